Context: an optimization exercise on an open-source flow, tuned for small area, a short achievable clock period and few clock cycles. The choices shown serve that exercise and are no tape-out recipe.
The RTL was checked by simulation tests, not by an equivalence proof against the original design.
Runs are listed by start time; runs that overlapped did not see each other's results, and the first one shown may already differ from the original design.
Not every run is shown, and edits may drop behaviour that the tests do not exercise.
Power figures rest on the tool's default switching activity, not on a simulated workload.

[design/flow/config.mk]
export PLATFORM = sky130hd
export DESIGN_NAME = legv8Top
export DESIGN_NICKNAME = legv8Top
export VERILOG_FILES = /design/flow/design.v
export SDC_FILE = /design/flow/constraint.sdc
export NUM_CORES = 4
export LEC_CHECK = 0
export CAP_MARGIN = 20
export CELL_PAD_IN_SITES_GLOBAL_PLACEMENT = 2
export CORE_MARGIN = 2
export CORE_UTILIZATION = 25
export PLACE_DENSITY = 0.35
export SETUP_SLACK_MARGIN = 0.8
export SLEW_MARGIN = 20
[design/flow/constraint.sdc]
create_clock -name core_clock -period 12.5 [get_ports {clk}]
set_input_delay 2.5000 -clock core_clock [delete_from_list [all_inputs] [get_ports {clk}]]
set_output_delay 2.5000 -clock core_clock [all_outputs]
set_load 0.01 [all_outputs]
[design/flow/design.v]
package isaPkg;
	typedef enum logic [3:0] {
		OP_LDUR,
		OP_STUR,
		OP_ADD,
		OP_ADDI,
		OP_SUB,
		OP_AND,
		OP_ORR,
		OP_CBZ,
		OP_CBNZ,
		OP_B,
		OP_HALT,
		OP_ILLEGAL
	} opcodeT;
	typedef enum logic [2:0] {
		ALU_ADD   = 3'd0,
		ALU_SUB   = 3'd1,
		ALU_AND   = 3'd2,
		ALU_ORR   = 3'd3,
		ALU_PASSB = 3'd4
	} aluFuncT;
	typedef enum logic [1:0] {
		SRC_REG  = 2'b00,
		SRC_DIMM = 2'b01,  
		SRC_IIMM = 2'b10   
	} aluSrcT;
endpackage
package hostPkg;
	typedef enum logic [2:0] {
		IDLE,
		FETCH,
		DECODE,
		EXECUTE,
		MEMORY,
		WRITEBACK,
		HALTED,
		FAULT
	} seqStateT;
	typedef enum logic [1:0] {
		REG_CTRL,
		REG_STATUS,
		REGION_IMEM,
		REGION_DMEM
	} apbRegionT;
endpackage
`timescale 1ns/1ps
import isaPkg::*;
module cpuControl (
	input  logic [10:0]      opField,
	output isaPkg::opcodeT   opcode,
	output logic             reg2Loc,
	output logic             uncondBranch,
	output logic             branchZero,
	output logic             branchNonZero,
	output logic             memRead,
	output logic             memToReg,
	output logic             memWrite,
	output logic             regWriteEn,
	output isaPkg::aluSrcT   aluSrc,
	output isaPkg::aluFuncT  aluFunc,
	output logic             illegal
);
	always_comb begin
		opcode = OP_ILLEGAL;
		reg2Loc = 1'b0;
		uncondBranch = 1'b0;
		branchZero = 1'b0;
		branchNonZero = 1'b0;
		memRead = 1'b0;
		memToReg = 1'b0;
		memWrite = 1'b0;
		regWriteEn = 1'b0;
		aluSrc = SRC_REG;
		aluFunc = ALU_ADD;
		illegal = 1'b0;
		if (opField == 11'b11111000010) begin  
			opcode = OP_LDUR;
			memRead = 1'b1;
			memToReg = 1'b1;
			aluSrc = SRC_DIMM;
			regWriteEn = 1'b1;
		end else if (opField == 11'b11111000000) begin  
			opcode = OP_STUR;
			reg2Loc = 1'b1;  
			memWrite = 1'b1;
			aluSrc = SRC_DIMM;
		end else if (opField == 11'b10001011000) begin
			opcode = OP_ADD;
			regWriteEn = 1'b1;
		end else if (opField[10:1] == 10'b1001000100) begin
			opcode = OP_ADDI;
			aluSrc = SRC_IIMM;
			regWriteEn = 1'b1;
		end else if (opField == 11'b11001011000) begin
			opcode = OP_SUB;
			aluFunc = ALU_SUB;
			regWriteEn = 1'b1;
		end else if (opField == 11'b10001010000) begin
			opcode = OP_AND;
			aluFunc = ALU_AND;
			regWriteEn = 1'b1;
		end else if (opField == 11'b10101010000) begin
			opcode = OP_ORR;
			aluFunc = ALU_ORR;
			regWriteEn = 1'b1;
		end else if (opField[10:3] == 8'b10110100) begin
			opcode = OP_CBZ;
			reg2Loc = 1'b1;
			branchZero = 1'b1;
			aluFunc = ALU_PASSB;  
		end else if (opField[10:3] == 8'b10110101) begin
			opcode = OP_CBNZ;
			reg2Loc = 1'b1;
			branchNonZero = 1'b1;
			aluFunc = ALU_PASSB;
		end else if (opField[10:5] == 6'b000101) begin
			opcode = OP_B;
			uncondBranch = 1'b1;
			aluFunc = ALU_PASSB;
		end else if (opField == 11'b11111111111) begin
			opcode = OP_HALT;
		end else begin
			illegal = 1'b1;
		end
	end
endmodule
`timescale 1ns/1ps
import isaPkg::*;
import hostPkg::*;
module sequencer (
	input  logic              clk,
	input  logic              rst,
	input  logic              start,
	input  isaPkg::opcodeT    opcode,
	input  logic              illegal,
	input  logic              uncondBranch,
	input  logic              branchZero,
	input  logic              branchNonZero,
	input  logic              memWrite,
	input  logic              regWriteEn,
	input  logic              aluZero,
	output hostPkg::seqStateT state,
	output logic              irLoad,
	output logic              pcStep,
	output logic              pcBranch,
	output logic              pcClear,
	output logic              dmemWrite,
	output logic              regWrite
);
	hostPkg::seqStateT nextState;
	logic stopped;
	logic taken;
	assign stopped = (state == IDLE) || (state == HALTED) || (state == FAULT);
	assign taken = uncondBranch || (branchZero && aluZero) || (branchNonZero && !aluZero);
	always_comb begin
		nextState = state;
		case (state)
			IDLE, HALTED, FAULT: begin
				if (start) begin
					nextState = FETCH;
				end
			end
			FETCH: nextState = DECODE;
			DECODE: begin
				if (illegal) begin
					nextState = FAULT;
				end else if (opcode == OP_HALT) begin
					nextState = HALTED;  
				end else begin
					nextState = EXECUTE;
				end
			end
			EXECUTE: nextState = MEMORY;
			MEMORY: nextState = WRITEBACK;
			WRITEBACK: nextState = FETCH;
			default: nextState = IDLE;
		endcase
	end
	always_ff @(posedge clk) begin
		if (rst) begin
			state <= IDLE;
		end else begin
			state <= nextState;
		end
	end
	assign irLoad = (state == FETCH);
	assign pcStep = (state == EXECUTE) && !taken;
	assign pcBranch = (state == EXECUTE) && taken;
	assign pcClear = start && stopped;  
	assign dmemWrite = (state == MEMORY) && memWrite;
	assign regWrite = (state == WRITEBACK) && regWriteEn;
endmodule
`timescale 1ns/1ps
module programCounter (
	input  logic                          clk,
	input  logic                          rst,
	input  logic                          clear,
	input  logic                          step,
	input  logic                          branch,
	input  logic signed [32-1:0] branchOffset,
	output logic        [32-1:0] pc
);
	localparam logic [32-1:0] wordBytes = 4;
	always_ff @(posedge clk) begin
		if (rst || clear) begin
			pc <= '0;
		end else if (step) begin
			pc <= pc + wordBytes;
		end else if (branch) begin
			pc <= pc + (branchOffset <<< 2);  
		end
	end
endmodule
`timescale 1ns/1ps
module regFile (
	input  logic                           clk,
	input  logic [$clog2(32)-1:0]  readAddrA,
	input  logic [$clog2(32)-1:0]  readAddrB,
	input  logic [$clog2(32)-1:0]  writeAddr,
	input  logic [32-1:0]         writeData,
	input  logic                           writeEn,
	output logic [32-1:0]         readDataA,
	output logic [32-1:0]         readDataB
);
	localparam int addrW = $clog2(32);
	localparam logic [addrW-1:0] xzr = addrW'(32 - 1);
	logic [32-1:0] regs [32];
	assign readDataA = (readAddrA == xzr) ? '0 : regs[readAddrA];
	assign readDataB = (readAddrB == xzr) ? '0 : regs[readAddrB];
	always_ff @(posedge clk) begin
		if (writeEn && writeAddr != xzr) begin  
			regs[writeAddr] <= writeData;
		end
	end
endmodule
`timescale 1ns/1ps
import isaPkg::*;
module alu (
	input  logic [32-1:0] a,
	input  logic [32-1:0] b,
	input  isaPkg::aluFuncT        func,
	output logic [32-1:0] result,
	output logic                   zero
);
	always_comb begin
		case (func)
			ALU_ADD:   result = a + b;
			ALU_SUB:   result = a - b;
			ALU_AND:   result = a & b;
			ALU_ORR:   result = a | b;
			ALU_PASSB: result = b;  
			default:   result = '0;
		endcase
	end
	assign zero = (result == '0);
endmodule
`timescale 1ns/1ps
import hostPkg::*;
module cpuMemories (
	input  logic                       clk,
	input  logic                       rst,
	input  logic                       pSel,
	input  logic                       pEnable,
	input  logic                       pWrite,
	input  logic [12-1:0] pAddr,
	input  logic [32-1:0]     pWdata,
	output logic [32-1:0]     pRdata,
	output logic                       pReady,
	output logic                       pSlvErr,
	input  logic [32-1:0]     pc,
	input  logic [32-1:0]     dataAddr,
	input  logic [32-1:0]     storeData,
	input  logic                       dmemWrite,
	input  hostPkg::seqStateT          state,
	output logic [32-1:0]     instruction,
	output logic [32-1:0]     loadData,
	output logic                       start
);
	localparam int imemAddrW = $clog2(64);
	localparam int dmemAddrW = $clog2(64);
	logic [32-1:0] imem [64];
	logic [32-1:0] dmem [64];
	hostPkg::apbRegionT region;
	logic mapped;
	logic running;
	logic accessErr;
	logic hostWrite;
	logic [32-1:0] status;
	always_comb begin
		region = REG_CTRL;
		mapped = 1'b0;
		case (pAddr[11:10])
			2'b00: begin
				region = pAddr[2] ? REG_STATUS : REG_CTRL;
				mapped = (pAddr[9:3] == '0) && (pAddr[1:0] == '0);
			end
			2'b01: begin
				region = REGION_IMEM;
				mapped = (pAddr[9:2] < 64) && (pAddr[1:0] == '0);
			end
			2'b10: begin
				region = REGION_DMEM;
				mapped = (pAddr[9:2] < 64) && (pAddr[1:0] == '0);
			end
			default: mapped = 1'b0;
		endcase
	end
	assign running = !((state == IDLE) || (state == HALTED) || (state == FAULT));
	assign accessErr = !mapped || (running && (region == REGION_IMEM || region == REGION_DMEM));
	assign hostWrite = pSel && pEnable && pWrite && !accessErr;
	assign pSlvErr = pSel && pEnable && accessErr;
	assign pReady = 1'b1;
	assign status = {{(32-16){1'b0}}, pc[9:2], 5'b0,
		state == FAULT, state == HALTED, running};
	always_comb begin
		pRdata = '0;
		if (pSel && !pWrite && !accessErr) begin
			case (region)
				REG_STATUS:  pRdata = status;
				REGION_IMEM: pRdata = imem[pAddr[imemAddrW+1:2]];
				REGION_DMEM: pRdata = dmem[pAddr[dmemAddrW+1:2]];
				default:     pRdata = '0;  
			endcase
		end
	end
	assign instruction = imem[pc[imemAddrW+1:2]];
	assign loadData = dmem[dataAddr[dmemAddrW+1:2]];
	always_ff @(posedge clk) begin
		if (hostWrite && region == REGION_IMEM) begin
			imem[pAddr[imemAddrW+1:2]] <= pWdata;
		end
		if (hostWrite && region == REGION_DMEM) begin
			dmem[pAddr[dmemAddrW+1:2]] <= pWdata;
		end else if (dmemWrite) begin
			dmem[dataAddr[dmemAddrW+1:2]] <= storeData;
		end
	end
	always_ff @(posedge clk) begin
		if (rst) begin
			start <= 1'b0;
		end else begin
			start <= hostWrite && region == REG_CTRL && pWdata[0];
		end
	end
endmodule
`timescale 1ns/1ps
import isaPkg::*;
import hostPkg::*;
module legv8Top (
	input  logic                       clk,
	input  logic                       rst,
	input  logic                       pSel,
	input  logic                       pEnable,
	input  logic                       pWrite,
	input  logic [12-1:0] pAddr,
	input  logic [32-1:0]     pWdata,
	output logic [32-1:0]     pRdata,
	output logic                       pReady,
	output logic                       pSlvErr
);
	logic [32-1:0] instruction;
	logic [32-1:0] instReg;
	isaPkg::opcodeT opcode;
	isaPkg::aluFuncT aluFunc;
	isaPkg::aluSrcT aluSrc;
	hostPkg::seqStateT state;
	logic reg2Loc, uncondBranch, branchZero, branchNonZero;
	logic memRead, memToReg, memWrite, regWriteEn, illegal;
	logic irLoad, pcStep, pcBranch, pcClear, dmemWrite, regWrite, start, aluZero;
	logic [$clog2(32)-1:0] readAddrB;
	logic [32-1:0] pc, branchOffset, readDataA, readDataB;
	logic [32-1:0] aluB, aluResult, loadData, wbData;
	always_ff @(posedge clk) begin
		if (irLoad) begin
			instReg <= instruction;
		end
	end
	assign readAddrB = reg2Loc ? instReg[4:0] : instReg[20:16];  
	always_comb begin
		case (aluSrc)
			SRC_DIMM: aluB = {{(32-9){instReg[20]}}, instReg[20:12]};
			SRC_IIMM: aluB = {{(32-12){1'b0}}, instReg[21:10]};
			default:  aluB = readDataB;
		endcase
	end
	assign branchOffset = uncondBranch ? {{(32-26){instReg[25]}}, instReg[25:0]}
		: {{(32-19){instReg[23]}}, instReg[23:5]};
	assign wbData = (memRead && memToReg) ? loadData : aluResult;
	cpuControl i_cpuControl (
		.opField(instReg[31:21]), .opcode(opcode), .reg2Loc(reg2Loc),
		.uncondBranch(uncondBranch), .branchZero(branchZero), .branchNonZero(branchNonZero),
		.memRead(memRead), .memToReg(memToReg), .memWrite(memWrite),
		.regWriteEn(regWriteEn), .aluSrc(aluSrc), .aluFunc(aluFunc), .illegal(illegal)
	);
	sequencer i_sequencer (
		.clk(clk), .rst(rst), .start(start), .opcode(opcode), .illegal(illegal),
		.uncondBranch(uncondBranch), .branchZero(branchZero), .branchNonZero(branchNonZero),
		.memWrite(memWrite), .regWriteEn(regWriteEn), .aluZero(aluZero), .state(state),
		.irLoad(irLoad), .pcStep(pcStep), .pcBranch(pcBranch), .pcClear(pcClear),
		.dmemWrite(dmemWrite), .regWrite(regWrite)
	);
	programCounter i_programCounter (
		.clk(clk), .rst(rst), .clear(pcClear), .step(pcStep), .branch(pcBranch),
		.branchOffset(branchOffset), .pc(pc)
	);
	regFile i_regFile (
		.clk(clk), .readAddrA(instReg[9:5]), .readAddrB(readAddrB),
		.writeAddr(instReg[4:0]), .writeData(wbData), .writeEn(regWrite),
		.readDataA(readDataA), .readDataB(readDataB)
	);
	alu i_alu (
		.a(readDataA), .b(aluB), .func(aluFunc), .result(aluResult), .zero(aluZero)
	);
	cpuMemories i_cpuMemories (
		.clk(clk), .rst(rst), .pSel(pSel), .pEnable(pEnable), .pWrite(pWrite),
		.pAddr(pAddr), .pWdata(pWdata), .pRdata(pRdata), .pReady(pReady),
		.pSlvErr(pSlvErr), .pc(pc), .dataAddr(aluResult), .storeData(readDataB),
		.dmemWrite(dmemWrite), .state(state), .instruction(instruction),
		.loadData(loadData), .start(start)
	);
endmodule
[design/flow/run.sh]
#!/bin/bash
# synth_recipe.tcl (not shown) runs the flow's synth.tcl, then flattens the netlist and writes it again
# the make line also repeats each setting of config.mk as NAME=value (left out here)
make -C /OpenROAD-flow-scripts/flow DESIGN_CONFIG=/design/flow/config.mk WORK_HOME=/design/flow/orfs CLKGATE_MAP_FILE= SYNTH_SCRIPT=/design/flow/synth_recipe.tcl finish
==> qor.yml, run 1 <==
vdd_drop_max_mv: 0.8830
gp_congestion: 0.8451
min_period_ps: 11590
yosys_warnings: 7
ios: 83
hold_viol: 0
hold_path_class: "flop to flop"
drt-pass1-iter-count: 7
setup_ws_ps: 905.2
final_nets: 17970
die_h_um: 982.1
die_area_sq_um: 964500
end_kind: "output pin"
critPathKind: "input port to output pin"
fmax_mhz: 86.25
status: "timing/DRC/antenna clean"
ys_ff_latch: 5164
endpoint: "pRdata[9]"
fp.dieW_um: 982.1
layout_common_cells: "edfxtp_1, nand2_1, a22oi_1"
clk_path_buf_depth: 5
avgViaCountPerCell: 5.869
critPathRequiredTime_ps: 10000
grt_overflow_total: 0
r2r_start: "instReg[23]$_DFFE_PP_"
ant_nets: 0
place_ws_ps: 735.4
yosysTopAreaCell: "edfxtp_1"
syn-cell-area_sq_um: 239200
switching_share_pct: 52.96
rsz0062_at_grt: "no"
syn_inst: 17280
comb_power_share_pct: 59.3
pwr-share-seq_pct: 21.5
cts_tree: "done"
grt_max_degree: 149
ctsHoldBuffers: 0
slew_headroom_pct: 13.65
drive_gt1_share_pct: 19.02
yosysUniqueCellTypes: 107
crit_arrival_ps: 9090
cts_made_buffers: 680
clock_latency_ps: 1100
core.rowCount: 359
final_common_cell: "edfxtp_1"
wl_per_cell_um: 47.34
htreeDepth: 6
async_flop_share_pct: 0
finalSetupTns_ps: 0
remaining_drc_errors: 0
port_buffers: 81
vias: 182900
grt.total_usage_pct: 29.57
p_clk_share_pct: 19.2
wl_um: 1476000
synth_top_area_share_pct: 64.69
crit_start: "pAddr[2]"
grt_pass1_wl_um: 1895000
hpwl_um: 921000
cts.clk_slew.worst_paths_ps: 60
worstSetupStartpointType: "input port"
start_util_pct: 25.05
clkSinkCount: 5164
leakage_nw: 90.17
power.internal_w: 0.04750
reg2reg_depth: 49
maxCapViolations: 0
holdPathStages: 2
initialDrtViolationCount: 22690
synthTopCellsByArea: "edfxtp_1, mux4_2, a22oi_1"
grt_pass1_vias: 179400
tightest_slew_ps: 1287
p_per_area_nw_per_um2: 352.9
r2r_end: "i_programCounter.pc[9]$_SDFFE_PP0P_"
setup_viol: 0
fp.coreArea_sq_um: 954500
fin_skew_ps: 92.10
slew_violations: 0
synth_flop_cell: "edfxtp_1"
holdWs_ps: 637.3
syn_to_final_growth_pct: 19.65
avgSynthCellArea_sq_um: 13.84
p_sw_w: 0.05348
cts_root_buffer: "clkbuf_16"
path_max_fanout: 21
ys_seq_area_share_pct: 64.79
antenna_found_initial: 143
synth_edf_count: 5152
r2r_slack_ps: 1150
finalCritPeriodShare_pct: 92.76
## metrics by stage
step / cell area [sq um] / total power, W / util [%] / std cells
floorplan: 239300 / 0.05079 / - / 17310
global placement: 263600 / 0.08199 / 27.62 / 29780
detailed placement: 264100 / 0.08164 / 27.66 / 29790
CTS: 285400 / 0.1012 / 29.90 / 31010
global route: 286000 / 0.1047 / 29.96 / 31110
finish: 286100 / 0.1010 / 29.98 / 31170
## synthesized netlist by cell type, types with 26 or more instances
master	number
buf_1	412
and2_1	27
or3_1	27
and3_1	206
inv_1	45
nand3_1	1152
o22ai_1	96
nor4_1	101
ha_1	54
mux2_2	55
a32oi_1	32
mux2i_1	517
o211ai_1	59
a22oi_1	1540
a41oi_1	154
xor2_1	26
clkbuf_1	893
a21oi_1	314
a22o_1	306
o221ai_1	147
buf_2	131
nand2_1	2658
a31oi_1	388
a311oi_1	284
mux4_2	794
xnor2_1	35
a221o_1	43
o21ai_0	215
nor2_1	394
nand4_1	135
a211oi_1	48
a221oi_1	316
nor3_1	119
edfxtp_1	5152
a21o_1	29
## critical path, cell delays in order
cell	delay, ps
clkdlybuf4s50_1	1180
inv_1	360
and3_4	590
buf_4	450
a22o_1	310
a221oi_1	270
a31oi_1	160
nor4_1	580
buf_4	240
nand3_1	630
a31oi_2	1030
nor2_1	90
clkdlybuf4s50_1	540
## sequential cells by signal, summed over array words and instances, names as in the netlist
register	flops
i_cpuMemories.dmem	2048
i_cpuMemories.imem	2048
i_regFile.regs	1024
instReg	32
i_programCounter.pc	8
i_sequencer.state	3
i_cpuMemories.start	1
## metal layers
layer / global-route usage, % / share of wire (%) / wire length (um) / vias to the layer above
li1: - / - / - / 71690
met2: 46.78 / 45 / 670800 / 9629
met1: 41.07 / 44 / 651000 / 99630
met4: 10.00 / 3.8 / 55550 / 34
met5: 0 / 0.015 / 217 / -
met3: 5.159 / 6.6 / 98080 / 1945
## layout make-up
class                           instances  area (sq um)
Fill cell                           94540        668400
Sequential cell                      5164        155000
Multi-Input combinational cell      10630         81010
Clock buffer                          825         17820
Tap cell                            12640         15810
Timing Repair Buffer                 1336         12530
Clock inverter                        391          3471
Antenna cell                          137         342.8
Inverter                               49         187.7
## worst min-delay path by stage
stage,from,to,slack [ps]
3_3_place_gp,i_programCounter.pc[8]$_SDFFE_PP0P_,i_programCounter.pc[8]$_SDFFE_PP0P_,680
5_1_grt,i_programCounter.pc[8]$_SDFFE_PP0P_,i_programCounter.pc[8]$_SDFFE_PP0P_,670
4_1_cts,i_programCounter.pc[8]$_SDFFE_PP0P_,i_programCounter.pc[8]$_SDFFE_PP0P_,660
3_5_place_dp,i_programCounter.pc[8]$_SDFFE_PP0P_,i_programCounter.pc[8]$_SDFFE_PP0P_,650
2_1_floorplan,i_programCounter.pc[8]$_SDFFE_PP0P_,i_programCounter.pc[8]$_SDFFE_PP0P_,480
6_report,i_programCounter.pc[8]$_SDFFE_PP0P_,i_programCounter.pc[8]$_SDFFE_PP0P_,640
## timing repair
| action | 4_1_cts | 5_1_grt |
|---|---|---|
| endpoints found under the setup margin | 1 | 4 |
| gates resized for setup | 5 | 42 |
| setup buffers | 0 | 18 |
| pin swaps | 0 | 8 |
## power by group through the flow
stage	registers, W	clock network (W)	logic, W
finish	0.0217	0.0194	0.0599
global route	0.0217	0.0204	0.0626
CTS	0.0217	0.0198	0.0597
detailed placement	0.0221	0	0.0596
global placement	0.0221	0	0.0599
floorplan	0.0221	0	0.0287
## kinds of logic after synthesis
logic type,share of synthesized area [%]
xor gates and xnor gates,0.2328
muxes,9.914
DFF,64.79
AOI/OAI and AO/OA,13.13
buffers and inverters,2.511
adders and majority gates,0.3202
and+or+nand+nor,9.100
other,0.003140
Testbench counts, summed over its fixed seeds: cycles 270,684.
==> run 2: changes to the inputs <==
==> design/flow/design.v (replaced) <==
package isaPkg;
	typedef enum logic [3:0] {
		OP_LDUR,
		OP_STUR,
		OP_ADD,
		OP_ADDI,
		OP_SUB,
		OP_AND,
		OP_ORR,
		OP_CBZ,
		OP_CBNZ,
		OP_B,
		OP_HALT,
		OP_ILLEGAL
	} opcodeT;
	typedef enum logic [2:0] {
		ALU_ADD   = 3'd0,
		ALU_SUB   = 3'd1,
		ALU_AND   = 3'd2,
		ALU_ORR   = 3'd3,
		ALU_PASSB = 3'd4
	} aluFuncT;
	typedef enum logic [1:0] {
		SRC_REG  = 2'b00,
		SRC_DIMM = 2'b01,  
		SRC_IIMM = 2'b10   
	} aluSrcT;
endpackage
package hostPkg;
	typedef enum logic [2:0] {
		IDLE,
		FETCH,
		DECODE,
		EXECUTE,
		MEMORY,
		WRITEBACK,
		HALTED,
		FAULT
	} seqStateT;
	typedef enum logic [1:0] {
		REG_CTRL,
		REG_STATUS,
		REGION_IMEM,
		REGION_DMEM
	} apbRegionT;
endpackage
`timescale 1ns/1ps
module legv8Top (
	input  logic                       clk,
	input  logic                       rst,
	input  logic                       pSel,
	input  logic                       pEnable,
	input  logic                       pWrite,
	input  logic [12-1:0] pAddr,
	input  logic [32-1:0]     pWdata,
	output logic [32-1:0]     pRdata,
	output logic                       pReady,
	output logic                       pSlvErr
);
	localparam logic [1:0] SEL_ZERO = 2'd0;
	localparam logic [1:0] SEL_STATUS = 2'd1;
	localparam logic [1:0] SEL_IMEM = 2'd2;
	localparam logic [1:0] SEL_DMEM = 2'd3;
	logic [31:0] imem [64];
	logic [31:0] dmem [64];
	logic [31:0] regs [31];  
	logic        running, halted, fault;
	logic [7:0]  pc;    
	logic [31:0] ir;
	logic [31:0] dreg;
	logic [1:0]  rSel;
	logic        errReg;
	logic aligned, isCtrlStatus, isMem, accessErr, hostWr, hostWrI, hostWrD, startNow;
	assign aligned = pAddr[1:0] == 2'b00;
	assign isCtrlStatus = pAddr[11:10] == 2'b00 && pAddr[9:3] == '0 && aligned;
	assign isMem = (pAddr[11:10] == 2'b01 || pAddr[11:10] == 2'b10) && pAddr[9:8] == 2'b00
		&& aligned;
	assign accessErr = !(isCtrlStatus || isMem) || (running && isMem);
	assign hostWr = pSel && pEnable && pWrite && !accessErr;
	assign hostWrI = hostWr && pAddr[11:10] == 2'b01;
	assign hostWrD = hostWr && pAddr[11:10] == 2'b10;
	assign startNow = hostWr && pAddr[11:10] == 2'b00 && !pAddr[2] && pWdata[0] && !running;
	logic [10:0] op;
	logic isLdur, isStur, isAdd, isAddi, isSub, isAnd, isOrr, isCbz, isCbnz, isB, isHalt;
	logic illegal, regWe;
	assign op = ir[31:21];
	assign isLdur = op == 11'b11111000010;
	assign isStur = op == 11'b11111000000;
	assign isAdd = op == 11'b10001011000;
	assign isAddi = op[10:1] == 10'b1001000100;
	assign isSub = op == 11'b11001011000;
	assign isAnd = op == 11'b10001010000;
	assign isOrr = op == 11'b10101010000;
	assign isCbz = op[10:3] == 8'b10110100;
	assign isCbnz = op[10:3] == 8'b10110101;
	assign isB = op[10:5] == 6'b000101;
	assign isHalt = op == 11'b11111111111;
	assign illegal = !(isLdur || isStur || isAdd || isAddi || isSub || isAnd || isOrr
		|| isCbz || isCbnz || isB || isHalt);
	assign regWe = isLdur || isAdd || isAddi || isSub || isAnd || isOrr;
	logic [4:0] rn, rb, rd;
	logic [31:0] a, b;
	assign rn = ir[9:5];
	assign rb = ir[28] ? ir[4:0] : ir[20:16];
	assign rd = ir[4:0];
	assign a = (rn == 5'd31) ? '0 : regs[rn];
	assign b = (rb == 5'd31) ? '0 : regs[rb];
	logic [31:0] opB, sum, aluRes;
	logic [7:0] memAddr;
	assign opB = isAddi ? {20'd0, ir[21:10]} : isSub ? ~b : b;
	assign sum = a + opB + {31'd0, isSub};
	always_comb begin
		if (isAnd) aluRes = a & b;
		else if (isOrr) aluRes = a | b;
		else aluRes = sum;
	end
	assign memAddr = a[7:0] + ir[19:12];
	logic [5:0] dAddr;
	logic [31:0] dRd, wbData;
	logic dWe;
	assign dAddr = running ? memAddr[7:2] : pAddr[7:2];
	assign dRd = dmem[dAddr];
	assign dWe = hostWrD || (running && isStur);
	assign wbData = isLdur ? dRd : aluRes;
	always_ff @(posedge clk) begin
		if (dWe) begin
			dmem[dAddr] <= running ? b : pWdata;
		end
	end
	always_ff @(posedge clk) begin
		if (running && regWe && rd != 5'd31) begin
			regs[rd] <= wbData;
		end
	end
	logic bZero, taken;
	logic [7:0] off, nextPc;
	logic [5:0] iAddr;
	assign bZero = b == '0;
	assign taken = isB || (isCbz && bZero) || (isCbnz && !bZero);
	assign off = isB ? ir[7:0] : ir[12:5];
	assign nextPc = taken ? pc + off : pc + 8'd1;
	assign iAddr = running ? nextPc[5:0] : pAddr[7:2];
	always_ff @(posedge clk) begin
		if (hostWrI) begin
			imem[pAddr[7:2]] <= pWdata;
		end
	end
	always_ff @(posedge clk) begin
		ir <= imem[iAddr];
		dreg <= dRd;
	end
	always_ff @(posedge clk) begin
		if (rst) begin
			running <= 1'b0;
			halted <= 1'b0;
			fault <= 1'b0;
			pc <= '0;
		end else if (running) begin
			if (isHalt) begin
				running <= 1'b0;
				halted <= 1'b1;
			end else if (illegal) begin
				running <= 1'b0;
				fault <= 1'b1;
			end else begin
				pc <= nextPc;
			end
		end else if (startNow) begin
			running <= 1'b1;
			halted <= 1'b0;
			fault <= 1'b0;
			pc <= '0;
		end
	end
	logic [31:0] status;
	assign status = {16'd0, pc, 5'd0, fault || (running && illegal),
		halted || (running && isHalt), running && !isHalt && !illegal};
	always_ff @(posedge clk) begin
		errReg <= accessErr;
		if (!(isCtrlStatus || isMem)) rSel <= SEL_ZERO;
		else if (pAddr[11:10] == 2'b01) rSel <= SEL_IMEM;
		else if (pAddr[11:10] == 2'b10) rSel <= SEL_DMEM;
		else if (pAddr[2]) rSel <= SEL_STATUS;
		else rSel <= SEL_ZERO;
	end
	always_comb begin
		case (rSel)
			SEL_STATUS: pRdata = status;
			SEL_IMEM:   pRdata = ir;
			SEL_DMEM:   pRdata = dreg;
			default:    pRdata = '0;
		endcase
	end
	assign pReady = 1'b1;
	assign pSlvErr = errReg;
endmodule
==> run 2 against run 1 <==
Against the previous run:
- clock power is 4% lower
- still clean
- sequential share of layout area is 4.9 points higher
- synthesized cell count is 19% lower
- design area is 8.6% lower
- first-iteration DRC count is 44% lower
- utilization hardly changed
- routed wire length is 29% lower
- count of clock-buffer cells in the layout is 14 higher
- die area is 8.4% lower
- non-clock buffer count is 381 lower
- critical endpoint is now ir[19]$_DFF_P_
- clock skew is 9.3 ps lower
==> qor.yml, run 2 <==
port_buffers: 81  # unchanged
instances_no_fill: 26860  # was 31170
yosysTopAreaCell: "edfxtp_1"  # unchanged
final_nets: 14690  # was 17970
gr-max-usage-layer: "met2"  # unchanged
power.internal_w: 0.03396  # was 0.04750 W
crit_arrival_ps: 11850  # was 9090 ps
slew_violations: 0  # unchanged
htreeDepth: 6  # unchanged
cts_root_buffer: "clkbuf_16"  # unchanged
grt_overflow_total: 0  # unchanged
die_area_sq_um: 883500  # was 964500 sq um
maxCapViolations: 0  # unchanged
gp_congestion: 0.7935  # was 0.8451
final_common_cell: "edfxtp_1"  # unchanged
path_max_fanout: 35  # was 21
tightest_slew_ps: 1230  # was 1287 ps
grt_pass1_wl_um: 1383000  # was 1895000 um
fp.dieW_um: 939.9  # was 982.1 um
worstSetupStartpointType: "flop"  # was input port
syn-cell-area_sq_um: 219000  # was 239200 sq um
avgSynthCellArea_sq_um: 15.64  # was 13.84 sq um
grtUsageMet3_pct: 2.414  # was 5.159%
hold_path_class: "flop to flop"  # unchanged
fp.coreArea_sq_um: 872500  # was 954500 sq um
avgViaCountPerCell: 5.113  # was 5.869
synth_top_area_share_pct: 69.77  # was 64.69%
pwr-share-seq_pct: 42.3  # was 21.5%
remaining_drc_errors: 0  # unchanged
core.rowCount: 343  # was 359
comb_power_share_pct: 19.8  # was 59.3%
finalCritPeriodShare_pct: 88.25  # was 92.76%
synthTopCellsByArea: "edfxtp_1, mux4_2, nand2_1"  # was edfxtp_1, mux4_2, a22oi_1
leakage_nw: 83.58  # was 90.17 nW
initialDrtViolationCount: 12660  # was 22690
cpPeakStageDelay_ps: 830  # was 1180 ps
wl_per_cell_um: 39.22  # was 47.34 um
drive_gt1_share_pct: 20.41  # was 19.02%
final_area_sq_um: 261600  # was 286100 sq um
ant_nets: 0  # unchanged
postCtsResizedCells: 0  # was 5
hold_viol: 0  # unchanged
critPathKind: "flop to flop"  # was input port to output pin
end_kind: "flop"  # was output pin
ios: 83  # unchanged
p_sw_w: 0.01533  # was 0.05348 W
clock_latency_ps: 1150  # was 1100 ps
antenna_found_initial: 109  # was 143
cpMostUsedCell: "buf_4"
crit_slowest_cell: "a211oi_1"  # was clkdlybuf4s50_1
endpoint: "ir[19]$_DFF_P_"  # was pRdata[9]
r2r_slack_ps: 1470  # was 1150 ps
r2r_start: "ir[0]$_DFF_P_"  # was instReg[23]$_DFFE_PP_
clk_path_buf_depth: 4  # was 5
syn_inst: 14000  # was 17280
clkSinkCount: 5166  # was 5164
path_cells: "inv_4, buf_4, a211oi_1, nor3_1, a311oi_1, nor3_1, nor3_2, nand4_1, nor4_2, nand2_1, xnor2_1, and2_1, a22oi_1, ha_1, a21oi_4, buf_4, buf_4, buf_4, mux4_2, nor2b_1, a211oi_1, a21oi_1, a21oi_1, a21oi_1"  # was clkdlybuf4s50_1, inv_1, and3_4, buf_4, a22o_1, a221oi_1, a31oi_1, nor4_1, buf_4, nand3_1, a31oi_2, nor2_1, clkdlybuf4s50_1
start_util_pct: 25.10  # was 25.05%
hpwl_um: 666200  # was 921000 um
grt_pass1_vias: 138900  # was 179400
cts_tree: "done"  # unchanged
vias: 137300  # was 182900
placedCellCount: 25490  # was 29790
rsz0062_at_grt: "no"  # unchanged
yosys-top-cells-count: "edfxtp_1, nand2_1, mux4_2"  # was edfxtp_1, nand2_1, a22oi_1
die_h_um: 939.9  # was 982.1 um
yosysMostFrequentCell: "edfxtp_1"  # unchanged
grt_max_degree: 94  # was 149
setup_viol: 0  # unchanged
post_cts_buffers: 0  # unchanged
status: "timing/DRC/antenna clean"  # unchanged
fmax_mhz: 90.65  # was 86.25 MHz
ys_ff_latch: 5166  # was 5164
syn_to_final_growth_pct: 19.45  # was 19.65%
layout_common_cells: "edfxtp_1, nand2_1, mux4_2"  # was edfxtp_1, nand2_1, a22oi_1
slew_headroom_pct: 17.83  # was 13.65%
finalSetupTns_ps: 0  # unchanged
yosysUniqueCellTypes: 93  # was 107
synth_flop_cell: "edfxtp_1"  # unchanged
switching_share_pct: 31.11  # was 52.96%
met1_usage_pct: 31.21  # was 41.07%
use_met2_pct: 39.79  # was 46.78%
ys_seq_area_share_pct: 70.48  # was 64.79%
ctsHoldBuffers: 0  # unchanged
crit_start: "ir[0]$_DFF_P_"  # was pAddr[2]
grt.total_usage_pct: 23.12  # was 29.57%
drt-pass1-iter-count: 9  # was 7
vdd_drop_max_mv: 0.1663  # was 0.8830 mV
fin_skew_ps: 82.80  # was 92.10 ps
cts_made_buffers: 654  # was 680
p_per_area_nw_per_um2: 188.4  # was 352.9 nW/um^2
post_dp_cell_area_sq_um: 240200  # was 264100 sq um
r2r_end: "ir[19]$_DFF_P_"  # was i_programCounter.pc[9]$_SDFFE_PP0P_
synth_edf_count: 5088  # was 5152
reg2reg_depth: 24  # was 49
async_flop_share_pct: 0  # unchanged
cts.clk_slew.worst_paths_ps: 60  # about the same
fin_util_pct: 29.98  # about the same
min_period_ps: 11030  # was 11590 ps
critPathRequiredTime_ps: 13310  # was 10000 ps
yosys_warnings: 1  # was 7
wl_um: 1053000  # was 1476000 um
p_clk_share_pct: 37.9  # was 19.2%
==> run 2: changes by cell type in the layout (fill, tap and decap cells not counted), moves of 143 or more <==
cell	before	now
a31oi_1	383	159
a41oi_1	153	0
a22o_1	306	22
a221oi_1	313	111
a211oi_1	46	456
a22oi_1	1540	32
nand2_1	2636	2012
nor2b_1	11	184
a311oi_1	279	136
a21oi_1	288	565
nand3_1	1147	672
buf_4	1058	794
==> run 2: worst min path at each step <==
stage                          endpoint                 from  depth (start not counted)  slack (ps)
global placement     fault$_SDFFE_PP0P_   fault$_SDFFE_PP0P_                          2         480
floorplan           halted$_SDFFE_PP0P_  halted$_SDFFE_PP0P_                          2         440
detailed placement   fault$_SDFFE_PP0P_   fault$_SDFFE_PP0P_                          2         490
finish               fault$_SDFFE_PP0P_   fault$_SDFFE_PP0P_                          2         500
CTS                  fault$_SDFFE_PP0P_   fault$_SDFFE_PP0P_                          2         500
global route         fault$_SDFFE_PP0P_   fault$_SDFFE_PP0P_                          2         520
==> run 2: critical path: cells and delay by family (launching register included) <==
kind / cells / cell delay, ps
compound gates: 8 / 3930
simple gates: 8 / 2810
buf+inv: 5 / 1780
flops: 1 / 690
mux: 1 / 510
fa+ha+maj: 1 / 400
xor+xnor: 1 / 200
==> run 2: area by class of cell <==
cell class	count	area, sq um
clock buffers	839	17280
clock inverters	353	3627
diodes	172	430.4
inverters	49	192.7
repair buffers	955	8561
flip-flops and latches	5166	154400
multi-input cells	7766	62640
fillers	86290	610900
well taps	11560	14460
==> run 2: cells by family (layout without fill, tap and decap cells) <==
group | count (synthesis) | in the layout | share of synthesized area, %
compound gates | 2358 | 2358 | 7.353
xor+xnor | 66 | 66 | 0.2640
buf+inv | 1066 | 2196 | 2.062
flops | 5166 | 5166 | 70.48
mux | 1502 | 1502 | 11.90
fa+ha+maj | 62 | 62 | 0.3497
simple gates | 3777 | 3777 | 7.586
other cells | 1 | 173 | 0.001712
==> run 2: through the flow <==
stage	setup slack [ps]	total power (W)	hold WS [ps]
floorplan	4342	0.02563	438.4
detailed placement	1127	0.03117	486.8
CTS	1041	0.05006	496.8
global placement	-378.0	0.03103	480.5
global route	1078	0.05104	521.5
finish	1469	0.04929	500.6
==> run 2: layer usage <==
layer | part of all wire [%] | vias up | wire length (um)
li1 | - | 57240 | -
met1 | 44 | 75290 | 462100
met2 | 49 | 3796 | 517200
met3 | 3.9 | 1010 | 41560
met4 | 3.1 | 2 | 32520
met5 | 0.0012 | - | 13
==> run 2: power by group through the flow <==
stage,Combinational [W],Clock [W],Sequential [W]
after detailed placement,0.00998,0,0.0212
after CTS,0.00998,0.0193,0.0208
after global routing,0.0103,0.0199,0.0208
after global placement,0.00984,0,0.0212
after floorplan,0.00451,0,0.0211
final,0.00976,0.0187,0.0208
Testbench counts for the RTL of run 2, summed over its fixed seeds: cycles 54,324.
==> run 3: changes to the inputs <==
--- a/design/flow/design.v
+++ b/design/flow/design.v
@@ -57,19 +57,19 @@
 	output logic                       pReady,
 	output logic                       pSlvErr
 );
-	localparam logic [1:0] SEL_ZERO = 2'd0;
-	localparam logic [1:0] SEL_STATUS = 2'd1;
-	localparam logic [1:0] SEL_IMEM = 2'd2;
-	localparam logic [1:0] SEL_DMEM = 2'd3;
 	logic [31:0] imem [64];
 	logic [31:0] dmem [64];
 	logic [31:0] regs [31];  
 	logic        running, halted, fault;
-	logic [7:0]  pc;    
+	logic [7:0]  pc;     
+	logic [7:0]  pc1;    
 	logic [31:0] ir;
-	logic [31:0] dreg;
-	logic [1:0]  rSel;
+	logic [31:0] prd;
 	logic        errReg;
+	logic        wValid, wLoad;
+	logic [4:0]  wRd;
+	logic [31:0] wData;
+	logic [5:0]  wAddr;
 	logic aligned, isCtrlStatus, isMem, accessErr, hostWr, hostWrI, hostWrD, startNow;
 	assign aligned = pAddr[1:0] == 2'b00;
 	assign isCtrlStatus = pAddr[11:10] == 2'b00 && pAddr[9:3] == '0 && aligned;
@@ -82,7 +82,7 @@
 	assign startNow = hostWr && pAddr[11:10] == 2'b00 && !pAddr[2] && pWdata[0] && !running;
 	logic [10:0] op;
 	logic isLdur, isStur, isAdd, isAddi, isSub, isAnd, isOrr, isCbz, isCbnz, isB, isHalt;
-	logic illegal, regWe;
+	logic illegal, regWe, usesRn, usesRb;
 	assign op = ir[31:21];
 	assign isLdur = op == 11'b11111000010;
 	assign isStur = op == 11'b11111000000;
@@ -98,13 +98,24 @@
 	assign illegal = !(isLdur || isStur || isAdd || isAddi || isSub || isAnd || isOrr
 		|| isCbz || isCbnz || isB || isHalt);
 	assign regWe = isLdur || isAdd || isAddi || isSub || isAnd || isOrr;
+	assign usesRn = isLdur || isStur || isAdd || isAddi || isSub || isAnd || isOrr;
+	assign usesRb = isStur || isAdd || isSub || isAnd || isOrr || isCbz || isCbnz;
 	logic [4:0] rn, rb, rd;
 	logic [31:0] a, b;
+	logic [30:0] zflag;
+	logic fwdA, fwdB, stall, bZero;
 	assign rn = ir[9:5];
 	assign rb = ir[28] ? ir[4:0] : ir[20:16];
 	assign rd = ir[4:0];
-	assign a = (rn == 5'd31) ? '0 : regs[rn];
-	assign b = (rb == 5'd31) ? '0 : regs[rb];
+	assign fwdA = wValid && wRd == rn;
+	assign fwdB = wValid && wRd == rb;
+	assign stall = wLoad && ((usesRn && fwdA) || (usesRb && fwdB));
+	assign a = fwdA ? wData : (rn == 5'd31) ? '0 : regs[rn];
+	assign b = fwdB ? wData : (rb == 5'd31) ? '0 : regs[rb];
+	for (genvar i = 0; i < 31; i++) begin : gZero
+		assign zflag[i] = regs[i] == '0;
+	end
+	assign bZero = fwdB ? (wData == '0) : (rb == 5'd31) ? 1'b1 : zflag[rb];
 	logic [31:0] opB, sum, aluRes;
 	logic [7:0] memAddr;
 	assign opB = isAddi ? {20'd0, ir[21:10]} : isSub ? ~b : b;
@@ -115,30 +126,44 @@
 		else aluRes = sum;
 	end
 	assign memAddr = a[7:0] + ir[19:12];
-	logic [5:0] dAddr;
+	logic [5:0] dRaddr, dWaddr;
 	logic [31:0] dRd, wbData;
-	logic dWe;
-	assign dAddr = running ? memAddr[7:2] : pAddr[7:2];
-	assign dRd = dmem[dAddr];
-	assign dWe = hostWrD || (running && isStur);
-	assign wbData = isLdur ? dRd : aluRes;
+	logic exec, dWe;
+	assign exec = running && !stall;
+	assign dRaddr = running ? wAddr : pAddr[7:2];
+	assign dRd = dmem[dRaddr];
+	assign dWaddr = running ? memAddr[7:2] : pAddr[7:2];
+	assign dWe = hostWrD || (exec && isStur);
 	always_ff @(posedge clk) begin
 		if (dWe) begin
-			dmem[dAddr] <= running ? b : pWdata;
-		end
-	end
-	always_ff @(posedge clk) begin
-		if (running && regWe && rd != 5'd31) begin
-			regs[rd] <= wbData;
-		end
-	end
-	logic bZero, taken;
-	logic [7:0] off, nextPc;
+			dmem[dWaddr] <= running ? b : pWdata;
+		end
+	end
+	assign wbData = wLoad ? dRd : wData;
+	always_ff @(posedge clk) begin
+		if (wValid) begin
+			regs[wRd] <= wbData;
+		end
+	end
+	always_ff @(posedge clk) begin
+		if (rst) begin
+			wValid <= 1'b0;
+			wLoad <= 1'b0;
+		end else begin
+			wValid <= exec && regWe && rd != 5'd31;
+			wLoad <= exec && isLdur && rd != 5'd31;
+		end
+		wRd <= rd;
+		wData <= aluRes;
+		wAddr <= memAddr[7:2];
+	end
+	logic taken;
+	logic [7:0] off, target, nextPc;
 	logic [5:0] iAddr;
-	assign bZero = b == '0;
 	assign taken = isB || (isCbz && bZero) || (isCbnz && !bZero);
 	assign off = isB ? ir[7:0] : ir[12:5];
-	assign nextPc = taken ? pc + off : pc + 8'd1;
+	assign target = pc + off;
+	assign nextPc = taken ? target : pc1;
 	assign iAddr = running ? nextPc[5:0] : pAddr[7:2];
 	always_ff @(posedge clk) begin
 		if (hostWrI) begin
@@ -146,8 +171,9 @@
 		end
 	end
 	always_ff @(posedge clk) begin
-		ir <= imem[iAddr];
-		dreg <= dRd;
+		if (!stall) begin
+			ir <= imem[iAddr];
+		end
 	end
 	always_ff @(posedge clk) begin
 		if (rst) begin
@@ -155,6 +181,7 @@
 			halted <= 1'b0;
 			fault <= 1'b0;
 			pc <= '0;
+			pc1 <= 8'd1;
 		end else if (running) begin
 			if (isHalt) begin
 				running <= 1'b0;
@@ -162,14 +189,16 @@
 			end else if (illegal) begin
 				running <= 1'b0;
 				fault <= 1'b1;
-			end else begin
+			end else if (!stall) begin
 				pc <= nextPc;
+				pc1 <= nextPc + 8'd1;
 			end
 		end else if (startNow) begin
 			running <= 1'b1;
 			halted <= 1'b0;
 			fault <= 1'b0;
 			pc <= '0;
+			pc1 <= 8'd1;
 		end
 	end
 	logic [31:0] status;
@@ -177,20 +206,12 @@
 		halted || (running && isHalt), running && !isHalt && !illegal};
 	always_ff @(posedge clk) begin
 		errReg <= accessErr;
-		if (!(isCtrlStatus || isMem)) rSel <= SEL_ZERO;
-		else if (pAddr[11:10] == 2'b01) rSel <= SEL_IMEM;
-		else if (pAddr[11:10] == 2'b10) rSel <= SEL_DMEM;
-		else if (pAddr[2]) rSel <= SEL_STATUS;
-		else rSel <= SEL_ZERO;
-	end
-	always_comb begin
-		case (rSel)
-			SEL_STATUS: pRdata = status;
-			SEL_IMEM:   pRdata = ir;
-			SEL_DMEM:   pRdata = dreg;
-			default:    pRdata = '0;
-		endcase
-	end
+		if (pAddr[11:10] == 2'b01) prd <= imem[iAddr];
+		else if (pAddr[11:10] == 2'b10) prd <= dRd;
+		else if (pAddr[11:10] == 2'b00 && pAddr[2]) prd <= status;
+		else prd <= '0;
+	end
+	assign pRdata = prd;
 	assign pReady = 1'b1;
 	assign pSlvErr = errReg;
 endmodule
==> design/flow/config.mk (replaced) <==
export PLATFORM = sky130hd
export DESIGN_NAME = legv8Top
export DESIGN_NICKNAME = legv8Top
export VERILOG_FILES = /design/flow/design.v
export SDC_FILE = /design/flow/constraint.sdc
export NUM_CORES = 4
export LEC_CHECK = 0
export ABC_CLOCK_PERIOD_IN_PS = 4000
export CAP_MARGIN = 20
export CELL_PAD_IN_SITES_GLOBAL_PLACEMENT = 1
export CORE_MARGIN = 2
export CORE_UTILIZATION = 45
export PLACE_DENSITY = 0.6
export SETUP_SLACK_MARGIN = 5
export SLEW_MARGIN = 20
==> run 3 against run 2 <==
Against the previous run:
- still clean on timing, DRC and antenna
- cell count down 19%
- hold slack lost 5.2 ps
- count of clock-buffer cells in the layout down 99
- area after synthesis is 0.91% higher
- first-iteration DRC count is 64% higher
- register-to-register slack better by 3600 ps
- critical path type is now input port to flop
- largest cell class unchanged
==> qor.yml, run 3 <==
status: "timing/DRC/antenna clean"  # unchanged
hold_path_class: "flop to flop"  # unchanged
grt.total_usage_pct: 30.94  # was 23.12%
leakage_nw: 83.04  # was 83.58 nW
clk_path_buf_depth: 4  # unchanged
clock_latency_ps: 1130  # was 1150 ps
cts_tree: "done"  # unchanged
yosys-top-cells-count: "edfxtp_1, nand2_1, mux4_2"  # unchanged
cts_made_buffers: 579  # was 654
htreeDepth: 6  # unchanged
synth_comb_area_leader: "multiplexers"  # unchanged
finalSetupTns_ps: 0  # unchanged
syn-cell-area_sq_um: 221000  # was 219000 sq um
fin_skew_ps: 75.85  # was 82.80 ps
remaining_drc_errors: 0  # unchanged
ys_ff_latch: 5254  # was 5166
slew_violations: 0  # unchanged
clkSinkCount: 5254  # was 5166
worstSetupStartpointType: "input port"  # was flop
fmax_mhz: 132.3  # was 90.65 MHz
fin_util_pct: 51.90  # was 29.98%
finalCritPeriodShare_pct: 60.48  # was 88.25%
grt_pass1_vias: 131600  # was 138900
antenna_found_initial: 92  # was 109
ctsHoldBuffers: 0  # unchanged
fp.coreArea_sq_um: 489400  # was 872500 sq um
final_common_cell: "edfxtp_1"  # unchanged
initialDrtViolationCount: 20710  # was 12660
yosysTopAreaCell: "edfxtp_1"  # unchanged
r2r_start: "ir[28]$_DFFE_PN_"  # was ir[0]$_DFF_P_
hpwl_um: 484500  # was 666200 um
rsz0062_at_grt: "no"  # unchanged
path_max_fanout: 43  # was 35
grt_overflow_total: 0  # unchanged
cts_root_buffer: "clkbuf_16"  # unchanged
grt_max_degree: 145  # was 94
final_nets: 14760  # was 14690
drt-pass1-iter-count: 8  # was 9
wl_um: 791600  # was 1053000 um
die_h_um: 704.8  # was 939.9 um
hold_viol: 0  # unchanged
cts.clk_slew.worst_paths_ps: 50  # was 60 ps
die_area_sq_um: 496700  # was 883500 sq um
core.rowCount: 257  # was 343
hp-start: "pc1[7]$_SDFFE_PP0P_"  # was fault$_SDFFE_PP0P_
ios: 83  # unchanged
avgViaCountPerCell: 6.407  # was 5.113
synth-simple-area-share_pct: 9.568  # was 7.586%
wl_per_cell_um: 36.46  # was 39.22 um
critPathRequiredTime_ps: 13280  # was 13310 ps
p_per_area_nw_per_um2: 170.0  # was 188.4 nW/um^2
fp.dieW_um: 704.8  # was 939.9 um
start_util_pct: 45.15  # was 25.10%
yosysUniqueCellTypes: 91  # was 93
synth_top_area_share_pct: 70.01  # was 69.77%
drive_gt1_share_pct: 18.04  # was 20.41%
slew_headroom_pct: 16.94  # was 17.83%
min_period_ps: 7559  # was 11030 ps
synth_edf_count: 5152  # was 5088
end_kind: "flop"  # unchanged
syn_to_final_growth_pct: 14.94  # was 19.45%
critPathKind: "input port to flop"  # was flop to flop
ant_nets: 0  # unchanged
setup_viol: 0  # unchanged
async_flop_share_pct: 0  # unchanged
crit_arrival_ps: 8340  # was 11850 ps
synth-compound-area-share_pct: 5.170  # was 7.353%
grt_pass1_wl_um: 1080000  # was 1383000 um
ys_seq_area_share_pct: 70.93  # was 70.48%
yosys_warnings: 1  # unchanged
crit_start: "pAddr[4]"  # was ir[0]$_DFF_P_
synth_flop_cell: "edfxtp_1"  # unchanged
muxShareOfSynthArea_pct: 11.81  # was 11.90%
vdd_drop_max_mv: 0.1568  # was 0.1663 mV
tightest_slew_ps: 1230  # about the same
synth_xor_area_share_pct: 0.2814  # was 0.2640%
gp_congestion: 0.9482  # was 0.7935
layout_common_cells: "edfxtp_1, nand2_1, mux4_2"  # unchanged
vias: 139100  # was 137300
synth_fa_ha_area_share_pct: 0.4111  # was 0.3497%
syn_inst: 14260  # was 14000
synthTopCellsByArea: "edfxtp_1, mux4_2, nand2_1"  # unchanged
avgSynthCellArea_sq_um: 15.50  # was 15.64 sq um
port_buffers: 81  # unchanged
maxCapViolations: 0  # unchanged
yosysMostFrequentCell: "edfxtp_1"  # unchanged
run 3: cell types whose count changed in the layout (fill, tap and decap cells not counted), moves of 128 or more:
cell / delta
nor2b_1: -165
nand2_1: +570
a211oi_1: -228
nand3_1: +140
a21oi_1: -313
o21ai_0: -128
buf_4: -309
nor4_1: +259
run 3: cell families (layout without fill, tap and decap cells):
| group | after synthesis | after routing |
|---|---|---|
| buf+inv | 991 | 1808 |
| mux | 1557 | 1561 |
| flops | 5254 | 5254 |
| other cells | 1 | 120 |
| compound gates | 1566 | 1566 |
| xor+xnor | 71 | 71 |
| simple gates | 4745 | 4778 |
| fa+ha+maj | 76 | 76 |
run 3: layer usage:
metal  track usage, %  vias up  wire length, um
met1            43.89    72870           320100
li1                 -    57230                -
met4            14.59       14            42640
met2            45.96     7704           351500
met3            6.396     1285            77200
met5                0        -               80
run 3: path summary, 6_finish.rpt:
check / endpoint / slack, ps / depth (start not counted)
max: regs[28][16]$_DFFE_PP_ / 4940 / 11
min: pc1[7]$_SDFFE_PP0P_ / 500 / 2
max reg2reg: flop / 5040 / 19
min reg2reg: pc1[7]$_SDFFE_PP0P_ / 500 / 2
run 3: layout make-up:
class | count | area [sq um]
sequential | 5254 | 156800
fill | 39900 | 235400
clock buffer | 740 | 15350
multi-input combinational | 8053 | 62960
inverter | 51 | 191.4
antenna | 119 | 297.8
clock inverter | 300 | 2867
timing repair buffer | 717 | 7458
tap | 6475 | 8102
run 3: timing repair:
action                     in CTS  in global routing
pin swaps                      64                 18
resized for setup              77                 74
setup buffers                 122                 46
setup endpoints to repair    2290               2234
cloned                         30                 12
run 3: through the flow:
step / setup WS (ps) / instances / instance area [sq um] / hold WS [ps] / total power, W
finish: 4941 / 21710 / 254000 / 495.4 / 0.04317
global route: 5014 / 21690 / 253900 / 524.4 / 0.04430
detailed placement: 3163 / 20320 / 232200 / 484.8 / 0.02653
floorplan: 4875 / 14260 / 221100 / 406.7 / 0.02378
CTS: 4454 / 21510 / 252300 / 498.2 / 0.04314
global placement: 2688 / 20290 / 231400 / 476.8 / 0.02648
run 3: where the power goes:
part           total, W  leakage (nW)  switching (W)  internal [W]
clock network    0.0166          8.84        0.00719       0.00945
logic           0.00634          27.0        0.00444       0.00189
registers        0.0202          47.2       0.000213        0.0200
total            0.0432          83.0         0.0118        0.0313
run 3: worst max-delay path, stage by stage:
cell	delay (ps)
clkdlybuf4s50_1	670
nor2b_1	610
a21o_4	560
buf_4	450
buf_4	550
and2_1	280
a211oi_1	140
a31oi_1	510
a211oi_1	190
a21oi_2	850
mux2_2	850
Testbench counts for the RTL of run 3, summed over its fixed seeds: cycles 54,794.
==> run 4: changes to the inputs <==
==> design/flow/design.v (replaced) <==
package isaPkg;
	typedef enum logic [3:0] {
		OP_LDUR,
		OP_STUR,
		OP_ADD,
		OP_ADDI,
		OP_SUB,
		OP_AND,
		OP_ORR,
		OP_CBZ,
		OP_CBNZ,
		OP_B,
		OP_HALT,
		OP_ILLEGAL
	} opcodeT;
	typedef enum logic [2:0] {
		ALU_ADD   = 3'd0,
		ALU_SUB   = 3'd1,
		ALU_AND   = 3'd2,
		ALU_ORR   = 3'd3,
		ALU_PASSB = 3'd4
	} aluFuncT;
	typedef enum logic [1:0] {
		SRC_REG  = 2'b00,
		SRC_DIMM = 2'b01,  
		SRC_IIMM = 2'b10   
	} aluSrcT;
endpackage
package hostPkg;
	typedef enum logic [2:0] {
		IDLE,
		FETCH,
		DECODE,
		EXECUTE,
		MEMORY,
		WRITEBACK,
		HALTED,
		FAULT
	} seqStateT;
	typedef enum logic [1:0] {
		REG_CTRL,
		REG_STATUS,
		REGION_IMEM,
		REGION_DMEM
	} apbRegionT;
endpackage
`timescale 1ns/1ps
module legv8Top (
	input  logic                       clk,
	input  logic                       rst,
	input  logic                       pSel,
	input  logic                       pEnable,
	input  logic                       pWrite,
	input  logic [12-1:0] pAddr,
	input  logic [32-1:0]     pWdata,
	output logic [32-1:0]     pRdata,
	output logic                       pReady,
	output logic                       pSlvErr
);
	logic [31:0] imem [64];
	logic [31:0] dmem [64];
	logic [31:0] regs [31];  
	logic [30:0] zreg;       
	logic [63:0] dzero;      
	logic        running, halted, fault;
	logic [7:0]  pc;     
	logic [7:0]  pc1;    
	logic [31:0] ir;
	logic [4:0]  rb;     
	logic [31:0] prd;
	logic        errReg;
	logic        hwImem, hwDmem;
	logic [5:0]  hwAddr;
	logic        wValid, wLoad, wStore;
	logic [4:0]  wRd;
	logic [31:0] wData;  
	logic [15:0] wLo, wHiA, wHiB, wHi;
	logic        wC16;
	logic [1:0]  wHiOp;
	logic        wZero;  
	logic [63:0] wSel;   
	logic        w2Valid;
	logic [4:0]  w2Rd;
	logic [31:0] w2Data;
	logic        w2Zero;
	function automatic logic [63:0] onehot64(input logic [5:0] x);
		onehot64 = '0;
		onehot64[x] = 1'b1;
	endfunction
	function automatic logic [30:0] regSel(input logic [4:0] x);
		regSel = '0;
		if (x != 5'd31) regSel[x] = 1'b1;
	endfunction
	function automatic logic [63:0] sumSel(input logic [5:0] x, input logic [5:0] y,
			input logic cin);
		logic [5:0] h, g;
		logic [5:0] kb;
		logic m, c;
		h = x ^ y;
		g = x & y;
		for (int k = 0; k < 64; k++) begin
			kb = 6'(k);
			m = 1'b1;
			for (int i = 0; i < 6; i++) begin
				c = (i == 0) ? cin : (g[i - 1] | (h[i - 1] & !kb[i - 1]));
				m = m & ((h[i] ^ c) == kb[i]);
			end
			sumSel[k] = m;
		end
	endfunction
	logic aligned, isCtrlStatus, isMem, accessErr, hostWr, startNow, hostSetupWr;
	logic [63:0] hostSel, hwSel;
	assign aligned = pAddr[1:0] == 2'b00;
	assign isCtrlStatus = pAddr[11:10] == 2'b00 && pAddr[9:3] == '0 && aligned;
	assign isMem = (pAddr[11:10] == 2'b01 || pAddr[11:10] == 2'b10) && pAddr[9:8] == 2'b00
		&& aligned;
	assign accessErr = !(isCtrlStatus || isMem) || (running && isMem);
	assign hostWr = pSel && pEnable && pWrite && !accessErr;
	assign startNow = hostWr && pAddr[11:10] == 2'b00 && !pAddr[2] && pWdata[0] && !running;
	assign hostSetupWr = pSel && !pEnable && pWrite && !accessErr;
	assign hostSel = onehot64(pAddr[7:2]);
	assign hwSel = onehot64(hwAddr) & {64{pSel && pEnable}};
	always_ff @(posedge clk) begin
		if (rst) begin
			hwImem <= 1'b0;
			hwDmem <= 1'b0;
		end else begin
			hwImem <= hostSetupWr && pAddr[11:10] == 2'b01;
			hwDmem <= hostSetupWr && pAddr[11:10] == 2'b10;
		end
		hwAddr <= pAddr[7:2];
	end
	logic [10:0] op;
	logic isLdur, isStur, isAdd, isAddi, isSub, isAnd, isOrr, isCbz, isCbnz, isB, isHalt;
	logic illegal, regWe, usesRn, usesRb;
	assign op = ir[31:21];
	assign isLdur = op == 11'b11111000010;
	assign isStur = op == 11'b11111000000;
	assign isAdd = op == 11'b10001011000;
	assign isAddi = op[10:1] == 10'b1001000100;
	assign isSub = op == 11'b11001011000;
	assign isAnd = op == 11'b10001010000;
	assign isOrr = op == 11'b10101010000;
	assign isCbz = op[10:3] == 8'b10110100;
	assign isCbnz = op[10:3] == 8'b10110101;
	assign isB = op[10:5] == 6'b000101;
	assign isHalt = op == 11'b11111111111;
	assign illegal = !(isLdur || isStur || isAdd || isAddi || isSub || isAnd || isOrr
		|| isCbz || isCbnz || isB || isHalt);
	assign regWe = isLdur || isAdd || isAddi || isSub || isAnd || isOrr;
	assign usesRn = isLdur || isStur || isAdd || isAddi || isSub || isAnd || isOrr;
	assign usesRb = isStur || isAdd || isSub || isAnd || isOrr || isCbz || isCbnz;
	logic [4:0] rn, rd;
	logic aW, aW2, bW, bW2, tW, tW2, stall, tZero;
	logic [30:0] rnSel, rbSel;
	logic [31:0] a, b;
	assign rn = ir[9:5];
	assign rd = ir[4:0];
	assign aW = wValid && wRd == rn;
	assign bW = wValid && wRd == rb;
	assign tW = wValid && wRd == rd;
	assign aW2 = w2Valid && w2Rd == rn && !aW;
	assign bW2 = w2Valid && w2Rd == rb && !bW;
	assign tW2 = w2Valid && w2Rd == rd && !tW;
	assign stall = wLoad && ((usesRn && aW) || (usesRb && bW));
	assign rnSel = regSel(rn);
	assign rbSel = regSel(rb);
	logic [31:0] regA, regB;
	always_comb begin
		regA = '0;
		regB = '0;
		for (int i = 0; i < 31; i++) begin
			regA = regA | (regs[i] & {32{rnSel[i]}});
			regB = regB | (regs[i] & {32{rbSel[i]}});
		end
	end
	assign a = aW ? wData : aW2 ? w2Data : regA;
	assign b = bW ? wData : bW2 ? w2Data : regB;
	assign tZero = tW ? wZero : tW2 ? w2Zero : !(|(~zreg & regSel(rd)));
	logic [31:0] opB;
	logic [16:0] sumLo;
	logic [15:0] aluLo;
	logic [1:0] hiOp;
	logic c2;
	logic [63:0] memSel;
	assign opB = isAddi ? {20'd0, ir[21:10]} : isSub ? ~b : b;
	assign sumLo = {1'b0, a[15:0]} + {1'b0, opB[15:0]} + {16'd0, isSub};
	always_comb begin
		if (isAnd) aluLo = a[15:0] & b[15:0];
		else if (isOrr) aluLo = a[15:0] | b[15:0];
		else if (isStur) aluLo = b[15:0];  
		else aluLo = sumLo[15:0];
	end
	assign hiOp = isAnd ? 2'd1 : isOrr ? 2'd2 : isStur ? 2'd3 : 2'd0;
	always_comb begin
		case (wHiOp)
			2'd1: wHi = wHiA & wHiB;
			2'd2: wHi = wHiA | wHiB;
			2'd3: wHi = wHiB;
			default: wHi = wHiA + wHiB + {15'd0, wC16};
		endcase
	end
	assign wData = {wHi, wLo};
	logic aluZero;
	always_comb begin
		if (isAnd) aluZero = (a & b) == '0;
		else if (isOrr) aluZero = (a | b) == '0;
		else aluZero = &((a ^ opB) ~^ {a[30:0] | opB[30:0], isSub});
	end
	assign c2 = (a[1] & ir[13]) | ((a[1] ^ ir[13]) & a[0] & ir[12]);
	assign memSel = sumSel(a[7:2], ir[19:14], c2);
	logic [63:0] dSel, dWsel;
	logic [31:0] dRd;
	logic exec;
	assign exec = running && !stall;
	assign dSel = running ? wSel : hostSel;
	always_comb begin
		dRd = '0;
		for (int i = 0; i < 64; i++) dRd = dRd | (dmem[i] & {32{dSel[i]}});
	end
	assign dWsel = running ? wSel & {64{wStore}} : hwSel & {64{hwDmem}};
	logic [31:0] dWdata;
	logic dWzero, dRzero;
	assign dWdata = running ? wData : pWdata;
	assign dWzero = running ? wZero : pWdata == '0;
	for (genvar i = 0; i < 64; i++) begin : gDmem
		always_ff @(posedge clk) begin
			if (dWsel[i]) begin
				dmem[i] <= dWdata;
				dzero[i] <= dWzero;
			end
		end
	end
	assign dRzero = |(dzero & wSel);
	always_ff @(posedge clk) begin
		if (rst) begin
			wValid <= 1'b0;
			wLoad <= 1'b0;
			wStore <= 1'b0;
			w2Valid <= 1'b0;
		end else begin
			wValid <= exec && regWe && rd != 5'd31;
			wLoad <= exec && isLdur && rd != 5'd31;
			wStore <= exec && isStur;
			w2Valid <= wValid;
		end
		wRd <= rd;
		wLo <= aluLo;
		wHiA <= a[31:16];
		wHiB <= opB[31:16];
		wC16 <= sumLo[16];
		wHiOp <= hiOp;
		wZero <= isStur ? b == '0 : aluZero;
		wSel <= memSel;
		w2Rd <= wRd;
		w2Data <= wLoad ? dRd : wData;
		w2Zero <= wLoad ? dRzero : wZero;
	end
	for (genvar i = 0; i < 31; i++) begin : gRegs
		always_ff @(posedge clk) begin
			if (w2Valid && w2Rd == 5'(i)) begin
				regs[i] <= w2Data;
				zreg[i] <= w2Zero;
			end
		end
	end
	logic taken, takenB, takenC;
	logic [7:0] targetB, targetC, nextPc;
	logic [63:0] selA, iSel;
	logic [31:0] iRd;
	assign takenB = isB;
	assign takenC = (isCbz && tZero) || (isCbnz && !tZero);
	assign taken = takenB || takenC;
	assign targetB = pc + ir[7:0];
	assign targetC = pc + ir[12:5];
	assign nextPc = takenB ? targetB : takenC ? targetC : pc1;
	assign selA = running ? onehot64(pc1[5:0]) : hostSel;
	assign iSel = !running ? selA : takenB ? sumSel(pc[5:0], ir[5:0], 1'b0)
		: takenC ? sumSel(pc[5:0], ir[10:5], 1'b0) : selA;
	always_comb begin
		iRd = '0;
		for (int i = 0; i < 64; i++) iRd = iRd | (imem[i] & {32{iSel[i]}});
	end
	for (genvar i = 0; i < 64; i++) begin : gImem
		always_ff @(posedge clk) begin
			if (hwImem && hwSel[i]) begin
				imem[i] <= pWdata;
			end
		end
	end
	always_ff @(posedge clk) begin
		if (!stall) begin
			ir <= iRd;
			rb <= iRd[28] ? iRd[4:0] : iRd[20:16];
		end
	end
	always_ff @(posedge clk) begin
		if (rst) begin
			running <= 1'b0;
			halted <= 1'b0;
			fault <= 1'b0;
			pc <= '0;
			pc1 <= 8'd1;
		end else if (running) begin
			if (isHalt) begin
				running <= 1'b0;
				halted <= 1'b1;
			end else if (illegal) begin
				running <= 1'b0;
				fault <= 1'b1;
			end else if (!stall) begin
				pc <= nextPc;
				pc1 <= nextPc + 8'd1;
			end
		end else if (startNow) begin
			running <= 1'b1;
			halted <= 1'b0;
			fault <= 1'b0;
			pc <= '0;
			pc1 <= 8'd1;
		end
	end
	logic [31:0] status;
	assign status = {16'd0, pc, 5'd0, fault || (running && illegal),
		halted || (running && isHalt), running && !isHalt && !illegal};
	always_ff @(posedge clk) begin
		errReg <= accessErr;
		if (pAddr[11:10] == 2'b01) prd <= iRd;
		else if (pAddr[11:10] == 2'b10) prd <= dRd;
		else if (pAddr[11:10] == 2'b00 && pAddr[2]) prd <= status;
		else prd <= '0;
	end
	assign pRdata = prd;
	assign pReady = 1'b1;
	assign pSlvErr = errReg;
endmodule
==> design/flow/flow/run.sh (new file) <==
#!/bin/bash
# Layout: the standard flow (standard.sh) with a larger setup margin for the
# timing repair steps, so that repair aims at a shorter period than the 12.5 ns
# clock. Everything else, including the SDC, is the standard flow's.
set -euo pipefail
MARGIN=$(cat flow/margin.txt)
sed -E "s/\"\\\$\\{@:-finish\\}\"/SETUP_SLACK_MARGIN=${MARGIN} \"\${@:-finish}\"/" standard.sh > std_margin.sh
grep -q "SETUP_SLACK_MARGIN=${MARGIN}" std_margin.sh
bash std_margin.sh > make_flow.log 2>&1
==> design/flow/flow/margin.txt (new file) <==
7
==> design/flow/standard.sh (new file) <==
#!/bin/bash
# synth_recipe.tcl (not shown) runs the flow's synth.tcl, then flattens the netlist and writes it again
# the make line also repeats each setting of config.mk as NAME=value (left out here)
make -C /OpenROAD-flow-scripts/flow DESIGN_CONFIG=/design/flow/config.mk WORK_HOME=/design/flow/orfs CLKGATE_MAP_FILE= SYNTH_SCRIPT=/design/flow/synth_recipe.tcl "${@:-finish}"
==> design/flow/config.mk (replaced) <==
export PLATFORM = sky130hd
export DESIGN_NAME = legv8Top
export DESIGN_NICKNAME = legv8Top
export VERILOG_FILES = /design/flow/design.v
export SDC_FILE = /design/flow/constraint.sdc
export NUM_CORES = 4
export LEC_CHECK = 0
export CAP_MARGIN = 20
export CELL_PAD_IN_SITES_GLOBAL_PLACEMENT = 1
export CORE_MARGIN = 2
export CORE_UTILIZATION = 30
export PLACE_DENSITY = 0.45
export SLEW_MARGIN = 20
export TNS_END_PERCENT = 5
removed: design/flow/run.sh
==> run 4 against run 3 <==
Against the previous run:
- still clean on timing, DRC and antenna
- clock skew rose by 42 ps
- utilization down 15 points
- worst setup slack better by 980 ps
- clock power grew 9.6%
- hold slack lost 73 ps
- sequential power rose by 5%
- area after synthesis is 3.3% lower
- routed wire length grew 55%
- first-iteration DRC count rose by 46%
- sequential share of layout area decreased by 0.35 points
- critical path type unchanged
- largest power group unchanged
==> qor.yml, run 4 <==
status: "timing/DRC/antenna clean"  # unchanged
die_area_sq_um: 718800  # was 496700 sq um
die_h_um: 847.8  # was 704.8 um
final_nets: 14850  # was 14760
wl_per_cell_um: 49.67  # was 36.46 um
critPathKind: "input port to flop"  # unchanged
async_flop_share_pct: 0  # unchanged
rsz0062_at_grt: "yes"  # was no
cts_tree: "done"  # unchanged
maxCapViolations: 0  # unchanged
yosysUniqueCellTypes: 104  # was 91
reg2reg_depth: 22  # was 19
core.rowCount: 309  # was 257
fin_skew_ps: 117.9  # was 75.85 ps
holdPathStages: 0  # was 2
layout_common_cells: "edfxtp_1, a22oi_1, buf_4"  # was edfxtp_1, nand2_1, mux4_2
ctsHoldBuffers: 0  # unchanged
yosys_warnings: 4  # was 1
synth_flop_cell: "edfxtp_1"  # unchanged
syn_inst: 13450  # was 14260
clkSinkCount: 5443  # was 5254
min_to: "w2Rd[4]$_DFF_P_"  # was pc1[7]$_SDFFE_PP0P_
placedCellCount: 23050  # was 20320
hp-start: "wRd[4]$_DFF_P_"  # was pc1[7]$_SDFFE_PP0P_
p_per_area_nw_per_um2: 202.7  # was 170.0 nW/um^2
synthTopCellsByArea: "edfxtp_1, a22oi_1, dfxtp_1"  # was edfxtp_1, mux4_2, nand2_1
finalCritPeriodShare_pct: 52.62  # was 60.48%
grt_overflow_total: 0  # unchanged
drt-pass1-iter-count: 9  # was 8
min_period_ps: 6578  # was 7559 ps
hold_viol: 0  # unchanged
leakage_nw: 83.82  # was 83.04 nW
end_kind: "flop"  # unchanged
grt_max_degree: 67  # was 145
grt_pass1_wl_um: 1555000  # was 1080000 um
gp_congestion: 0.9332  # was 0.9482
initialDrtViolationCount: 30150  # was 20710
r2r_start: "ir[1]$_DFFE_PN_"  # was ir[28]$_DFFE_PN_
hold_path_class: "flop to flop"  # unchanged
fp.coreArea_sq_um: 708700  # was 489400 sq um
clock_latency_ps: 1190  # was 1130 ps
port_buffers: 81  # unchanged
wl_um: 1226000  # was 791600 um
htreeDepth: 6  # unchanged
worstSetupStartpointType: "input port"  # unchanged
crit_arrival_ps: 7420  # was 8340 ps
setup_viol: 0  # unchanged
ant_nets: 0  # unchanged
grt_pass1_vias: 148500  # was 131600
yosys-top-cells-count: "edfxtp_1, a22oi_1, nand2_1"  # was edfxtp_1, nand2_1, mux4_2
instances_no_fill: 24680  # was 21710
finalSetupTns_ps: 0  # unchanged
final_common_cell: "edfxtp_1"  # unchanged
avgViaCountPerCell: 6.377  # was 6.407
r2r_slack_ps: 5960  # was 5040 ps
syn_to_final_growth_pct: 22.98  # was 14.94%
path_max_fanout: 14  # was 43
remaining_drc_errors: 0  # unchanged
cts_made_buffers: 621  # was 579
yosysTopAreaCell: "edfxtp_1"  # unchanged
vdd_drop_max_mv: 0.2340  # was 0.1568 mV
syn-cell-area_sq_um: 213600  # was 221000 sq um
fmax_mhz: 152.0  # was 132.3 MHz
start_util_pct: 30.14  # was 45.15%
cts.clk_slew.worst_paths_ps: 60  # was 50 ps
cts_root_buffer: "clkbuf_16"  # unchanged
hpwl_um: 746200  # was 484500 um
ys_seq_area_share_pct: 75.47  # was 70.93%
synth_top_area_share_pct: 73.38  # was 70.01%
slew_headroom_pct: 13.96  # was 16.94%
grt.total_usage_pct: 32.80  # was 30.94%
avgSynthCellArea_sq_um: 15.88  # was 15.50 sq um
vias: 157400  # was 139100
slew_violations: 0  # unchanged
r2r_end: "prd[22]$_DFF_P_"
drive_gt1_share_pct: 21.02  # was 18.04%
critPathRequiredTime_ps: 13350  # was 13280 ps
ys_ff_latch: 5443  # was 5254
clk_path_buf_depth: 4  # unchanged
yosysMostFrequentCell: "edfxtp_1"  # unchanged
ios: 83  # unchanged
tightest_slew_ps: 1288  # was 1230 ps
synth_edf_count: 5220  # was 5152
fp.dieW_um: 847.8  # was 704.8 um
antenna_found_initial: 140  # was 92
[run 4: changes by cell type in the layout (fill, tap and decap cells not counted), moves of 509 or more]
cell,change
nand3_1,-513
nand2_1,-1725
mux4_2,-817
buf_4,+509
mux2i_1,-620
a22oi_1,+1203
[run 4: cell families (layout without fill, tap and decap cells)]
group | count (synthesis) | after routing | share of synthesized area [%]
flops | 5443 | 5443 | 75.47
compound gates | 3692 | 3693 | 13.69
simple gates | 2851 | 2853 | 6.575
buf+inv | 986 | 2677 | 1.760
xor+xnor | 177 | 177 | 0.7257
fa+ha+maj | 167 | 167 | 1.011
mux | 135 | 135 | 0.7650
other cells | 1 | 51 | 0.001755
[run 4: per-stage QoR]
stage / power (W) / utilization, % / setup WS [ps] / hold slack (ps) / instance area (sq um)
floorplan: 0.02687 / - / 6288 / 395.2 / 214500
global placement: 0.03286 / 32.89 / 2461 / 415.5 / 233100
finish: 0.05326 / 37.07 / 5922 / 422.9 / 262700
detailed placement: 0.03289 / 32.94 / 2506 / 420.6 / 233400
CTS: 0.05218 / 36.77 / 6068 / 414.6 / 260600
global route: 0.05431 / 37.06 / 6031 / 436.4 / 262600
[run 4: what timing repair did]
action,in CTS,in global routing
endpoints found under the setup margin,205,178
gates resized for setup,843,213
cloned,26,7
setup buffers,321,97
pin swaps,214,147
endpoints found under the hold margin,0,0
[run 4: final cells by class]
| class | count | area, sq um |
|---|---|---|
| multi-input combinational | 7026 | 55600 |
| fill | 66140 | 446000 |
| tap | 9485 | 11870 |
| timing repair buffer | 1351 | 13280 |
| sequential | 5443 | 161200 |
| antenna | 50 | 125.1 |
| inverter | 201 | 777.0 |
| clock inverter | 330 | 3266 |
| clock buffer | 795 | 16570 |
[run 4: where the power goes]
group / leakage (nW) / switching [W] / internal, W
Clock: 9.66 / 0.00791 / 0.0103
Sequential: 48.8 / 0.000480 / 0.0208
Combinational: 25.4 / 0.00936 / 0.00445
Total: 83.8 / 0.0177 / 0.0355
[run 4: how the worst max path moves through the flow]
stage | to | depth (start not counted) | startpoint
6_report | rb[2]$_DFFE_PN_ | 16 | pAddr[2]
5_1_grt | wLo[13]$_DFF_P_ | 29 | rb[1]$_DFFE_PN_
4_1_cts | wLo[13]$_DFF_P_ | 30 | rb[1]$_DFFE_PN_
3_5_place_dp | rb[1]$_DFFE_PN_ | 17 | pAddr[3]
3_3_place_gp | rb[1]$_DFFE_PN_ | 17 | pAddr[3]
2_1_floorplan | rb[3]$_DFFE_PN_ | 16 | pAddr[5]
[run 4: critical path, stage by stage]
cell and delay, ps:
buf_4 160, inv_2 120, ha_4 200, nor3b_4 210, buf_4 160, xor2_4 280, nor3_4 180, a21oi_2 360
nand3b_1 210, a31oi_4 150, a211o_4 600, nand2_1 150, nand4_1 500, or4_1 680, or4_4 600, mux2_2 300
[run 4: metal layers]
layer | up-vias | wire length (um) | track usage (%)
met2 | 11940 | 549700 | 51.43
met5 | - | 245 | 0
li1 | 58640 | - | -
met1 | 84420 | 473700 | 42.98
met4 | 34 | 77680 | 16.60
met3 | 2361 | 124700 | 7.129
Testbench counts for the RTL of run 4, summed over its fixed seeds: cycles 54,794.
==> run 5: changes to the inputs <==
--- a/design/flow/config.mk
+++ b/design/flow/config.mk
@@ -9,6 +9,9 @@
 export CELL_PAD_IN_SITES_GLOBAL_PLACEMENT = 1
 export CORE_MARGIN = 2
 export CORE_UTILIZATION = 30
+export CTS_BUF_LIST = sky130_fd_sc_hd__clkbuf_8
+export CTS_CLUSTER_DIAMETER = 40
+export CTS_CLUSTER_SIZE = 12
 export PLACE_DENSITY = 0.45
 export SLEW_MARGIN = 20
 export TNS_END_PERCENT = 5
==> run 5 against run 4 <==
Against the previous run:
- highest routed layer unchanged
- utilization rose by 0.066 points
- critical path depth up 6
- cell count rose by 2.1%
- via count grew 1.2%
- critical path type is now flop to flop
- sequential share of layout area fell by 0.11 points
==> qor.yml, run 5 <==
die_h_um: 847.8  # unchanged
tightest_slew_ps: 1308  # was 1288 ps
drt-pass1-iter-count: 9  # unchanged
r2r_slack_ps: 5900  # was 5960 ps
hold_viol: 0  # unchanged
synthTopCellsByArea: "edfxtp_1, a22oi_1, dfxtp_1"  # unchanged
worstSetupStartpointType: "flop"  # was input port
path_cells: "buf_6, buf_12, or4_4, nand2_8, buf_16, clkbuf_16, nor4_4, buf_4, buf_4, clkbuf_16, a22o_1, a221oi_1, and3_1, a31oi_1, a21oi_2, nand4_1, nor4_4, buf_4, and4_1, and4b_1, or4b_4, o2111ai_4"  # was buf_4, inv_2, ha_4, nor3b_4, buf_4, xor2_4, nor3_4, a21oi_2, nand3b_1, a31oi_4, a211o_4, nand2_1, nand4_1, or4_1, or4_4, mux2_2
leakage_nw: 84.27  # was 83.82 nW
layout_common_cells: "edfxtp_1, a22oi_1, buf_4"  # unchanged
seqCellArea_sq_um: 161200  # unchanged
cpMostUsedCell: "buf_4"  # unchanged
cts_root_buffer: "clkbuf_8"  # was clkbuf_16
async_flop_share_pct: 0  # unchanged
grt_max_degree: 67  # unchanged
r2r_end: "wZero$_DFF_P_"  # was prd[22]$_DFF_P_
fmax_mhz: 151.5  # was 152.0 MHz
yosysUniqueCellTypes: 104  # unchanged
fp.coreArea_sq_um: 708700  # unchanged
htreeDepth: 6  # unchanged
syn_inst: 13450  # unchanged
synth_top_area_share_pct: 73.38  # unchanged
place_ws_ps: 2506  # unchanged
ant_nets: 0  # unchanged
remaining_drc_errors: 0  # unchanged
path_max_fanout: 10  # was 14
cts.clk_slew.worst_paths_ps: 60  # about the same
core.rowCount: 309  # unchanged
avgViaCountPerCell: 6.318  # was 6.377
multi_input_area_sq_um: 55540  # was 55600 sq um
setup_ws_ps: 5898  # was 5922 ps
die_area_sq_um: 718800  # unchanged
vdd_drop_max_mv: 0.2311  # was 0.2340 mV
yosys-top-cells-count: "edfxtp_1, a22oi_1, nand2_1"  # unchanged
r2r_start: "rb[1]$_DFFE_PN_"  # was ir[1]$_DFFE_PN_
post_dp_cell_area_sq_um: 233400  # unchanged
clk_path_buf_depth: 4  # unchanged
wl_per_cell_um: 48.73  # was 49.67 um
ios: 83  # unchanged
grt.total_usage_pct: 32.78  # was 32.80%
finalSetupTns_ps: 0  # unchanged
syn-cell-area_sq_um: 213600  # unchanged
crit_arrival_ps: 7790  # was 7420 ps
port_buffers: 81  # unchanged
antenna_found_initial: 148  # was 140
start_util_pct: 30.14  # unchanged
maxCapViolations: 0  # unchanged
final_nets: 15080  # was 14850
cts_tree: "done"  # unchanged
slew_violations: 0  # unchanged
cts_made_buffers: 892  # was 621
syn_to_final_growth_pct: 23.20  # was 22.98%
grt_overflow_total: 0  # unchanged
synth_edf_count: 5220  # unchanged
endpoint: "wZero$_DFF_P_"  # was rb[2]$_DFFE_PN_
gp_congestion: 0.9332  # unchanged
reg2reg_depth: 22  # unchanged
grt_pass1_vias: 150400  # was 148500
hpwl_um: 746200  # unchanged
ys_ff_latch: 5443  # unchanged
yosys_warnings: 4  # unchanged
fin_skew_ps: 187.8  # was 117.9 ps
status: "timing/DRC/antenna clean"  # unchanged
fp.dieW_um: 847.8  # unchanged
crit_start: "rb[1]$_DFFE_PN_"  # was pAddr[2]
min_period_ps: 6602  # was 6578 ps
yosysMostFrequentCell: "edfxtp_1"  # unchanged
rsz0062_at_grt: "yes"  # unchanged
fill_cells: 66420  # was 66140
clkSinkCount: 5443  # unchanged
drive_gt1_share_pct: 24.31  # was 21.02%
end_kind: "flop"  # unchanged
final_area_sq_um: 263200  # was 262700 sq um
cpPeakStageDelay_ps: 600  # was 680 ps
vias: 159200  # was 157400
critPathRequiredTime_ps: 13690  # was 13350 ps
hp-start: "wRd[0]$_DFF_P_"  # was wRd[4]$_DFF_P_
wl_um: 1228000  # was 1226000 um
initialDrtViolationCount: 30350  # was 30150
slew_headroom_pct: 12.64  # was 13.96%
grt_pass1_wl_um: 1557000  # was 1555000 um
yosysTopAreaCell: "edfxtp_1"  # unchanged
finalCritPeriodShare_pct: 52.82  # was 52.62%
hold_path_class: "flop to flop"  # unchanged
critPathKind: "flop to flop"  # was input port to flop
ys_seq_area_share_pct: 75.47  # unchanged
clock_latency_ps: 1520  # was 1190 ps
avgSynthCellArea_sq_um: 15.88  # unchanged
synth_flop_cell: "edfxtp_1"  # unchanged
p_per_area_nw_per_um2: 202.1  # was 202.7 nW/um^2
ctsHoldBuffers: 0  # unchanged
crit_slowest_cell: "or4_4"  # was or4_1
final_common_cell: "edfxtp_1"  # unchanged
setup_viol: 0  # unchanged
[run 5: cell counts after synthesis]
No cell type changed its count.
[run 5: critical path: cells and delay by family (launching register included)]
family                 cells  cell delay [ps]
DFF                        1              380
AOI/OAI and AO/OA          5             1840
buffers and inverters      8             1410
and+or+nand+nor            9             2730
[run 5: layer usage]
metal,vias up,GRT usage (%),share of wire (%)
li1,59320,-,-
met1,84970,43.09,38
met2,12320,51.66,45
met3,2556,6.905,10
met4,50,16.06,6.1
met5,-,0,0.032
[run 5: repair_timing]
action                     4_1_cts  5_1_grt
cloned                          23        8
setup endpoints to repair      216      186
pin swaps                      193      138
resized for setup              822      206
setup buffers                  294       90
[run 5: worst min-delay path by stage]
stage / endpoint / slack, ps / cells past startpoint
2_1_floorplan: w2Rd[0]$_DFF_P_ / 400 / 0
3_3_place_gp: w2Rd[4]$_DFF_P_ / 420 / 0
3_5_place_dp: w2Rd[0]$_DFF_P_ / 420 / 0
4_1_cts: w2Rd[0]$_DFF_P_ / 430 / 0
5_1_grt: w2Rd[0]$_DFF_P_ / 440 / 0
6_report: w2Rd[0]$_DFF_P_ / 430 / 0
[run 5: power breakdown]
part	internal (W)	switching, W	leakage, nW
sequential	0.0208	0.000478	48.8
clock	0.00947	0.00870	10.3
combinational	0.00441	0.00936	25.2
[run 5: stage by stage]
stage                     instances  hold slack [ps]  power (W)  util, %
after floorplan               13450            395.2    0.02687        -
after global placement        23040            415.5    0.03286    32.89
after detailed placement      23050            420.6    0.03289    32.94
after CTS                     25040            429.0    0.05212    36.84
after global routing          25160            438.3    0.05423    37.12
final                         25200            432.6    0.05318    37.14
[run 5: kinds of logic (layout without fill, tap and decap cells)]
logic type                 count (synthesis)  count (layout)  synth area share (%)
muxes                                    135             135                0.7650
buffers and inverters                    986            3190                 1.760
DFF                                     5443            5443                 75.47
adders and majority gates                167             167                 1.011
xor gates and xnor gates                 177             177                0.7257
AOI/OAI and AO/OA                       3692            3693                 13.69
and+or+nand+nor                         2851            2853                 6.575
other                                      1              55              0.001755
[run 5: area by class of cell]
class	count	area share, %
Clock buffer	904	4.728
Antenna cell	54	0.05135
Timing Repair Buffer	1316	4.968
Sequential cell	5443	61.26
Inverter	201	0.2952
Clock inverter	769	3.083
Tap cell	9485	4.509
Multi-Input combinational cell	7026	21.10
==> run 6: changes to the inputs <==
--- a/design/flow/config.mk
+++ b/design/flow/config.mk
@@ -10,8 +10,8 @@
 export CORE_MARGIN = 2
 export CORE_UTILIZATION = 30
 export CTS_BUF_LIST = sky130_fd_sc_hd__clkbuf_8
-export CTS_CLUSTER_DIAMETER = 40
-export CTS_CLUSTER_SIZE = 12
+export CTS_CLUSTER_DIAMETER = 50
+export CTS_CLUSTER_SIZE = 18
 export PLACE_DENSITY = 0.45
 export SLEW_MARGIN = 20
 export TNS_END_PERCENT = 5
==> run 6 against run 5 <==
Against the previous run:
- power decreased by 7.0%
- synthesized cell count unchanged
- global-route usage decreased by 0.30 points
- design area decreased by 2.5%
- routed wire length decreased by 0.69%
- cell count decreased by 2.1%
- sequential share of layout area increased by 1.6 points
- critical path type unchanged
- critical endpoint is now rb[3]$_DFFE_PN_
- largest cell class unchanged
- highest routed layer unchanged
==> qor.yml, run 6 <==
status: "timing/DRC/antenna clean"  # unchanged
finalCritPeriodShare_pct: 53.44  # was 52.82%
clock_latency_ps: 1430  # was 1520 ps
syn_inst: 13450  # unchanged
synth-simple-area-share_pct: 6.575  # unchanged
cts_root_buffer: "clkbuf_8"  # unchanged
grt.total_usage_pct: 32.48  # was 32.78%
p_per_area_nw_per_um2: 192.7  # was 202.1 nW/um^2
layout_common_cells: "edfxtp_1, a22oi_1, buf_4"  # unchanged
gp_congestion: 0.9332  # unchanged
fin_util_pct: 36.22  # was 37.14%
r2r_start: "ir[2]$_DFFE_PN_"  # was rb[1]$_DFFE_PN_
grt_overflow_total: 0  # unchanged
syn_to_final_growth_pct: 20.16  # was 23.20%
ios: 83  # unchanged
cts.clk_slew.worst_paths_ps: 90  # was 60 ps
fp.dieW_um: 847.8  # unchanged
ant_nets: 0  # unchanged
clk_path_buf_depth: 4  # unchanged
wl_per_cell_um: 49.42  # was 48.73 um
seqCellArea_sq_um: 161200  # unchanged
rsz0062_at_grt: "yes"  # unchanged
yosysMostFrequentCell: "edfxtp_1"  # unchanged
fill_cells: 66740  # was 66420
crit_family: "simple AND/OR/NAND/NOR gates"  # unchanged
vias: 156800  # was 159200
yosysUniqueCellTypes: 104  # unchanged
synth_fa_ha_area_share_pct: 1.011  # unchanged
synth_top_area_share_pct: 73.38  # unchanged
clkSinkCount: 5443  # unchanged
critPathKind: "flop to flop"  # unchanged
cpMostUsedCell: "buf_4"  # unchanged
cp_num_buf_inv: 4  # was 8
switching_share_pct: 35.81  # was 34.86%
remaining_drc_errors: 0  # unchanged
synthTopCellsByArea: "edfxtp_1, a22oi_1, dfxtp_1"  # unchanged
slew_violations: 0  # unchanged
pwr-share-seq_pct: 42.9  # was 39.9%
synth_comb_area_leader: "compound AO/OA/AOI/OAI gates"  # unchanged
power.internal_w: 0.03175  # was 0.03464 W
ys_ff_latch: 5443  # unchanged
crit_arrival_ps: 7770  # was 7790 ps
hp-start: "wRd[3]$_DFF_P_"  # was wRd[0]$_DFF_P_
path_cells: "or4_4, and2_4, buf_4, buf_4, mux2i_2, o2111ai_4, a21oi_4, buf_4, nand4_4, and4_4, buf_4, and2_1, a22oi_1, nand4_1, a2111oi_4, nand4_1, or4_4, mux2_4"  # was buf_6, buf_12, or4_4, nand2_8, buf_16, clkbuf_16, nor4_4, buf_4, buf_4, clkbuf_16, a22o_1, a221oi_1, and3_1, a31oi_1, a21oi_2, nand4_1, nor4_4, buf_4, and4_1, and4b_1, or4b_4, o2111ai_4
r2r_slack_ps: 5820  # was 5900 ps
end_kind: "flop"  # unchanged
start_util_pct: 30.14  # unchanged
antenna_found_initial: 136  # was 148
multi_input_area_sq_um: 55550  # was 55540 sq um
r2r_end: "rb[3]$_DFFE_PN_"  # was wZero$_DFF_P_
final_common_cell: "edfxtp_1"  # unchanged
yosys_warnings: 4  # unchanged
cpPeakStageDelay_ps: 780  # was 600 ps
hold_path_class: "flop to flop"  # unchanged
leakage_nw: 81.17  # was 84.27 nW
min_period_ps: 6680  # was 6602 ps
port_buffers: 81  # unchanged
wl_um: 1219000  # was 1228000 um
comb_power_share_pct: 27.8  # was 25.9%
grt_max_degree: 67  # unchanged
ys_seq_area_share_pct: 75.47  # unchanged
fin_skew_ps: 125.3  # was 187.8 ps
die_h_um: 847.8  # unchanged
critPathRequiredTime_ps: 13590  # was 13690 ps
slew_headroom_pct: 5.179  # was 12.64%
p_clk_share_pct: 29.3  # was 34.2%
muxShareOfSynthArea_pct: 0.7650  # unchanged
synth_xor_area_share_pct: 0.7257  # unchanged
cts_made_buffers: 615  # was 892
yosys-top-cells-count: "edfxtp_1, a22oi_1, nand2_1"  # unchanged
drt-pass1-iter-count: 9  # unchanged
hpwl_um: 746200  # unchanged
initialDrtViolationCount: 30030  # was 30350
yosysTopAreaCell: "edfxtp_1"  # unchanged
avgSynthCellArea_sq_um: 15.88  # unchanged
path_max_fanout: 9  # was 10
synth_edf_count: 5220  # unchanged
drive_gt1_share_pct: 22.46  # was 24.31%
final_nets: 14810  # was 15080
min_to: "w2Rd[3]$_DFF_P_"  # was w2Rd[0]$_DFF_P_
die_area_sq_um: 718800  # unchanged
reg2reg_depth: 18  # was 22
cts_tree: "done"  # unchanged
fp.coreArea_sq_um: 708700  # unchanged
holdPathStages: 0  # unchanged
synth-compound-area-share_pct: 13.69  # unchanged
grt_pass1_wl_um: 1542000  # was 1557000 um
fmax_mhz: 149.7  # was 151.5 MHz
async_flop_share_pct: 0  # unchanged
hold_viol: 0  # unchanged
syn-cell-area_sq_um: 213600  # unchanged
avgViaCountPerCell: 6.355  # was 6.318
htreeDepth: 6  # unchanged
finalSetupTns_ps: 0  # unchanged
core.rowCount: 309  # unchanged
crit_slowest_cell: "a2111oi_4"  # was or4_4
vdd_drop_max_mv: 0.2468  # was 0.2311 mV
p_sw_w: 0.01771  # was 0.01854 W
worstSetupStartpointType: "flop"  # unchanged
tightest_slew_ps: 1417  # was 1308 ps
synth_flop_cell: "edfxtp_1"  # unchanged
grt_pass1_vias: 147600  # was 150400
setup_viol: 0  # unchanged
maxCapViolations: 0  # unchanged
## run 6: cell counts after synthesis
Identical to the previous run, type by type.
## run 6: kinds of logic (layout without fill, tap and decap cells)
family                   Yosys count  count (layout)
XOR/XNOR                         177             177
AO/OA/AOI/OAI                   3692            3694
other                              1              53
adder cells (fa/ha/maj)          167             167
buffers and inverters            986            2666
multiplexers                     135             135
flip-flops                      5443            5443
AND/OR/NAND/NOR                 2851            2853
## run 6: power by group through the flow
stage	Sequential [W]	Combinational [W]	Clock (W)
global route	0.0212	0.0140	0.0152
finish	0.0212	0.0137	0.0145
CTS	0.0212	0.0124	0.0146
global placement	0.0216	0.0112	0
floorplan	0.0216	0.00532	0
detailed placement	0.0216	0.0113	0
## run 6: what timing repair did
| action | in CTS | in global routing |
|---|---|---|
| setup endpoints to repair | 206 | 180 |
| gates cloned | 15 | 10 |
| setup buffers | 219 | 174 |
| gates resized for setup | 657 | 350 |
| hold buffers | 0 | 0 |
| pin swaps | 152 | 177 |
## run 6: metrics by stage
stage          worst slack [ps]  hold WS [ps]  cells  cell area, sq um  power [W]
3_5_place_dp               2506         420.6  23050            233400    0.03289
4_1_cts                    6016         415.9  24440            253300    0.04821
2_1_floorplan              6288         395.2  13450            214500    0.02687
6_report                   5820         416.7  24670            256700    0.04946
3_3_place_gp               2461         415.5  23040            233100    0.03286
5_1_grt                    5954         430.6  24630            256600    0.05049
## run 6: worst max-delay path by stage
stage	startpoint	endpoint	slack, ps	cells past startpoint
2_1_floorplan	pAddr[5]	rb[3]$_DFFE_PN_	6290	16
3_3_place_gp	pAddr[3]	rb[1]$_DFFE_PN_	2460	17
3_5_place_dp	pAddr[3]	rb[1]$_DFFE_PN_	2510	17
4_1_cts	rb[1]$_DFFE_PN_	wLo[13]$_DFF_P_	6020	33
5_1_grt	ir[2]$_DFFE_PN_	rb[0]$_DFFE_PN_	5950	19
6_report	ir[2]$_DFFE_PN_	rb[3]$_DFFE_PN_	5820	18
## run 6: area by class of cell
class / count / share of cell area (%)
sequential: 5443 / 62.81
multi-input combinational: 7027 / 21.64
timing repair buffer: 1317 / 4.922
tap: 9485 / 4.624
clock buffer: 625 / 3.351
clock inverter: 523 / 2.293
inverter: 201 / 0.3022
antenna: 52 / 0.05070
## run 6: routing by layer
layer / global-route usage (%) / wire [um]
met5: 0 / 163
met4: 16.35 / 77590
met3: 7.031 / 125200
met2: 50.96 / 546700
met1: 42.59 / 469700
==> run 7: changes to the inputs <==
==> design/flow/config.mk (replaced) <==
export PLATFORM = sky130hd
export DESIGN_NAME = legv8Top
export DESIGN_NICKNAME = legv8Top
export VERILOG_FILES = /design/flow/design.v
export SDC_FILE = /design/flow/constraint.sdc
export NUM_CORES = 4
export LEC_CHECK = 0
export CAP_MARGIN = 20
export CELL_PAD_IN_SITES_GLOBAL_PLACEMENT = 1
export CORE_MARGIN = 2
export CORE_UTILIZATION = 36
export PLACE_DENSITY = 0.5
export SLEW_MARGIN = 20
export TNS_END_PERCENT = 5
==> run 7 against run 6 <==
Against the previous run:
- critical path type unchanged
- global-route usage rose by 6.2 points
- largest cell class unchanged
- first-iteration DRC count rose by 4.2%
- still clean on timing, DRC and antenna
- flip-flop and latch count did not move
- design area rose by 2.2%
- routed wire length fell by 1.1%
- clock power rose by 21%
==> qor.yml, run 7 <==
status: "timing/DRC/antenna clean"  # unchanged
wl_um: 1206000  # was 1219000 um
grt_max_degree: 67  # unchanged
synthTopCellsByArea: "edfxtp_1, a22oi_1, dfxtp_1"  # unchanged
ios: 83  # unchanged
leakage_nw: 84.66  # was 81.17 nW
worstSetupStartpointType: "flop"  # unchanged
syn_inst: 13450  # unchanged
final_common_cell: "edfxtp_1"  # unchanged
synth_flop_cell: "edfxtp_1"  # unchanged
die_area_sq_um: 599600  # was 718800 sq um
ctsHoldBuffers: 0  # unchanged
cts_made_buffers: 603  # was 615
maxCapViolations: 0  # unchanged
clock_latency_ps: 1130  # was 1430 ps
cts_root_buffer: "clkbuf_16"  # was clkbuf_8
fin_skew_ps: 114.1  # was 125.3 ps
min_period_ps: 6739  # was 6680 ps
clk_path_buf_depth: 4  # unchanged
setup_viol: 0  # unchanged
fp.coreArea_sq_um: 590300  # was 708700 sq um
end_kind: "flop"  # unchanged
async_flop_share_pct: 0  # unchanged
crit_arrival_ps: 7660  # was 7770 ps
hpwl_um: 733300  # was 746200 um
ys_ff_latch: 5443  # unchanged
wl_per_cell_um: 52.13  # was 49.42 um
cts.clk_slew.worst_paths_ps: 60  # was 90 ps
yosysTopAreaCell: "edfxtp_1"  # unchanged
grt.total_usage_pct: 38.64  # was 32.48%
critPathKind: "flop to flop"  # unchanged
grt_pass1_wl_um: 1531000  # was 1542000 um
path_max_fanout: 9  # unchanged
drive_gt1_share_pct: 22.23  # was 22.46%
endpoint: "wZero$_DFF_P_"  # was rb[3]$_DFFE_PN_
post_dp_cell_area_sq_um: 231100  # was 233400 sq um
htreeDepth: 6  # unchanged
synth_top_area_share_pct: 73.38  # unchanged
port_buffers: 81  # unchanged
yosysMostFrequentCell: "edfxtp_1"  # unchanged
ant_nets: 0  # unchanged
yosys_warnings: 4  # unchanged
critPathRequiredTime_ps: 13430  # was 13590 ps
p_per_area_nw_per_um2: 201.9  # was 192.7 nW/um^2
rsz0062_at_grt: "yes"  # unchanged
grt_overflow_total: 0  # unchanged
yosysUniqueCellTypes: 104  # unchanged
clkSinkCount: 5443  # unchanged
hold_path_class: "flop to flop"  # unchanged
slew_headroom_pct: 10.74  # was 5.179%
drt-pass1-iter-count: 9  # unchanged
finalCritPeriodShare_pct: 53.91  # was 53.44%
die_h_um: 774.3  # was 847.8 um
syn-cell-area_sq_um: 213600  # unchanged
grt_pass1_vias: 148700  # was 147600
vias: 160900  # was 156800
slew_violations: 0  # unchanged
tightest_slew_ps: 1334  # was 1417 ps
avgSynthCellArea_sq_um: 15.88  # unchanged
finalSetupTns_ps: 0  # unchanged
r2r_start: "rb[1]$_DFFE_PN_"  # was ir[2]$_DFFE_PN_
remaining_drc_errors: 0  # unchanged
ys_seq_area_share_pct: 75.47  # unchanged
yosys-top-cells-count: "edfxtp_1, a22oi_1, nand2_1"  # unchanged
final_area_sq_um: 262400  # was 256700 sq um
layout_common_cells: "edfxtp_1, a22oi_1, buf_4"  # unchanged
syn_to_final_growth_pct: 22.83  # was 20.16%
cts_tree: "done"  # unchanged
fp.dieW_um: 774.3  # was 847.8 um
synth_edf_count: 5220  # unchanged
fmax_mhz: 148.4  # was 149.7 MHz
r2r_slack_ps: 5760  # was 5820 ps
initialDrtViolationCount: 31280  # was 30030
crit_start: "rb[1]$_DFFE_PN_"  # was ir[2]$_DFFE_PN_
reg2reg_depth: 23  # was 18
core.rowCount: 282  # was 309
r2r_end: "wZero$_DFF_P_"  # was rb[3]$_DFFE_PN_
antenna_found_initial: 151  # was 136
final_nets: 15000  # was 14810
avgViaCountPerCell: 6.954  # was 6.355
gp_congestion: 0.9399  # was 0.9332
vdd_drop_max_mv: 0.2317  # was 0.2468 mV
start_util_pct: 36.19  # was 30.14%
hold_viol: 0  # unchanged
## run 7: cell types whose count changed in the layout (fill, tap and decap cells not counted), sizes merged, moves of 32 or more
cell      delta
clkbuf     +160
inv        -220
bufinv      -32
buf        +185
clkinvlp    -44
clkinv      +82
## run 7: critical path, stage by stage (launching register included)
cell and delay, ps:
edfxtp_1 470, buf_6 170, buf_12 140, or4_4 570
and2_4 200, buf_12 150, nor4_4 380, buf_4 200
buf_12 120, buf_4 270, a22oi_1 110, nand3_1 260
a221oi_1 110, a311oi_1 610, a21oi_2 180, nor2_1 160
a21oi_1 70, o21a_1 250, ha_1 470, xor2_2 310
nand4_1 160, nor4_2 280, nand4_1 390, o2111ai_4 410
## run 7: worst min-delay path by stage
stage,slack [ps],to,from,cells past startpoint
after floorplan,400,w2Rd[0]$_DFF_P_,wRd[0]$_DFF_P_,0
after global placement,420,w2Rd[3]$_DFF_P_,wRd[3]$_DFF_P_,0
after detailed placement,420,w2Rd[3]$_DFF_P_,wRd[3]$_DFF_P_,0
after CTS,430,w2Rd[1]$_DFF_P_,wRd[1]$_DFF_P_,0
after global routing,450,w2Rd[1]$_DFF_P_,wRd[1]$_DFF_P_,0
final,430,w2Rd[1]$_DFF_P_,wRd[1]$_DFF_P_,0
## run 7: logic make-up (layout without fill, tap and decap cells)
family | after synthesis | after routing | share of synthesized area [%]
AO/OA/AOI/OAI | 3692 | 3692 | 13.69
flip-flops | 5443 | 5443 | 75.47
AND/OR/NAND/NOR | 2851 | 2855 | 6.575
multiplexers | 135 | 135 | 0.7650
buffers and inverters | 986 | 2805 | 1.760
other | 1 | 54 | 0.001755
adder cells (fa/ha/maj) | 167 | 167 | 1.011
XOR/XNOR | 177 | 177 | 0.7257
## run 7: metrics by stage
stage	total power (W)	hold slack, ps	utilization [%]	setup WS, ps	instances
finish	0.05298	430.7	44.45	5761	23140
global route	0.05393	448.9	44.43	5908	23090
CTS	0.05140	430.3	43.80	5807	22890
detailed placement	0.03297	419.3	39.15	2686	21370
global placement	0.03292	417.6	39.09	1985	21360
floorplan	0.02687	395.2	-	6288	13450
## run 7: cell type report
type | count | area (sq um)
sequential | 5443 | 161200
timing repair buffer | 1518 | 15100
fill | 51820 | 327900
antenna | 53 | 132.6
multi-input combinational | 7027 | 56170
inverter | 201 | 813.3
clock inverter | 309 | 3128
clock buffer | 777 | 16040
tap | 7810 | 9772
## run 7: routing by layer
metal	vias up	track usage (%)	part of all wire (%)
met2	13700	58.29	44
li1	58960	-	-
met3	2940	8.950	12
met1	85240	51.29	37
met5	-	0	0.024
met4	44	22.35	7.2
## run 7: what timing repair did
| action | 4_1_cts | 5_1_grt |
|---|---|---|
| resized for setup | 937 | 381 |
| setup buffers | 412 | 178 |
| pin swaps | 232 | 176 |
| endpoints found under the setup margin | 435 | 515 |
| gates cloned | 25 | 13 |
| endpoints found under the hold margin | 0 | 0 |
## run 7: power breakdown
group	internal, W	total [W]	switching [W]
registers	0.0208	0.0213	0.000506
logic	0.00455	0.0141	0.00952
clock network	0.00991	0.0176	0.00772
==> run 8: changes to the inputs <==
--- a/design/flow/config.mk
+++ b/design/flow/config.mk
@@ -8,7 +8,10 @@
 export CAP_MARGIN = 20
 export CELL_PAD_IN_SITES_GLOBAL_PLACEMENT = 1
 export CORE_MARGIN = 2
-export CORE_UTILIZATION = 36
-export PLACE_DENSITY = 0.5
+export CORE_UTILIZATION = 26
+export CTS_BUF_LIST = sky130_fd_sc_hd__clkbuf_8
+export CTS_CLUSTER_DIAMETER = 50
+export CTS_CLUSTER_SIZE = 18
+export PLACE_DENSITY = 0.4
 export SLEW_MARGIN = 20
 export TNS_END_PERCENT = 5
==> run 8 against run 7 <==
Against the previous run:
- largest cell class unchanged
- register-to-register slack improved by 70 ps
- clock power fell by 13%
- still clean
- die area rose by 38%
- worst setup slack improved by 67 ps
- maximum frequency rose by 1.0%
- combinational power barely moved
==> qor.yml, run 8 <==
status: "timing/DRC/antenna clean"  # unchanged
synth_flop_cell: "edfxtp_1"  # unchanged
yosysTopAreaCell: "edfxtp_1"  # unchanged
final_common_cell: "edfxtp_1"  # unchanged
wl_per_cell_um: 49.50  # was 52.13 um
cts_made_buffers: 684  # was 603
async_flop_share_pct: 0  # unchanged
grt_overflow_total: 0  # unchanged
ios: 83  # unchanged
worstSetupStartpointType: "flop"  # unchanged
finalCritPeriodShare_pct: 53.37  # was 53.91%
vias: 157900  # was 160900
fmax_mhz: 149.9  # was 148.4 MHz
crit_arrival_ps: 7800  # was 7660 ps
die_h_um: 910.4  # was 774.3 um
finalSetupTns_ps: 0  # unchanged
antenna_found_initial: 173  # was 151
ys_seq_area_share_pct: 75.47  # unchanged
leakage_nw: 81.92  # was 84.66 nW
avgViaCountPerCell: 6.017  # was 6.954
initialDrtViolationCount: 29030  # was 31280
holdWs_ps: 432.7  # was 430.7 ps
wl_um: 1299000  # was 1206000 um
remaining_drc_errors: 0  # unchanged
grt.total_usage_pct: 30.02  # was 38.64%
hold_viol: 0  # unchanged
final_area_sq_um: 259700  # was 262400 sq um
muxShareOfSynthArea_pct: 0.7650  # unchanged
p_per_area_nw_per_um2: 194.2  # was 201.9 nW/um^2
grt_max_degree: 110  # was 67
final_nets: 14930  # was 15000
post_dp_cell_area_sq_um: 235400  # was 231100 sq um
cts_tree: "done"  # unchanged
ys_ff_latch: 5443  # unchanged
synth_edf_count: 5220  # unchanged
yosysMostFrequentCell: "edfxtp_1"  # unchanged
synth-compound-area-share_pct: 13.69  # unchanged
setup_viol: 0  # unchanged
slew_headroom_pct: 13.78  # was 10.74%
syn_inst: 13450  # unchanged
hp-start: "wRd[3]$_DFF_P_"  # was wRd[1]$_DFF_P_
clk_path_buf_depth: 4  # unchanged
die_area_sq_um: 828900  # was 599600 sq um
slew_violations: 0  # unchanged
min_period_ps: 6671  # was 6739 ps
yosys-top-cells-count: "edfxtp_1, a22oi_1, nand2_1"  # unchanged
synth_fa_ha_area_share_pct: 1.011  # unchanged
rsz0062_at_grt: "yes"  # unchanged
cts_root_buffer: "clkbuf_8"  # was clkbuf_16
synth_xor_area_share_pct: 0.7257  # unchanged
synthTopCellsByArea: "edfxtp_1, a22oi_1, dfxtp_1"  # unchanged
hpwl_um: 801600  # was 733300 um
cts.clk_slew.worst_paths_ps: 90  # was 60 ps
crit_start: "ir[1]$_DFFE_PN_"  # was rb[1]$_DFFE_PN_
tightest_slew_ps: 1277  # was 1334 ps
clock_latency_ps: 1470  # was 1130 ps
yosys_warnings: 4  # unchanged
gp_congestion: 0.9271  # was 0.9399
synth_comb_area_leader: "compound AO/OA/AOI/OAI gates"  # unchanged
r2r_start: "ir[1]$_DFFE_PN_"  # was rb[1]$_DFFE_PN_
path_max_fanout: 16  # was 9
end_kind: "flop"  # unchanged
ant_nets: 0  # unchanged
fp.coreArea_sq_um: 817900  # was 590300 sq um
drive_gt1_share_pct: 22.73  # was 22.23%
hold_path_class: "flop to flop"  # unchanged
core.rowCount: 332  # was 282
maxCapViolations: 0  # unchanged
start_util_pct: 26.12  # was 36.19%
drt-pass1-iter-count: 9  # unchanged
vdd_drop_max_mv: 0.1794  # was 0.2317 mV
critPathKind: "flop to flop"  # unchanged
yosysUniqueCellTypes: 104  # unchanged
critPathRequiredTime_ps: 13630  # was 13430 ps
layout_common_cells: "edfxtp_1, a22oi_1, buf_4"  # unchanged
grt_pass1_wl_um: 1631000  # was 1531000 um
avgSynthCellArea_sq_um: 15.88  # unchanged
fp.dieW_um: 910.4  # was 774.3 um
fin_skew_ps: 173.7  # was 114.1 ps
syn_to_final_growth_pct: 21.59  # was 22.83%
clkSinkCount: 5443  # unchanged
syn-cell-area_sq_um: 213600  # unchanged
synth_top_area_share_pct: 73.38  # unchanged
synth-simple-area-share_pct: 6.575  # unchanged
htreeDepth: 6  # unchanged
grt_pass1_vias: 148700  # about the same
fill_cells: 79670  # was 51820
port_buffers: 81  # unchanged
==> run 8: changes by cell type in the layout (fill, tap and decap cells not counted), moves of 54 or more <==
cell and delta:
inv_6 +99, clkinv_4 +54, clkbuf_8 +693, clkbuf_16 -620, clkinvlp_4 +68, clkbuf_1 -156
==> run 8: through the flow <==
step / std cells / total power, W / utilization [%] / worst slack [ps]
floorplan: 13450 / 0.02687 / - / 6288
global placement: 24450 / 0.03331 / 28.74 / 2310
detailed placement: 24460 / 0.03334 / 28.78 / 2574
CTS: 25980 / 0.04923 / 31.37 / 5764
global route: 26190 / 0.05152 / 31.74 / 5838
finish: 26240 / 0.05045 / 31.76 / 5829
==> run 8: power breakdown <==
part	total (W)	internal, W	switching [W]
combinational	0.0139	0.00438	0.00954
sequential	0.0213	0.0207	0.000515
clock	0.0153	0.00709	0.00819
==> run 8: kinds of logic after synthesis <==
| logic type | Yosys count |
|---|---|
| and+or+nand+nor | 2851 |
| other | 1 |
| AOI/OAI and AO/OA | 3692 |
| DFF | 5443 |
| buffers and inverters | 986 |
| xor gates and xnor gates | 177 |
| muxes | 135 |
| adders and majority gates | 167 |
==> run 8: layer usage <==
layer	part of all wire, %	routed length, um	track usage (%)	up-vias
met5	0.027	346	0	-
met4	5.7	74100	13.69	45
met3	9.0	117600	5.380	2358
met2	45	585500	47.52	11190
met1	40	521600	40.21	85450
li1	-	-	-	58880
==> run 8: repair_timing <==
item / 4_1_cts / 5_1_grt
hold buffers: 0 / 0
setup buffers: 238 / 177
resized for setup: 651 / 305
pin swaps: 146 / 131
setup endpoints to repair: 225 / 191
gates cloned: 14 / 11
==> run 8: worst max-delay path, cell delays in order, from the launching register on <==
cell,delay (ps)
edfxtp_1,420
buf_12,170
clkinvlp_4,100
ha_4,170
xor2_2,150
buf_6,180
mux2_4,320
o221a_4,250
o2111ai_4,330
a21oi_4,140
and4_4,270
buf_12,160
nor3_4,180
buf_12,180
buf_4,130
o22ai_1,150
o21a_1,420
or2_1,310
buf_6,250
a222oi_1,390
nand4_1,580
or4_4,750
mux2_4,290
==> run 8: path summary, 6_finish.rpt <==
check                     to  slack, ps  depth (start not counted)
min reg2reg  w2Rd[3]$_DFF_P_        430                          0
min          w2Rd[3]$_DFF_P_        430                          0
max reg2reg  rb[2]$_DFFE_PN_       5830                         22
max          rb[2]$_DFFE_PN_       5830                         22
==> run 8: layout make-up <==
cell class / instances / area [sq um] / area share, %
clock inverter: 573 / 6060 / 2.333
antenna: 74 / 185.2 / 0.07130
multi-input combinational: 7025 / 55070 / 21.20
sequential: 5443 / 161200 / 62.07
inverter: 201 / 787.0 / 0.3030
clock buffer: 700 / 9634 / 3.709
timing repair buffer: 1373 / 13190 / 5.078
tap: 10860 / 13580 / 5.229

## afterwards: timing with drivers on the ports
The results above use ideal ports. As a check the final layouts listed here were re-extracted and re-timed, cells and wires unchanged. Step 1: set_driving_cell puts a clkbuf_16 on clk and a buf_2 on each other input, an assumption about the parent block. Step 2 times the ports against the registers' clock, not the clock port: input delays grow and output delays shrink by t, the midpoint of the rising clock arrivals with the driver on. Three values: no drivers, after step 1, after step 2; two values: the first two.
| run | t (ns) | setup slack, ns | worst register clock-pin slew, ns |
|---|---|---|---|
| run 1 | 1.199 | 0.905 / 0.874 / 0.874 | 0.07 / 0.07 |
| run 2 | 1.248 | 1.469 / 1.469 / 1.469 | 0.07 / 0.07 |
| run 3 | 1.220 | 4.941 / 4.774 / 3.554 | 0.07 / 0.07 |
| run 4 | 1.265 | 5.922 / 5.960 / 4.738 | 0.09 / 0.09 |
| run 5 | 1.561 | 5.898 / 5.898 / 4.532 | 0.09 / 0.09 |
| run 6 | 1.490 | 5.820 / 5.820 / 4.574 | 0.11 / 0.11 |
| run 7 | 1.213 | 5.761 / 5.761 / 4.682 | 0.07 / 0.07 |
| run 8 | 1.524 | 5.829 / 5.829 / 4.346 | 0.11 / 0.11 |
After both steps setup and hold are still met in every run listed. The setup slack of run 8, which loses most, moves by 0.000 ns with the drivers and by -1.483 ns with both steps.
